What follows belongs to an exercise in optimizing a design on an open flow for small area; a production flow would make more cautious choices.
Function was checked by simulation only, so behaviour that the tests miss may differ from the original.
Runs are listed by start time; runs that overlapped did not see each other's results, and the first one shown may already differ from the original design.
Some runs may be left out. An edit can pass the tests and still lose a function that they never use.
Power and IR drop assume default switching activity.

--- design/flow/config.mk ---
export PLATFORM = sky130hd
export DESIGN_NAME = regfile_mp
export DESIGN_NICKNAME = regfile_mp
export VERILOG_FILES = /design/flow/design.v
export SDC_FILE = /design/flow/constraint.sdc
export NUM_CORES = 8
export LEC_CHECK = 0
export CAP_MARGIN = 20
export CORE_MARGIN = 2
export CORE_UTILIZATION = 40
export SLEW_MARGIN = 20
--- design/flow/design.v ---
package regfile_pkg;
   localparam int RF_DATA_W = 32;
   localparam int RF_DEPTH  = 32;
   localparam int ZERO_IDX  = 0;
endpackage
import regfile_pkg::*;
module regfile_scoreboard
#(
   parameter int DEPTH    = RF_DEPTH,
   parameter int ADDR_W   = $clog2(DEPTH),
   parameter int ZERO_REG = 1
) (
   input  logic              clk,
   input  logic              rst_n,
   input  logic              iss_en,
   input  logic [ADDR_W-1:0] iss_addr,
   input  logic              wa_en,
   input  logic [ADDR_W-1:0] wa_addr,
   input  logic              wb_en,
   input  logic [ADDR_W-1:0] wb_addr,
   output logic [DEPTH-1:0]  busy
);
   genvar r;
   generate
      for (r = 0; r < DEPTH; r++) begin : g_busy
         if ((ZERO_REG != 0) && (r == ZERO_IDX)) begin : g_zero
            always_ff @(posedge clk or negedge rst_n) begin
               if (!rst_n)
                  busy[r] <= 1'b0;
               else
                  busy[r] <= 1'b0;
            end
         end else begin : g_live
            logic iss_hit;
            logic wr_clr;
            always_comb begin
               iss_hit = iss_en && (iss_addr == ADDR_W'(r));
               wr_clr  = (wa_en && (wa_addr == ADDR_W'(r))) ||
                         (wb_en && (wb_addr == ADDR_W'(r)));
            end
            always_ff @(posedge clk or negedge rst_n) begin
               if (!rst_n)
                  busy[r] <= 1'b0;
               else if (iss_hit)
                  busy[r] <= 1'b1;
               else if (wr_clr)
                  busy[r] <= 1'b0;
            end
         end
      end
   endgenerate
endmodule
import regfile_pkg::*;
module regfile_mp
#(
   parameter int DATA_W   = RF_DATA_W,
   parameter int DEPTH    = RF_DEPTH,
   parameter int ADDR_W   = $clog2(DEPTH),
   parameter int NUM_RD   = 2,
   parameter int ZERO_REG = 1
) (
   input  logic                     clk,
   input  logic                     rst_n,
   input  logic [NUM_RD*ADDR_W-1:0] rd_addr,
   output logic [NUM_RD*DATA_W-1:0] rd_data,
   output logic [NUM_RD-1:0]        rd_busy,
   input  logic                     wa_en,
   input  logic [ADDR_W-1:0]        wa_addr,
   input  logic [DATA_W-1:0]        wa_data,
   input  logic                     wb_en,
   input  logic [ADDR_W-1:0]        wb_addr,
   input  logic [DATA_W-1:0]        wb_data,
   input  logic                     iss_en,
   input  logic [ADDR_W-1:0]        iss_addr,
   output logic [DATA_W-1:0]        last_wr
);
   logic [DATA_W-1:0] mem [DEPTH];
   logic [DEPTH-1:0]  busy_vec;
   genvar r;
   generate
      for (r = 0; r < DEPTH; r++) begin : g_reg
         logic pick_en;
         logic pick_from_b;
         always_comb begin
            pick_from_b = wb_en && (wb_addr == ADDR_W'(r));
            pick_en     = ((wa_en && (wa_addr == ADDR_W'(r))) || pick_from_b) &&
                          !((ZERO_REG != 0) && (r == ZERO_IDX));
         end
         always_ff @(posedge clk or negedge rst_n) begin
            if (!rst_n)
               mem[r] <= '0;
            else if (pick_en)
               mem[r] <= pick_from_b ? wb_data : wa_data;
         end
      end
   endgenerate
   always_ff @(posedge clk or negedge rst_n) begin
      if (!rst_n)
         last_wr <= '0;
      else if (wb_en)
         last_wr <= wb_data;
      else if (wa_en)
         last_wr <= wa_data;
   end
   regfile_scoreboard #(
      .DEPTH    (DEPTH),
      .ADDR_W   (ADDR_W),
      .ZERO_REG (ZERO_REG)
   ) u_sb (
      .clk      (clk),
      .rst_n    (rst_n),
      .iss_en   (iss_en),
      .iss_addr (iss_addr),
      .wa_en    (wa_en),
      .wa_addr  (wa_addr),
      .wb_en    (wb_en),
      .wb_addr  (wb_addr),
      .busy     (busy_vec)
   );
   genvar k;
   generate
      for (k = 0; k < NUM_RD; k++) begin : g_rd
         logic [ADDR_W-1:0] addr;
         logic              a_hit;
         logic              b_hit;
         logic              is_zero;
         logic [DATA_W-1:0] data;
         assign addr = rd_addr[k*ADDR_W +: ADDR_W];
         always_comb begin
            a_hit   = wa_en && (wa_addr == addr);
            b_hit   = wb_en && (wb_addr == addr);
            is_zero = (ZERO_REG != 0) && (addr == ADDR_W'(ZERO_IDX));
            if (is_zero)
               data = '0;
            else if (b_hit)
               data = wb_data;
            else if (a_hit)
               data = wa_data;
            else
               data = mem[addr];
         end
         assign rd_data[k*DATA_W +: DATA_W] = data;
         assign rd_busy[k] = busy_vec[addr] & ~(a_hit | b_hit);
      end
   endgenerate
endmodule
--- design/flow/constraint.sdc ---
create_clock -name core_clock -period 10.0 [get_ports {clk}]
set_input_delay 2.0000 -clock core_clock [delete_from_list [all_inputs] [get_ports {clk}]]
set_output_delay 2.0000 -clock core_clock [all_outputs]
set_load 0.01 [all_outputs]
--- design/flow/run.sh ---
#!/bin/bash
# synth_recipe.tcl (not shown) runs the flow's synth.tcl, then flattens the netlist and writes it again
# the make line also repeats each setting of config.mk as NAME=value (left out here)
make -C /OpenROAD-flow-scripts/flow DESIGN_CONFIG=/design/flow/config.mk WORK_HOME=/design/flow/orfs CLKGATE_MAP_FILE= SYNTH_SCRIPT=/design/flow/synth_recipe.tcl finish
==> results.sh, run 1 <==
export IMPL_grt_pass1_wl_um=584900
export IMPL_final_hold_viol_count=0
export IMPL_vias_per_cell=7.659
export IMPL_report_final_slew_viol_count=0
export IMPL_synth_area_leaders="dfrtp_1 40%, mux2i_1 18%, a22oi_1 4.7%, a21oi_1 4.5%, o21ai_0 4.3%"
export IMPL_drc=0
export IMPL_fmax_mhz=110.4
export IMPL_post_cts_buffers=0
export IMPL_syn_area_um2=65340
export IMPL_max_cap_violations=0
export IMPL_r2r_setup_slack_ns=9.01
export IMPL_fin_crit_ns=9.062
export IMPL_final_core_util_pct=45.85
export IMPL_power_frac_seq_pct=45.4
export IMPL_drt_iter0_drc=16030
export IMPL_irDropWorstVdd_mv=0.2044
export IMPL_grt_max_degree=142
export IMPL_synth_top_cell_area_share_pct=40.40
export IMPL_r2r_start="mem[19][16]$_DFFE_PN0P_"
export IMPL_cts_hold_buf=0
export IMPL_setup_ws_ns=0.9382
export IMPL_die_w_um=408.2
export IMPL_slowest_delay_ns=0.77
export IMPL_drive_gt1_share_pct=10.90
export IMPL_pwr_density_cell_nw_per_um2=205.1
export IMPL_leakagePower_nw=32.35
export IMPL_worstPathRequired_ns=8.00
export IMPL_cts_htree_levels=4
export IMPL_ant_nets=0
export IMPL_crit_arrival_ns=7.06
export IMPL_layout_nets=7134
export IMPL_port_buffers=191
export IMPL_yosysTopAreaCell="dfrtp_1"
export IMPL_crit_path_start_kind="input pin"
export IMPL_p_clk_share_pct=34.0
export IMPL_relSlewSlack_pct=5.865
export IMPL_power_total_mw=15.27
export IMPL_cts_resized=0
export IMPL_crit_start="rd_addr[5]"
export IMPL_yosysSeqAreaShare_pct=40.40
export IMPL_dp_hpwl_um=277300
export IMPL_synth_common_cells="1160 x mux2i_1, 1055 x dfrtp_1, 733 x nand2_1, 618 x nor2_1, 584 x a21oi_1"
export IMPL_insertion_delay_ns=0.80
export IMPL_path_clk_slew_ns=0.06
export IMPL_dp_cells=9077
export IMPL_rsz0062_at_grt="false"
export IMPL_endpoint="rd_data[52]"
export IMPL_p_sw_mw=5.539
export IMPL_internal_power_mw=9.729
export IMPL_cp_slowest_cell="nor2_4"
export IMPL_synth_edff_count=0
export IMPL_worst_pin_slew_ns=1.412
export IMPL_hold_path_class="flip-flop to flip-flop"
export IMPL_track_usage_pct=51.49
export IMPL_path_cells="buf_4 -> buf_4 -> nand2_2 -> nor2_4 -> buf_4 -> a211oi_1 -> and3_1 -> nand4_1 -> nor3_1 -> nor3_1 -> clkdlybuf4s50_1"
export IMPL_clkSinkCount=1055
export IMPL_synth_cell_types=89
export IMPL_worst_r2r_endpoint="mem[19][16]$_DFFE_PN0P_"
export IMPL_dr_pass1_iters=14
export IMPL_final_cells=9363
export IMPL_p_sw_share_pct=36.28
export IMPL_status="timing/DRC/antenna clean"
export IMPL_yosysMostFrequentCell="mux2i_1"
export IMPL_area_growth_pct=13.94
export IMPL_wire_per_inst_um=47.51
export IMPL_grt_overflow=0
export IMPL_period_share_pct=90.62
export IMPL_antenna_found_initial=57
export IMPL_start_util_pct=40.24
export IMPL_dieArea_um2=166600
export IMPL_ys_ff_latch=1055
export IMPL_cts_root_buf="clkbuf_16"
export IMPL_core_area_um2=162400
export IMPL_reg2regPathDepth=2
export IMPL_clk_path_buf_depth=3
export IMPL_yosysWarningCount=3
export IMPL_cp_max_fo=27
export IMPL_io_pins=192
export IMPL_crit_top_cell="buf_4"
export IMPL_grt_pass1_vias=63630
export IMPL_dp_slack_ns=1.588
export IMPL_synth_area_per_cell_um2=9.038
export IMPL_end_kind="primary output"
export IMPL_via_count=71710
export IMPL_cts_tree="built"
export IMPL_die_h_um=408.2
export IMPL_async_flop_share_pct=100.0
export IMPL_syn_nets=7324
export IMPL_routed_wl_um=444800
export IMPL_setup_viol=0
export IMPL_synth_main_ff_cell="dfrtp_1"
export IMPL_cts_buffers=131
export IMPL_place_gp_congestion=1.110
export IMPL_criticalPathCategory="input pin to primary output"
export IMPL_synth_cells=7230
export IMPL_setup_tns_ns=0
export IMPL_finClkSkew_ns=0
export IMPL_power_frac_comb_pct=20.6
export IMPL_rows=148
final cells by class:
type / instances / area, um^2
diodes: 51 / 127.6
clock inverters: 51 / 747.0
repair buffers: 528 / 4820
clock buffers: 179 / 3754
flip-flops and latches: 1055 / 26400
inverters: 14 / 52.55
multi-input cells: 5310 / 35830
fillers: 15510 / 87950
well taps: 2175 / 2721
metal layers:
metal | track usage (%) | vias to the layer above | wire length, um
li1 | - | 26140 | -
met1 | 63.21 | 34750 | 158700
met2 | 65.00 | 8101 | 162100
met3 | 30.36 | 2683 | 79870
met4 | 37.48 | 42 | 43500
met5 | 3.161 | - | 622
kinds of logic after synthesis:
kind of cell / Yosys count / share of synthesized area, %
simple gates: 1937 / 13.35
mux: 1209 / 18.91
xor+xnor: 20 / 0.2681
buf+inv: 865 / 6.024
compound gates: 2144 / 21.05
flops: 1055 / 40.40
layout by cell type, fill, tap and decap left out, types with 12 or more instances in the layout:
cell type / instances
a2111oi_0: 16
a211oi_1: 32
a21oi_1: 584
a221oi_1: 155
a22o_1: 150
a22oi_1: 410
a31oi_1: 12
a32o_1: 22
a32oi_1: 16
and3_1: 20
buf_12: 25
buf_4: 315
bufinv_16: 16
clkbuf_1: 23
clkbuf_16: 135
clkbuf_8: 21
clkdlybuf4s50_1: 178
clkinv_2: 17
dfrtp_1: 1055
diode_2: 51
inv_1: 13
mux2_2: 25
mux2i_1: 1160
mux4_2: 17
nand2_1: 701
nand2_4: 31
nand2b_1: 21
nand3_1: 112
nand4_1: 122
nor2_1: 587
nor2_4: 80
nor2b_1: 19
nor3_1: 111
nor4_1: 14
o21ai_0: 561
o21ai_1: 25
o221ai_1: 32
o22ai_1: 52
o32ai_1: 18
worst min-delay path by stage:
stage | startpoint | end | depth (start not counted)
6_report | u_sb.busy[11]$_DFFE_PN0P_ | u_sb.busy[11]$_DFFE_PN0P_ | 2
2_1_floorplan | u_sb.busy[15]$_DFFE_PN0P_ | u_sb.busy[15]$_DFFE_PN0P_ | 1
3_3_place_gp | u_sb.busy[11]$_DFFE_PN0P_ | u_sb.busy[11]$_DFFE_PN0P_ | 2
5_1_grt | u_sb.busy[15]$_DFFE_PN0P_ | u_sb.busy[15]$_DFFE_PN0P_ | 1
4_1_cts | u_sb.busy[11]$_DFFE_PN0P_ | u_sb.busy[11]$_DFFE_PN0P_ | 2
3_5_place_dp | u_sb.busy[15]$_DFFE_PN0P_ | u_sb.busy[15]$_DFFE_PN0P_ | 1
stage by stage:
step	hold slack, ns	cell area [um^2]
finish	0.5563	74460
global route	0.5620	74350
CTS	0.5528	74200
detailed placement	0.5355	69700
global placement	0.5243	69620
floorplan	0.4775	65340
power by group through the flow:
stage	logic [mW]	registers (mW)	clock network, mW
after detailed placement	2.99	6.84	0
after CTS	3.00	6.78	5.15
after global routing	3.31	6.92	5.32
after floorplan	1.91	6.08	0
final	3.15	6.93	5.19
after global placement	2.92	6.84	0
flip-flops by register name, summed over array words and instances (netlist names):
signal     flops
mem          992
last_wr       32
u_sb.busy     31
critical path: cells and delay by family:
kind                   cells  cell delay [ns]
buffers and inverters      4             2.38
AND/OR/NAND/NOR            6             2.37
AO/OA/AOI/OAI              1             0.14
==> run 2: changes to the inputs <==
==> design/flow/design.v (replaced) <==
package regfile_pkg;
   localparam int RF_DATA_W = 32;
   localparam int RF_DEPTH  = 32;
   localparam int ZERO_IDX  = 0;
endpackage
import regfile_pkg::*;
module regfile_scoreboard
#(
   parameter int DEPTH    = RF_DEPTH,
   parameter int ADDR_W   = $clog2(DEPTH),
   parameter int ZERO_REG = 1
) (
   input  logic              clk,
   input  logic              rst_n,
   input  logic              iss_en,
   input  logic [ADDR_W-1:0] iss_addr,
   input  logic [DEPTH-1:0]  wr_hit,
   output logic [DEPTH-1:0]  idle
);
   genvar r;
   generate
      for (r = 0; r < DEPTH; r++) begin : g_busy
         if ((ZERO_REG != 0) && (r == ZERO_IDX)) begin : g_zero
            assign idle[r] = 1'b1;
         end else begin : g_live
            logic iss_hit;
            logic nb;
            assign iss_hit = iss_en && (iss_addr == ADDR_W'(r));
            always_ff @(posedge clk or negedge rst_n) begin
               if (!rst_n)
                  nb <= 1'b1;
               else
                  nb <= !iss_hit && (nb || wr_hit[r]);
            end
            assign idle[r] = nb;
         end
      end
   endgenerate
endmodule
import regfile_pkg::*;
module regfile_mp
#(
   parameter int DATA_W   = RF_DATA_W,
   parameter int DEPTH    = RF_DEPTH,
   parameter int ADDR_W   = $clog2(DEPTH),
   parameter int NUM_RD   = 2,
   parameter int ZERO_REG = 1
) (
   input  logic                     clk,
   input  logic                     rst_n,
   input  logic [NUM_RD*ADDR_W-1:0] rd_addr,
   output logic [NUM_RD*DATA_W-1:0] rd_data,
   output logic [NUM_RD-1:0]        rd_busy,
   input  logic                     wa_en,
   input  logic [ADDR_W-1:0]        wa_addr,
   input  logic [DATA_W-1:0]        wa_data,
   input  logic                     wb_en,
   input  logic [ADDR_W-1:0]        wb_addr,
   input  logic [DATA_W-1:0]        wb_data,
   input  logic                     iss_en,
   input  logic [ADDR_W-1:0]        iss_addr,
   output logic [DATA_W-1:0]        last_wr
);
   logic [DATA_W-1:0] mem [DEPTH];
   logic [DEPTH-1:0]  empty;
   logic [DEPTH-1:0]  idle;
   logic [DEPTH-1:0]  wr_hit;
   logic [DATA_W-1:0] lw_q;
   logic [DATA_W-1:0] wa_n;
   assign wa_n = ~wa_data;
   genvar r;
   generate
      for (r = 0; r < DEPTH; r++) begin : g_reg
         if ((ZERO_REG != 0) && (r == ZERO_IDX)) begin : g_zero
            assign mem[r]    = '0;
            assign empty[r]  = 1'b1;
            assign wr_hit[r] = 1'b0;
         end else begin : g_row
            logic              hit_a, hit_b;
            logic              c0, c1, c2;
            logic [DATA_W-1:0] y;
            logic [DATA_W-1:0] q;
            logic              e;
            assign hit_a = wa_en && (wa_addr == ADDR_W'(r));
            assign hit_b = wb_en && (wb_addr == ADDR_W'(r));
            assign c0    = hit_a && !hit_b;
            assign c1    = hit_a || hit_b;
            assign c2    = !hit_b;
            assign y     = ~((q | {DATA_W{c1}}) & (wb_data | {DATA_W{c2}}));
            always_ff @(posedge clk)
               q <= ~(({DATA_W{c0}} & wa_n) | y);
            always_ff @(posedge clk or negedge rst_n) begin
               if (!rst_n)
                  e <= 1'b1;
               else
                  e <= e && !c1;
            end
            assign mem[r]    = q;
            assign empty[r]  = e;
            assign wr_hit[r] = c1;
         end
      end
   endgenerate
   logic              lw_c0, lw_c1, lw_c2;
   logic [DATA_W-1:0] lw_y;
   assign lw_c0 = wa_en && !wb_en;
   assign lw_c1 = wa_en || wb_en;
   assign lw_c2 = !wb_en;
   assign lw_y  = ~((lw_q | {DATA_W{lw_c1}}) & (wb_data | {DATA_W{lw_c2}}));
   always_ff @(posedge clk or negedge rst_n) begin
      if (!rst_n)
         lw_q <= '0;
      else
         lw_q <= ~(({DATA_W{lw_c0}} & wa_n) | lw_y);
   end
   assign last_wr = lw_q;
   regfile_scoreboard #(
      .DEPTH    (DEPTH),
      .ADDR_W   (ADDR_W),
      .ZERO_REG (ZERO_REG)
   ) u_sb (
      .clk      (clk),
      .rst_n    (rst_n),
      .iss_en   (iss_en),
      .iss_addr (iss_addr),
      .wr_hit   (wr_hit),
      .idle     (idle)
   );
   genvar k;
   generate
      for (k = 0; k < NUM_RD; k++) begin : g_rd
         logic [ADDR_W-1:0] addr;
         logic              a_match, b_match, no_match, nonzero;
         logic              pick_a, pick_b;
         logic [DATA_W-1:0] data;
         logic              bsy;
         assign addr     = rd_addr[k*ADDR_W +: ADDR_W];
         assign a_match  = wa_en && (wa_addr == addr);
         assign b_match  = wb_en && (wb_addr == addr);
         assign no_match = !(a_match || b_match);
         assign nonzero  = !((ZERO_REG != 0) && (addr == ADDR_W'(ZERO_IDX)));
         assign pick_b   = b_match && nonzero;
         assign pick_a   = a_match && !b_match && nonzero;
         always_comb begin
            data = (wa_data & {DATA_W{pick_a}}) | (wb_data & {DATA_W{pick_b}});
            bsy  = 1'b0;
            for (int i = 0; i < DEPTH; i++) begin
               if (addr == ADDR_W'(i) && no_match) begin
                  data = data | (mem[i] & {DATA_W{!empty[i]}});
                  bsy  = bsy | !idle[i];
               end
            end
         end
         assign rd_data[k*DATA_W +: DATA_W] = data;
         assign rd_busy[k] = bsy;
      end
   endgenerate
endmodule
==> design/flow/flow/run.sh (new file) <==
#!/bin/bash
# Layout flow for regfile_mp.
#  1. the standard synthesis, unchanged (registers keep its names and cell types).
#  2. gen_netlist.py rewrites all logic between those registers gate by gate
#     (see its docstring), reading the standard netlist only for the registers.
#  3. the standard flow from floorplan to finish on that netlist.
# Each step's output goes to a log file of its own in this folder.
set -euo pipefail
W=$PWD
R=$W/orfs/results/${FLOW_PLATFORM:-sky130hd}/regfile_mp/base
bash standard.sh synth > synth.log 2>&1
cp "$R/1_2_yosys.v" "$W/standard_netlist.v"
python3 "$W/flow/gen_netlist.py" "$W/standard_netlist.v" "$W/gen_netlist.v" > gen.log 2>&1
cp "$W/gen_netlist.v" "$R/1_2_yosys.v"
rm -f "$R/1_synth.odb" "$R/1_synth.sdc"
bash standard.sh finish > layout.log 2>&1
==> design/flow/flow/gen_netlist.py (new file) <==
#!/usr/bin/env python3
"""Write the gate-level netlist of regfile_mp by hand, keeping the standard synthesis's registers.

usage: gen_netlist.py STANDARD_NETLIST OUT_NETLIST

The standard synthesis (bench's script, unchanged) maps every register; this script reads its
netlist only for the register instances (name, cell type, Q net) and writes all the logic
between them again, gate by gate, in the structure the RTL describes:

  storage bit   y = o22ai(q, c1, wb, c2), D = a21oi(c0, ~wa, y)
                c0 = A writes the row and B does not, c1 = a port writes it, c2 = B does not
  read bit      33 AND terms (31 rows, port A, port B) on one-hot selects: 11 a222oi,
                then nand4/nand4/nand3 and or3
  selects       predecoded addresses; the low predecode carries "no write port matches"
                and the row's empty bit (or, for rd_busy, its idle bit) is the third input
                of the row's nor3
"""
import re
import sys

DW, DEPTH, AW = 32, 32, 5
ROWS = range(1, DEPTH)
P = "sky130_fd_sc_hd__"


def esc(n):
    return n if re.fullmatch(r"[A-Za-z_][A-Za-z0-9_]*(\[\d+\])?", n) else "\\" + n + " "


class Net:
    def __init__(self):
        self.cells = []
        self.wires = set()
        self.n = 0

    def wire(self, name):
        self.wires.add(name)
        return name

    def cell(self, typ, out_pin, ins, out=None, name=None):
        self.n += 1
        if out is None:
            out = self.wire(f"n{self.n}")
        name = name or f"g{self.n}"
        pins = dict(ins)
        pins[out_pin] = out
        self.cells.append((typ, name, pins))
        return out


def main():
    std, outp = sys.argv[1], sys.argv[2]
    text = open(std).read()
    flops = {}
    for m in re.finditer(r"\n\s*(sky130_fd_sc_hd__\w+)\s+(\\\S+|\S+)\s*\((.*?)\);", text, re.S):
        typ, name, body = m.group(1), m.group(2), m.group(3)
        if not re.match(r"sky130_fd_sc_hd__(df|edf|sdf|sedf|dl)", typ):
            continue
        pins = {}
        for pm in re.finditer(r"\.(\w+)\((\\\S+\s|[^()\s]+)\s*\)", body):
            pins[pm.group(1)] = pm.group(2).strip().lstrip("\\")
        flops[name.lstrip("\\")] = (typ[len(P):], pins)

    want = {}
    for r in ROWS:
        for b in range(DW):
            want[f"g_reg[{r}].g_row.q[{b}]$_DFF_P_"] = "q"
        want[f"g_reg[{r}].g_row.e$_DFF_PN1_"] = "e"
        want[f"u_sb.g_busy[{r}].g_live.nb$_DFF_PN1_"] = "nb"
    for b in range(DW):
        want[f"lw_q[{b}]$_DFF_PN0_"] = "lw"
    if set(want) != set(flops):
        sys.exit(f"register set differs: missing {sorted(set(want) - set(flops))[:5]} "
                 f"extra {sorted(set(flops) - set(want))[:5]}")
    kinds = {"q": ("dfxtp",), "e": ("dfstp",), "nb": ("dfstp",), "lw": ("dfrtp",)}
    for name, kind in want.items():
        typ = flops[name][0]
        if not typ.startswith(kinds[kind]):
            sys.exit(f"unexpected cell {typ} for {name}")

    N = Net()
    Q = {name: flops[name][1]["Q"] for name in want}
    for q in Q.values():
        if not q.startswith("last_wr["):
            N.wire(q)

    def qn(name):
        return Q[name]

    inv = lambda a: N.cell(P + "inv_1", "Y", {"A": a})
    nand2 = lambda a, b: N.cell(P + "nand2_1", "Y", {"A": a, "B": b})
    nand3 = lambda a, b, c: N.cell(P + "nand3_1", "Y", {"A": a, "B": b, "C": c})
    nand4 = lambda a, b, c, d: N.cell(P + "nand4_1", "Y", {"A": a, "B": b, "C": c, "D": d})
    nor2 = lambda a, b: N.cell(P + "nor2_1", "Y", {"A": a, "B": b})
    nor3 = lambda a, b, c: N.cell(P + "nor3_1", "Y", {"A": a, "B": b, "C": c})
    nor4 = lambda a, b, c, d: N.cell(P + "nor4_1", "Y", {"A": a, "B": b, "C": c, "D": d})
    and2 = lambda a, b: N.cell(P + "and2_1", "X", {"A": a, "B": b})
    or2 = lambda a, b, out=None: N.cell(P + "or2_1", "X", {"A": a, "B": b}, out)
    or3 = lambda a, b, c, out=None: N.cell(P + "or3_1", "X", {"A": a, "B": b, "C": c}, out)
    xnor2 = lambda a, b: N.cell(P + "xnor2_1", "Y", {"A": a, "B": b})

    def bit(vec, i):
        return f"{vec}[{i}]"

    # ---------------- write-port and issue predecode (active-high) -----------------
    def predecode_hi_en(addr, en):
        """pl[i] = en & addr[1:0]==i ; ph[j] = addr[4:2]==j (active high, nor3)."""
        an = [inv(bit(addr, i)) for i in range(AW)]
        en_n = inv(en)
        lit0 = lambda i, want1: an[i] if want1 else bit(addr, i)  # 0 when literal is true
        pl = [nor3(en_n, lit0(1, i & 2), lit0(0, i & 1)) for i in range(4)]
        ph = [nor3(lit0(4, j & 4), lit0(3, j & 2), lit0(2, j & 1)) for j in range(8)]
        return pl, ph, en_n

    plA, phA, wa_en_n = predecode_hi_en("wa_addr", "wa_en")
    plB, phB, wb_en_n = predecode_hi_en("wb_addr", "wb_en")
    plI, phI, _ = predecode_hi_en("iss_addr", "iss_en")

    wan = [inv(bit("wa_data", b)) for b in range(DW)]

    # ---------------- rows ----------------
    for r in ROWS:
        wad_n = nand2(plA[r & 3], phA[r >> 2])
        wbd_n = nand2(plB[r & 3], phB[r >> 2])
        c1 = nand2(wad_n, wbd_n)
        c2 = wbd_n
        c0 = N.cell(P + "and2b_1", "X", {"A_N": wad_n, "B": wbd_n})
        for b in range(DW):
            name = f"g_reg[{r}].g_row.q[{b}]$_DFF_P_"
            q = qn(name)
            y = N.cell(P + "o22ai_1", "Y", {"A1": q, "A2": c1, "B1": bit("wb_data", b), "B2": c2})
            d = N.cell(P + "a21oi_1", "Y", {"A1": c0, "A2": wan[b], "B1": y})
            N.cells.append((P + flops[name][0], name, {"CLK": "clk", "D": d, "Q": q}))
        ename = f"g_reg[{r}].g_row.e$_DFF_PN1_"
        e = qn(ename)
        d = N.cell(P + "nor2b_1", "Y", {"A": c1, "B_N": e})
        N.cells.append((P + flops[ename][0], ename, {"CLK": "clk", "D": d, "Q": e, "SET_B": "rst_n"}))
        bname = f"u_sb.g_busy[{r}].g_live.nb$_DFF_PN1_"
        nb = qn(bname)
        iss_n = nand2(plI[r & 3], phI[r >> 2])
        d = N.cell(P + "o21a_1", "X", {"A1": nb, "A2": c1, "B1": iss_n})
        N.cells.append((P + flops[bname][0], bname, {"CLK": "clk", "D": d, "Q": nb, "SET_B": "rst_n"}))

    # ---------------- last_wr ----------------
    lw_c0 = N.cell(P + "nor2b_1", "Y", {"A": "wb_en", "B_N": "wa_en"})
    lw_c1 = nand2(wa_en_n, wb_en_n)
    lw_c2 = wb_en_n
    for b in range(DW):
        name = f"lw_q[{b}]$_DFF_PN0_"
        q = qn(name)
        y = N.cell(P + "o22ai_1", "Y", {"A1": q, "A2": lw_c1, "B1": bit("wb_data", b), "B2": lw_c2})
        d = N.cell(P + "a21oi_1", "Y", {"A1": lw_c0, "A2": wan[b], "B1": y})
        N.cells.append((P + flops[name][0], name, {"CLK": "clk", "D": d, "Q": q, "RESET_B": "rst_n"}))

    # ---------------- read ports ----------------
    for k in range(2):
        a = [bit("rd_addr", AW * k + i) for i in range(AW)]
        an = [inv(x) for x in a]
        eqA = [xnor2(a[i], bit("wa_addr", i)) for i in range(AW)]
        eqB = [xnor2(a[i], bit("wb_addr", i)) for i in range(AW)]
        mA1 = nand3("wa_en", eqA[0], eqA[1])
        mA2 = nand3(eqA[2], eqA[3], eqA[4])
        mB1 = nand3("wb_en", eqB[0], eqB[1])
        mB2 = nand3(eqB[2], eqB[3], eqB[4])
        no_match = N.cell(P + "o22a_1", "X", {"A1": mA1, "A2": mA2, "B1": mB1, "B2": mB2})
        b_match = nor2(mB1, mB2)
        zero = and2(nor3(a[0], a[1], a[2]), nor2(a[3], a[4]))
        pick_b = nor3(mB1, mB2, zero)
        pick_a = nor4(mA1, mA2, b_match, zero)
        lit = lambda i, want1: a[i] if want1 else an[i]  # 1 when the literal is true
        rl_n = [nand3(no_match, lit(1, i & 2), lit(0, i & 1)) for i in range(4)]
        rh_n = [nand3(lit(4, j & 4), lit(3, j & 2), lit(2, j & 1)) for j in range(8)]
        sel = {}
        bt = []
        for r in ROWS:
            sel[r] = nor3(rl_n[r & 3], rh_n[r >> 2], qn(f"g_reg[{r}].g_row.e$_DFF_PN1_"))
            bt.append(nor3(rl_n[r & 3], rh_n[r >> 2], qn(f"u_sb.g_busy[{r}].g_live.nb$_DFF_PN1_")))
        # rd_busy = OR of the 31 busy terms
        grp = [nor4(*bt[i:i + 4]) if len(bt[i:i + 4]) == 4 else nor3(*bt[i:i + 3])
               for i in range(0, len(bt), 4)]
        or2(nand4(*grp[0:4]), nand4(*grp[4:8]), out=bit("rd_busy", k))
        for b in range(DW):
            terms = [(qn(f"g_reg[{r}].g_row.q[{b}]$_DFF_P_"), sel[r]) for r in ROWS]
            terms += [(bit("wa_data", b), pick_a), (bit("wb_data", b), pick_b)]
            g = []
            for i in range(0, len(terms), 3):
                (x1, s1), (x2, s2), (x3, s3) = terms[i:i + 3]
                g.append(N.cell(P + "a222oi_1", "Y",
                                {"A1": x1, "A2": s1, "B1": x2, "B2": s2, "C1": x3, "C2": s3}))
            or3(nand4(*g[0:4]), nand4(*g[4:8]), nand3(*g[8:11]), out=bit("rd_data", DW * k + b))

    # ---------------- write ----------------
    ports = [("clk", "input", 1), ("rst_n", "input", 1), ("rd_addr", "input", 10),
             ("rd_data", "output", 64), ("rd_busy", "output", 2), ("wa_en", "input", 1),
             ("wa_addr", "input", 5), ("wa_data", "input", 32), ("wb_en", "input", 1),
             ("wb_addr", "input", 5), ("wb_data", "input", 32), ("iss_en", "input", 1),
             ("iss_addr", "input", 5), ("last_wr", "output", 32)]
    o = []
    o.append("module regfile_mp(" + ", ".join(p[0] for p in ports) + ");")
    for name, d, w in ports:
        rng = f" [{w - 1}:0]" if w > 1 else ""
        o.append(f"  {d}{rng} {name};")
        o.append(f"  wire{rng} {name};")
    for w in sorted(N.wires):
        o.append(f"  wire {esc(w)};")
    for typ, name, pins in N.cells:
        pl = ",\n".join(f"    .{p}({esc(v)})" for p, v in pins.items())
        o.append(f"  {typ} {esc(name)} (\n{pl}\n  );")
    o.append("endmodule")
    open(outp, "w").write("\n".join(o) + "\n")


if __name__ == "__main__":
    main()
==> design/flow/standard.sh (new file) <==
#!/bin/bash
# synth_recipe.tcl (not shown) runs the flow's synth.tcl, then flattens the netlist and writes it again
# the make line also repeats each setting of config.mk as NAME=value (left out here)
make -C /OpenROAD-flow-scripts/flow DESIGN_CONFIG=/design/flow/config.mk WORK_HOME=/design/flow/orfs CLKGATE_MAP_FILE= SYNTH_SCRIPT=/design/flow/synth_recipe.tcl "${@:-finish}"
removed: design/flow/run.sh
==> run 2 against run 1 <==
Effect of this change: still clean; sequential cell count grew 31; via count shrank 21%; critical path depth unchanged; worst hold slack lost 0.050 ns; area after synthesis down 31%; critical path type unchanged; critical endpoint is now rd_data[0]; highest routed layer unchanged.
==> results.sh, run 2 <==
export IMPL_status="timing/DRC/antenna clean"
export IMPL_routed_wl_um=278400
export IMPL_drive_gt1_share_pct=12.01
export IMPL_grt_pass1_wl_um=386100
export IMPL_die_h_um=339.8
export IMPL_slowest_delay_ns=0.87
export IMPL_max_cap_violations=0
export IMPL_largest_reg_flops=992
export IMPL_clkSinkCount=1086
export IMPL_irDropWorstVdd_mv=0.1754
export IMPL_hold_slack_ns=0.5063
export IMPL_layout_common_cells="1024 x a21oi_1, 1024 x o22ai_1, 992 x dfxtp_1"
export IMPL_ant_nets=0
export IMPL_post_cts_buffers=0
export IMPL_leakagePower_nw=19.73
export IMPL_end_kind="primary output"
export IMPL_finClkSkew_ns=0
export IMPL_area_growth_pct=22.41
export IMPL_worst_pin_slew_ns=1.356
export IMPL_insertion_delay_ns=0.74
export IMPL_cp_num_buf_inv=3
export IMPL_criticalPathCategory="input pin to primary output"
export IMPL_dr_pass1_iters=14
export IMPL_cts_htree_levels=3
export IMPL_cts_root_buf="clkbuf_16"
export IMPL_crit_family="simple AND/OR/NAND/NOR gates"
export IMPL_layout_nets=5232
export IMPL_start_util_pct=40.20
export IMPL_dp_slack_ns=1.482
export IMPL_yosysWarningCount=3
export IMPL_grt_pass1_vias=52610
export IMPL_synth_cells=4621
export IMPL_period_share_pct=90.39
export IMPL_cts_tree="built"
export IMPL_relSlewSlack_pct=9.593
export IMPL_syn_area_um2=45100
export IMPL_cts_buffers=116
export IMPL_wire_per_inst_um=41.22
export IMPL_max_flop_register="g.g_row.q"
export IMPL_worstPathRequired_ns=8.00
export IMPL_via_count=56610
export IMPL_setup_ws_ns=0.9612
export IMPL_antenna_found_initial=30
export IMPL_fin_crit_ns=9.039
export IMPL_final_core_util_pct=49.21
export IMPL_cts_hold_buf=0
export IMPL_dp_hpwl_um=153800
export IMPL_final_hold_viol_count=0
export IMPL_fmax_mhz=110.6
export IMPL_path_cells="clkdlybuf4s50_1 -> xnor2_1 -> nand3_1 -> o22a_1 -> nand3_1 -> nor3_2 -> buf_4 -> a222oi_1 -> nand4_1 -> or3_1 -> clkdlybuf4s50_1"
export IMPL_port_buffers=191
export IMPL_crit_path_start_kind="input pin"
export IMPL_hold_path_class="flip-flop to flip-flop"
export IMPL_setup_viol=0
export IMPL_setup_tns_ns=0
export IMPL_track_usage_pct=45.83
export IMPL_top_regs="g.g_row.q (992), lw_q (32)"
export IMPL_vias_per_cell=8.380
export IMPL_crit_arrival_ns=7.04
export IMPL_place_gp_congestion=1.041
export IMPL_drt_iter0_drc=14710
export IMPL_grt_overflow=0
export IMPL_pwr_density_cell_nw_per_um2=252.4
export IMPL_rows=123
export IMPL_path_clk_slew_ns=0.07
export IMPL_drc=0
export IMPL_cts_resized=0
export IMPL_cp_max_fo=32
export IMPL_die_w_um=339.8
export IMPL_synth_area_per_cell_um2=9.759
export IMPL_cp_slowest_cell="clkdlybuf4s50_1"
export IMPL_grt_max_degree=70
export IMPL_clk_path_buf_depth=3
export IMPL_syn_nets=4715
export IMPL_dieArea_um2=115400
export IMPL_report_final_slew_viol_count=0
export IMPL_io_pins=192
export IMPL_rsz0062_at_grt="false"
export IMPL_core_area_um2=112200
==> run 2: per-stage QoR <==
step / area [um^2] / instances / total power [mW]
2_1_floorplan: 45100 / 4621 / 8.065
3_3_place_gp: 50990 / 6509 / 9.160
3_5_place_dp: 51130 / 6517 / 9.271
4_1_cts: 55060 / 6733 / 13.70
5_1_grt: 55160 / 6737 / 14.37
6_report: 55200 / 6755 / 13.93
==> run 2: cell type report <==
class,instances,area [um^2]
fillers,10530,56990
well taps,1500,1877
repair buffers,399,3664
multi-input cells,3475,23170
inverters,60,225.2
diodes,19,47.55
clock buffers,174,3432
flip-flops and latches,1086,22290
clock inverters,42,500.5
==> run 2: worst reg2reg max path, stage by stage, from the launching register on <==
cell	delay [ns]
dfrtp_1	0.62
o22ai_1	0.16
a21oi_1	0.17
==> run 2: where the power goes <==
group | internal, mW | total, mW | switching, mW
clock | 2.58 | 4.52 | 1.95
sequential | 5.62 | 6.62 | 1.01
combinational | 1.31 | 2.79 | 1.47
total | 9.51 | 13.9 | 4.43
==> run 2: path summary, 6_finish.rpt <==
kind | cells past startpoint | slack [ns] | startpoint | to
worst max register to register | 2 | 8.97 | lw_q[4]$_DFF_PN0_ | lw_q[4]$_DFF_PN0_
worst min-delay path | 1 | 0.51 | g_reg[11].g_row.e$_DFF_PN1_ | g_reg[11].g_row.e$_DFF_PN1_
min in group asynchronous | 1 | 1.21 | rst_n | lw_q[25]$_DFF_PN0_
worst min register to register | 1 | 0.51 | g_reg[11].g_row.e$_DFF_PN1_ | g_reg[11].g_row.e$_DFF_PN1_
max in group asynchronous | 2 | 7.31 | rst_n | lw_q[23]$_DFF_PN0_
worst max-delay path | 11 | 0.96 | wb_addr[4] | rd_data[0]
==> run 2: layer usage <==
metal | up-vias | global-route usage [%] | routed length, um
met5 | - | 1.062 | 324
met4 | 26 | 37.91 | 29220
met2 | 6213 | 59.80 | 104000
met3 | 1806 | 22.56 | 51260
met1 | 26800 | 55.80 | 93650
li1 | 21770 | - | -
==> run 3: changes to the inputs <==
==> design/flow/flow/run.sh (replaced) <==
#!/bin/bash
# Layout flow for regfile_mp.
#  1. the standard synthesis, unchanged (registers keep its names and cell types).
#  2. gen_netlist.py rewrites all logic between those registers gate by gate
#     (see its docstring), reading the standard netlist only for the registers.
#  3. the standard flow from floorplan to finish on that netlist, with
#     - port buffers made of the smallest buffer cell,
#     - a clock tree of clkbuf_8 in clusters of at most 16 flip-flops,
#       without the dummy loads CTS otherwise adds for balancing.
# Each step's output goes to a log file of its own in this folder.
set -euo pipefail
W=$PWD
R=$W/orfs/results/${FLOW_PLATFORM:-sky130hd}/regfile_mp/base
ARGS=(
  "BUFFER_PORTS_ARGS=-buffer_cell sky130_fd_sc_hd__buf_1"
  "CTS_ARGS=-sink_clustering_enable -repair_clock_nets -dont_use_dummy_load -buf_list sky130_fd_sc_hd__clkbuf_8 -sink_clustering_size 16 -sink_clustering_max_diameter 50"
)
# Experiments may override or add make variables (one per line).
if [[ -n "${MYFLOW_EXTRA:-}" ]]; then
  while IFS= read -r line; do [[ -n "$line" ]] && ARGS+=("$line"); done <<< "$MYFLOW_EXTRA"
fi
bash standard.sh synth > synth.log 2>&1
cp "$R/1_2_yosys.v" "$W/standard_netlist.v"
python3 "$W/flow/gen_netlist.py" "$W/standard_netlist.v" "$W/gen_netlist.v" > gen.log 2>&1
cp "$W/gen_netlist.v" "$R/1_2_yosys.v"
rm -f "$R/1_synth.odb" "$R/1_synth.sdc"
bash standard.sh "${MYFLOW_TARGET:-finish}" "${ARGS[@]}" > layout.log 2>&1
--- a/design/flow/flow/gen_netlist.py
+++ b/design/flow/flow/gen_netlist.py
@@ -116,15 +116,15 @@
     plB, phB, wb_en_n = predecode_hi_en("wb_addr", "wb_en")
     plI, phI, _ = predecode_hi_en("iss_addr", "iss_en")
 
-    wan = [inv(bit("wa_data", b)) for b in range(DW)]
+    wan = [N.cell(P + "inv_1", "Y", {"A": bit("wa_data", b)}, N.wire(f"wan_{b}")) for b in range(DW)]
 
     # ---------------- rows ----------------
     for r in ROWS:
-        wad_n = nand2(plA[r & 3], phA[r >> 2])
-        wbd_n = nand2(plB[r & 3], phB[r >> 2])
-        c1 = nand2(wad_n, wbd_n)
+        wad_n = N.cell(P + "nand2_1", "Y", {"A": plA[r & 3], "B": phA[r >> 2]}, N.wire(f"wad_n_{r}"))
+        wbd_n = N.cell(P + "nand2_1", "Y", {"A": plB[r & 3], "B": phB[r >> 2]}, N.wire(f"wbd_n_{r}"))
+        c1 = N.cell(P + "nand2_1", "Y", {"A": wad_n, "B": wbd_n}, N.wire(f"c1_{r}"))
         c2 = wbd_n
-        c0 = N.cell(P + "and2b_1", "X", {"A_N": wad_n, "B": wbd_n})
+        c0 = N.cell(P + "nor2b_1", "Y", {"A": wad_n, "B_N": wbd_n}, N.wire(f"c0_{r}"))
         for b in range(DW):
             name = f"g_reg[{r}].g_row.q[{b}]$_DFF_P_"
             q = qn(name)
@@ -165,15 +165,15 @@
         no_match = N.cell(P + "o22a_1", "X", {"A1": mA1, "A2": mA2, "B1": mB1, "B2": mB2})
         b_match = nor2(mB1, mB2)
         zero = and2(nor3(a[0], a[1], a[2]), nor2(a[3], a[4]))
-        pick_b = nor3(mB1, mB2, zero)
-        pick_a = nor4(mA1, mA2, b_match, zero)
+        pick_b = N.cell(P + "nor3_1", "Y", {"A": mB1, "B": mB2, "C": zero}, N.wire(f"pick_b{k}"))
+        pick_a = N.cell(P + "nor4_1", "Y", {"A": mA1, "B": mA2, "C": b_match, "D": zero}, N.wire(f"pick_a{k}"))
         lit = lambda i, want1: a[i] if want1 else an[i]  # 1 when the literal is true
         rl_n = [nand3(no_match, lit(1, i & 2), lit(0, i & 1)) for i in range(4)]
         rh_n = [nand3(lit(4, j & 4), lit(3, j & 2), lit(2, j & 1)) for j in range(8)]
         sel = {}
         bt = []
         for r in ROWS:
-            sel[r] = nor3(rl_n[r & 3], rh_n[r >> 2], qn(f"g_reg[{r}].g_row.e$_DFF_PN1_"))
+            sel[r] = N.cell(P + "nor3_1", "Y", {"A": rl_n[r & 3], "B": rh_n[r >> 2], "C": qn(f"g_reg[{r}].g_row.e$_DFF_PN1_")}, N.wire(f"sel{k}_{r}"))
             bt.append(nor3(rl_n[r & 3], rh_n[r >> 2], qn(f"u_sb.g_busy[{r}].g_live.nb$_DFF_PN1_")))
         # rd_busy = OR of the 31 busy terms
         grp = [nor4(*bt[i:i + 4]) if len(bt[i:i + 4]) == 4 else nor3(*bt[i:i + 3])
==> run 3 against run 2 <==
Effect of this change: still clean on timing, DRC and antenna; synthesized cell count is the same; sequential cell count stayed put; first-iteration DRC count is 6.3% lower; largest cell class unchanged.
==> results.sh, run 3 <==
export IMPL_status="timing/DRC/antenna clean"
export IMPL_die_h_um=339.6
export IMPL_holdPathStages=1
export IMPL_criticalPathCategory="input pin to primary output"
export IMPL_clkSinkCount=1086
export IMPL_io_pins=192
export IMPL_via_count=55730
export IMPL_period_share_pct=81.15
export IMPL_setup_tns_ns=0
export IMPL_fmax_mhz=123.2
export IMPL_leakagePower_nw=18.45
export IMPL_end_kind="primary output"
export IMPL_post_cts_buffers=0
export IMPL_fin_crit_ns=8.115
export IMPL_cts_root_buf="clkbuf_8"
export IMPL_report_final_slew_viol_count=0
export IMPL_regArea_um2=22290
export IMPL_finClkSkew_ns=0
export IMPL_synth_area_per_cell_um2=9.751
export IMPL_slowest_delay_ns=0.65
export IMPL_cts_htree_levels=3
export IMPL_path_clk_slew_ns=0.04
export IMPL_path_cells="buf_1 -> xnor2_1 -> nand3_1 -> o22a_1 -> nand3_1 -> buf_4 -> nor3_2 -> buf_4 -> a222oi_1 -> nand4_1 -> or3_1 -> buf_1"
export IMPL_cts_hold_buf=0
export IMPL_worstPathRequired_ns=8.00
export IMPL_yosysWarningCount=3
export IMPL_multiInputGateArea_um2=23260
export IMPL_dp_hpwl_um=145000
export IMPL_syn_area_um2=45060
export IMPL_ant_nets=0
export IMPL_max_flop_register="g.g_row.q"
export IMPL_drive_gt1_share_pct=10.93
export IMPL_num_fill_cells=10910
export IMPL_layout_nets=5231
export IMPL_placed_cell_area_um2=50010
export IMPL_syn_nets=4715
export IMPL_drt_iter0_drc=13780
export IMPL_grt_pass1_wl_um=366800
export IMPL_crit_path_start_kind="input pin"
export IMPL_pwr_density_cell_nw_per_um2=228.0
export IMPL_grt_overflow=0
export IMPL_reg2regPathDepth=2
export IMPL_crit_arrival_ns=6.11
export IMPL_core_area_um2=112000
export IMPL_top_regs="g.g_row.q (992), lw_q (32)"
export IMPL_setup_viol=0
export IMPL_hold_path_class="flip-flop to flip-flop"
export IMPL_dieArea_um2=115300
export IMPL_place_gp_congestion=0.9771
export IMPL_worst_pin_slew_ns=1.382
export IMPL_grt_max_degree=68
export IMPL_final_core_util_pct=46.28
export IMPL_insertion_delay_ns=0.79
export IMPL_port_buffers=191
export IMPL_synth_cells=4621
export IMPL_area_growth_pct=15.08
export IMPL_final_hold_viol_count=0
export IMPL_die_w_um=339.6
export IMPL_dp_slack_ns=2.264
export IMPL_dr_pass1_iters=14
export IMPL_routed_wl_um=266500
export IMPL_vias_per_cell=8.381
export IMPL_grt_pass1_vias=50340
export IMPL_clk_path_buf_depth=3
export IMPL_cts_buffers=120
export IMPL_largest_reg_flops=992
export IMPL_r2r_start="lw_q[13]$_DFF_PN0_"
export IMPL_crit_start="rd_addr[2]"
export IMPL_stdcell_area_um2=51850
export IMPL_rows=123
export IMPL_irDropWorstVdd_mv=0.1268
export IMPL_hp_start="g_reg[20].g_row.e$_DFF_PN1_"
export IMPL_cp_max_fo=32
export IMPL_max_cap_violations=0
export IMPL_rsz0062_at_grt="false"
export IMPL_layout_common_cells="1024 x a21oi_1, 1024 x o22ai_1, 992 x dfxtp_1"
export IMPL_setup_ws_ns=1.885
export IMPL_antenna_found_initial=22
export IMPL_cp_slowest_cell="or3_1"
export IMPL_drc=0
export IMPL_wire_per_inst_um=40.08
export IMPL_start_util_pct=40.22
export IMPL_track_usage_pct=43.19
export IMPL_cts_tree="built"
export IMPL_relSlewSlack_pct=7.547
export IMPL_cts_resized=0
export IMPL_power_total_mw=11.82
## run 3: power breakdown
group	internal (mW)	leakage (nW)	switching [mW]	total, mW
registers	5.61	9.37	0.967	6.58
clock network	1.05	0.863	1.57	2.63
logic	1.17	8.21	1.45	2.62
## run 3: critical path: cells and delay by family
kind,cells,cell delay (ns)
AND/OR/NAND/NOR,5,2.08
AO/OA/AOI/OAI,2,0.71
buffers and inverters,4,1.12
XOR/XNOR,1,0.17
## run 3: worst paths after layout
kind / end / slack, ns
max in group asynchronous: g_reg[20].g_row.e$_DFF_PN1_ / 7.39
hold / removal: g_reg[20].g_row.e$_DFF_PN1_ / 0.50
setup reg to reg: lw_q[13]$_DFF_PN0_ / 9.12
setup / recovery: rd_data[4] / 1.89
min in group asynchronous: lw_q[29]$_DFF_PN0_ / 1.18
hold reg to reg: g_reg[20].g_row.e$_DFF_PN1_ / 0.50
## run 3: layout make-up
class	instances	area share (%)
antenna	15	0.07239
multi-input combinational	3475	44.86
clock buffer	120	3.185
tap	1500	3.619
inverter	60	0.4343
timing repair buffer	394	4.850
sequential	1086	42.98
## run 3: stage by stage
stage	std cells	hold WS, ns
final	6650	0.5026
after floorplan	4621	0.4730
after detailed placement	6510	0.4956
after CTS	6630	0.5024
after global placement	6500	0.4906
after global routing	6640	0.5098
## run 3: layer usage
metal,GRT usage (%),up-vias,wire [um]
met1,55.30,26490,92110
li1,-,21610,-
met2,55.88,6207,99980
met5,0.4493,-,165
met3,19.72,1406,49350
met4,32.32,20,24930
==> run 4: changes to the inputs <==
--- a/design/flow/flow/run.sh
+++ b/design/flow/flow/run.sh
@@ -5,7 +5,7 @@
 #     (see its docstring), reading the standard netlist only for the registers.
 #  3. the standard flow from floorplan to finish on that netlist, with
 #     - port buffers made of the smallest buffer cell,
-#     - a clock tree of clkbuf_8 in clusters of at most 16 flip-flops,
+#     - a clock tree of clkbuf_4 in clusters of at most 9 flip-flops,
 #       without the dummy loads CTS otherwise adds for balancing.
 # Each step's output goes to a log file of its own in this folder.
 set -euo pipefail
@@ -13,7 +13,7 @@
 R=$W/orfs/results/${FLOW_PLATFORM:-sky130hd}/regfile_mp/base
 ARGS=(
   "BUFFER_PORTS_ARGS=-buffer_cell sky130_fd_sc_hd__buf_1"
-  "CTS_ARGS=-sink_clustering_enable -repair_clock_nets -dont_use_dummy_load -buf_list sky130_fd_sc_hd__clkbuf_8 -sink_clustering_size 16 -sink_clustering_max_diameter 50"
+  "CTS_ARGS=-sink_clustering_enable -repair_clock_nets -dont_use_dummy_load -buf_list sky130_fd_sc_hd__clkbuf_4 -sink_clustering_size 9 -sink_clustering_max_diameter 40"
 )
 # Experiments may override or add make variables (one per line).
 if [[ -n "${MYFLOW_EXTRA:-}" ]]; then
==> run 4 against run 3 <==
Effect of this change: combinational power about the same; die area unchanged; still clean on timing, DRC and antenna; core utilization decreased by 0.35 points.
==> results.sh, run 4 <==
export IMPL_maxUsedRoutingLayer="met5"
export IMPL_start_util_pct=40.22
export IMPL_ant_nets=0
export IMPL_status="timing/DRC/antenna clean"
export IMPL_insertion_delay_ns=1.12
export IMPL_final_cells=6700
export IMPL_path_clk_slew_ns=0.06
export IMPL_synth_cells=4621
export IMPL_report_final_slew_viol_count=0
export IMPL_largest_reg_flops=992
export IMPL_post_cts_buffers=0
export IMPL_setup_viol=0
export IMPL_vias_per_cell=8.406
export IMPL_reg2regPathDepth=2
export IMPL_place_gp_congestion=0.9771
export IMPL_max_flop_register="g.g_row.q"
export IMPL_worstPathRequired_ns=8.00
export IMPL_syn_nets=4715
export IMPL_core_area_um2=112000
export IMPL_syn_area_um2=45060
export IMPL_leakagePower_nw=18.35
export IMPL_hold_path_class="flip-flop to flip-flop"
export IMPL_cts_resized=0
export IMPL_dp_hpwl_um=145000
export IMPL_criticalPathCategory="input pin to primary output"
export IMPL_worst_pin_slew_ns=1.365
export IMPL_dr_pass1_iters=15
export IMPL_period_share_pct=81.60
export IMPL_drive_gt1_share_pct=11.73
export IMPL_io_pins=192
export IMPL_dieArea_um2=115300
export IMPL_top_regs="g.g_row.q (992), lw_q (32)"
export IMPL_via_count=56320
export IMPL_worst_r2r_endpoint="lw_q[13]$_DFF_PN0_"
export IMPL_layout_nets=5278
export IMPL_grt_max_degree=68
export IMPL_port_buffers=191
export IMPL_cp_max_fo=32
export IMPL_grt_pass1_vias=50940
export IMPL_drt_iter0_drc=13770
export IMPL_layout_common_cells="1024 x a21oi_1, 1024 x o22ai_1, 992 x dfxtp_1"
export IMPL_finClkSkew_ns=0
export IMPL_wl_met1_um=92210
export IMPL_die_w_um=339.6
export IMPL_grt_overflow=0
export IMPL_cts_hold_buf=0
export IMPL_rows=123
export IMPL_synth_area_per_cell_um2=9.751
export IMPL_cts_htree_levels=4
export IMPL_setup_tns_ns=0
export IMPL_area_growth_pct=14.21
export IMPL_routed_wl_um=268600
export IMPL_drc=0
export IMPL_dp_cells=6510
export IMPL_relSlewSlack_pct=8.664
export IMPL_end_kind="primary output"
export IMPL_whs_endpoint="g_reg[8].g_row.e$_DFF_PN1_"
export IMPL_wl_met3_um=50960
export IMPL_yosysWarningCount=3
export IMPL_wire_per_inst_um=40.09
export IMPL_cts_tree="built"
export IMPL_clkSinkCount=1086
export IMPL_irDropWorstVdd_mv=0.1268
export IMPL_hold_slack_ns=0.5062
export IMPL_pwr_density_cell_nw_per_um2=224.5
export IMPL_cts_root_buf="clkbuf_4"
export IMPL_cts_buffers=167
export IMPL_track_usage_pct=43.58
export IMPL_setup_ws_ns=1.840
export IMPL_holdPathStages=1
export IMPL_r2r_start="lw_q[13]$_DFF_PN0_"
export IMPL_final_hold_viol_count=0
export IMPL_rsz0062_at_grt="false"
export IMPL_r2r_setup_slack_ns=9.13
export IMPL_crit_arrival_ns=6.16
export IMPL_fmax_mhz=122.6
export IMPL_grt_pass1_wl_um=369100
export IMPL_clk_path_buf_depth=3
export IMPL_met2WireLength_um=99860
export IMPL_power_total_mw=11.55
export IMPL_fin_crit_ns=8.160
export IMPL_antenna_found_initial=26
export IMPL_die_h_um=339.6
export IMPL_dp_slack_ns=2.264
export IMPL_crit_path_start_kind="input pin"
export IMPL_hp_start="g_reg[8].g_row.e$_DFF_PN1_"
export IMPL_max_cap_violations=0
[run 4: through the flow]
stage          util (%)  cell area [um^2]
2_1_floorplan         -             45060
3_3_place_gp      44.43             49780
3_5_place_dp      44.64             50010
4_1_cts           45.76             51270
5_1_grt           45.91             51430
6_report          45.93             51460
[run 4: metal layers]
metal,GRT usage (%),up-vias
li1,-,21750
met1,55.12,26690
met2,56.85,6329
met3,20.77,1532
met4,32.02,24
met5,0.08170,-
[run 4: power by group]
group	internal (mW)	switching (mW)	leakage, nW	total (mW)
sequential	5.61	0.967	9.37	6.57
combinational	1.17	1.46	8.21	2.62
clock	0.762	1.59	0.768	2.36
total	7.53	4.02	18.4	11.6
[run 4: final cells by class]
cell class | count | area [um^2]
antenna | 18 | 45.04
clock buffer | 167 | 1254
fill | 10980 | 60580
inverter | 60 | 225.2
multi-input combinational | 3475 | 23260
sequential | 1086 | 22290
tap | 1500 | 1877
timing repair buffer | 394 | 2510
[run 4: worst max-delay path: stages]
cell      delay, ns
buf_1          0.32
xnor2_1        0.17
nand3_1        0.13
o22a_1         0.26
nand3_1        0.62
buf_4          0.29
nor3_2         0.05
buf_4          0.36
a222oi_1       0.41
nand4_1        0.66
or3_1          0.68
buf_1          0.17
[run 4: worst max-delay path by stage]
stage                           from  slack [ns]     endpoint  depth (start not counted)
final                     rd_addr[2]        1.84   rd_data[4]                         12
after global routing      rd_addr[2]        1.80  rd_data[13]                         12
after global placement    rd_addr[2]        2.24  rd_data[13]                         12
after CTS                 rd_addr[2]        2.24  rd_data[13]                         12
after floorplan           rd_addr[1]        2.77   rd_data[0]                          6
after detailed placement  rd_addr[2]        2.26  rd_data[13]                         12
==> run 5: changes to the inputs <==
--- a/design/flow/design.v
+++ b/design/flow/design.v
@@ -62,7 +62,7 @@
    output logic [DATA_W-1:0]        last_wr
 );
    logic [DATA_W-1:0] mem [DEPTH];
-   logic [DEPTH-1:0]  empty;
+   logic [DEPTH-1:0]  valid;
    logic [DEPTH-1:0]  idle;
    logic [DEPTH-1:0]  wr_hit;
    logic [DATA_W-1:0] lw_q;
@@ -73,14 +73,14 @@
       for (r = 0; r < DEPTH; r++) begin : g_reg
          if ((ZERO_REG != 0) && (r == ZERO_IDX)) begin : g_zero
             assign mem[r]    = '0;
-            assign empty[r]  = 1'b1;
+            assign valid[r]  = 1'b0;
             assign wr_hit[r] = 1'b0;
          end else begin : g_row
             logic              hit_a, hit_b;
             logic              c0, c1, c2;
             logic [DATA_W-1:0] y;
             logic [DATA_W-1:0] q;
-            logic              e;
+            logic              v;
             assign hit_a = wa_en && (wa_addr == ADDR_W'(r));
             assign hit_b = wb_en && (wb_addr == ADDR_W'(r));
             assign c0    = hit_a && !hit_b;
@@ -91,12 +91,12 @@
                q <= ~(({DATA_W{c0}} & wa_n) | y);
             always_ff @(posedge clk or negedge rst_n) begin
                if (!rst_n)
-                  e <= 1'b1;
+                  v <= 1'b0;
                else
-                  e <= e && !c1;
+                  v <= v || c1;
             end
             assign mem[r]    = q;
-            assign empty[r]  = e;
+            assign valid[r]  = v;
             assign wr_hit[r] = c1;
          end
       end
@@ -146,7 +146,7 @@
             bsy  = 1'b0;
             for (int i = 0; i < DEPTH; i++) begin
                if (addr == ADDR_W'(i) && no_match) begin
-                  data = data | (mem[i] & {DATA_W{!empty[i]}});
+                  data = data | (mem[i] & {DATA_W{valid[i]}});
                   bsy  = bsy | !idle[i];
                end
             end
--- a/design/flow/flow/gen_netlist.py
+++ b/design/flow/flow/gen_netlist.py
@@ -11,14 +11,16 @@
                 c0 = A writes the row and B does not, c1 = a port writes it, c2 = B does not
   read bit      33 AND terms (31 rows, port A, port B) on one-hot selects: 11 a222oi,
                 then nand4/nand4/nand3 and or3
-  selects       predecoded addresses; the low predecode carries "no write port matches"
-                and the row's empty bit (or, for rd_busy, its idle bit) is the third input
-                of the row's nor3
+  selects       predecoded addresses; the low predecode carries "no write port matches";
+                a row's data select is and3(low, high, valid), its busy term
+                nor3(~low, ~high, idle)
 """
+
 import re
 import sys
 
 DW, DEPTH, AW = 32, 32, 5
+WAN_INV = "inv_2"
 ROWS = range(1, DEPTH)
 P = "sky130_fd_sc_hd__"
 
@@ -65,14 +67,14 @@
     for r in ROWS:
         for b in range(DW):
             want[f"g_reg[{r}].g_row.q[{b}]$_DFF_P_"] = "q"
-        want[f"g_reg[{r}].g_row.e$_DFF_PN1_"] = "e"
+        want[f"g_reg[{r}].g_row.v$_DFF_PN0_"] = "v"
         want[f"u_sb.g_busy[{r}].g_live.nb$_DFF_PN1_"] = "nb"
     for b in range(DW):
         want[f"lw_q[{b}]$_DFF_PN0_"] = "lw"
     if set(want) != set(flops):
         sys.exit(f"register set differs: missing {sorted(set(want) - set(flops))[:5]} "
                  f"extra {sorted(set(flops) - set(want))[:5]}")
-    kinds = {"q": ("dfxtp",), "e": ("dfstp",), "nb": ("dfstp",), "lw": ("dfrtp",)}
+    kinds = {"q": ("dfxtp",), "v": ("dfrtp",), "nb": ("dfstp",), "lw": ("dfrtp",)}
     for name, kind in want.items():
         typ = flops[name][0]
         if not typ.startswith(kinds[kind]):
@@ -116,7 +118,7 @@
     plB, phB, wb_en_n = predecode_hi_en("wb_addr", "wb_en")
     plI, phI, _ = predecode_hi_en("iss_addr", "iss_en")
 
-    wan = [N.cell(P + "inv_1", "Y", {"A": bit("wa_data", b)}, N.wire(f"wan_{b}")) for b in range(DW)]
+    wan = [N.cell(P + WAN_INV, "Y", {"A": bit("wa_data", b)}, N.wire(f"wan_{b}")) for b in range(DW)]
 
     # ---------------- rows ----------------
     for r in ROWS:
@@ -124,17 +126,17 @@
         wbd_n = N.cell(P + "nand2_1", "Y", {"A": plB[r & 3], "B": phB[r >> 2]}, N.wire(f"wbd_n_{r}"))
         c1 = N.cell(P + "nand2_1", "Y", {"A": wad_n, "B": wbd_n}, N.wire(f"c1_{r}"))
         c2 = wbd_n
-        c0 = N.cell(P + "nor2b_1", "Y", {"A": wad_n, "B_N": wbd_n}, N.wire(f"c0_{r}"))
+        c0 = N.cell(P + "and2b_1", "X", {"A_N": wad_n, "B": wbd_n}, N.wire(f"c0_{r}"))
         for b in range(DW):
             name = f"g_reg[{r}].g_row.q[{b}]$_DFF_P_"
             q = qn(name)
             y = N.cell(P + "o22ai_1", "Y", {"A1": q, "A2": c1, "B1": bit("wb_data", b), "B2": c2})
             d = N.cell(P + "a21oi_1", "Y", {"A1": c0, "A2": wan[b], "B1": y})
             N.cells.append((P + flops[name][0], name, {"CLK": "clk", "D": d, "Q": q}))
-        ename = f"g_reg[{r}].g_row.e$_DFF_PN1_"
-        e = qn(ename)
-        d = N.cell(P + "nor2b_1", "Y", {"A": c1, "B_N": e})
-        N.cells.append((P + flops[ename][0], ename, {"CLK": "clk", "D": d, "Q": e, "SET_B": "rst_n"}))
+        vname = f"g_reg[{r}].g_row.v$_DFF_PN0_"
+        v = qn(vname)
+        d = or2(v, c1)
+        N.cells.append((P + flops[vname][0], vname, {"CLK": "clk", "D": d, "Q": v, "RESET_B": "rst_n"}))
         bname = f"u_sb.g_busy[{r}].g_live.nb$_DFF_PN1_"
         nb = qn(bname)
         iss_n = nand2(plI[r & 3], phI[r >> 2])
@@ -170,10 +172,12 @@
         lit = lambda i, want1: a[i] if want1 else an[i]  # 1 when the literal is true
         rl_n = [nand3(no_match, lit(1, i & 2), lit(0, i & 1)) for i in range(4)]
         rh_n = [nand3(lit(4, j & 4), lit(3, j & 2), lit(2, j & 1)) for j in range(8)]
+        rl = [inv(x) for x in rl_n]
+        rh = [inv(x) for x in rh_n]
         sel = {}
         bt = []
         for r in ROWS:
-            sel[r] = N.cell(P + "nor3_1", "Y", {"A": rl_n[r & 3], "B": rh_n[r >> 2], "C": qn(f"g_reg[{r}].g_row.e$_DFF_PN1_")}, N.wire(f"sel{k}_{r}"))
+            sel[r] = N.cell(P + "and3_1", "X", {"A": rl[r & 3], "B": rh[r >> 2], "C": qn(f"g_reg[{r}].g_row.v$_DFF_PN0_")}, N.wire(f"sel{k}_{r}"))
             bt.append(nor3(rl_n[r & 3], rh_n[r >> 2], qn(f"u_sb.g_busy[{r}].g_live.nb$_DFF_PN1_")))
         # rd_busy = OR of the 31 busy terms
         grp = [nor4(*bt[i:i + 4]) if len(bt[i:i + 4]) == 4 else nor3(*bt[i:i + 3])
==> run 5 against run 4 <==
Effect of this change: still clean; worst hold slack got worse by 0.024 ns; die area rose by 0.37%; fmax fell by 1.9%; clock skew did not move; count of clock-buffer cells in the layout fell by 5; sequential power rose by 2%; synthesized cell count rose by 0.52%; area after synthesis rose by 0.37%; register-to-register slack got worse by 0.11 ns; routed wire length fell by 1.2%; combinational power barely moved; highest routed layer unchanged.
==> results.sh, run 5 <==
export IMPL_cts_buffers=162
export IMPL_insertion_delay_ns=1.06
export IMPL_track_usage_pct=43.11
export IMPL_fin_crit_ns=8.317
export IMPL_end_kind="primary output"
export IMPL_p_sw_share_pct=35.04
export IMPL_cts_htree_levels=4
export IMPL_p_clk_share_pct=19.9
export IMPL_reg2regPathDepth=2
export IMPL_max_flop_register="g.g_row.q"
export IMPL_cts_tree="built"
export IMPL_via_count=55440
export IMPL_crit_path_start_kind="input pin"
export IMPL_vias_per_cell=8.406
export IMPL_leakagePower_nw=17.96
export IMPL_top_regs="g.g_row.q (992), lw_q (32)"
export IMPL_power_frac_seq_pct=57.8
export IMPL_fmax_mhz=120.2
export IMPL_die_h_um=340.3
export IMPL_power_frac_comb_pct=22.3
export IMPL_drive_gt1_share_pct=9.635
export IMPL_place_gp_congestion=0.9881
export IMPL_drc=0
export IMPL_rsz0062_at_grt="false"
export IMPL_relSlewSlack_pct=7.332
export IMPL_p_sw_mw=4.066
export IMPL_clkSinkCount=1086
export IMPL_synth_cells=4645
export IMPL_grt_pass1_wl_um=366200
export IMPL_dp_cells=6411
export IMPL_dieArea_um2=115800
export IMPL_final_core_util_pct=44.65
export IMPL_grt_overflow=0
export IMPL_placed_cell_area_um2=48780
export IMPL_hold_slack_ns=0.4826
export IMPL_layout_nets=5171
export IMPL_setup_tns_ns=0
export IMPL_cp_depth=11
export IMPL_stdcell_area_um2=50170
export IMPL_die_w_um=340.3
export IMPL_grt_pass1_vias=51030
export IMPL_ant_nets=0
export IMPL_pwr_density_cell_nw_per_um2=231.3
export IMPL_crit_arrival_ns=6.32
export IMPL_port_buffers=191
export IMPL_crit_start="rd_addr[6]"
export IMPL_slowest_delay_ns=0.82
export IMPL_area_growth_pct=10.93
export IMPL_largest_reg_flops=992
export IMPL_antenna_found_initial=26
export IMPL_irDropWorstVdd_mv=0.1072
export IMPL_cp_num_buf_inv=3
export IMPL_criticalPathCategory="input pin to primary output"
export IMPL_core_area_um2=112300
export IMPL_worst_r2r_endpoint="lw_q[8]$_DFF_PN0_"
export IMPL_cts_resized=0
export IMPL_post_cts_buffers=0
export IMPL_cts_hold_buf=0
export IMPL_report_final_slew_viol_count=0
export IMPL_synth_area_per_cell_um2=9.736
export IMPL_dr_pass1_iters=22
export IMPL_path_cells="buf_1 -> xnor2_1 -> nand3_1 -> o22a_1 -> nand3_1 -> inv_1 -> and3_2 -> a222oi_1 -> nand4_1 -> or3_1 -> buf_1"
export IMPL_setup_ws_ns=1.683
export IMPL_r2r_setup_slack_ns=9.02
export IMPL_hp_start="g_reg[17].g_row.v$_DFF_PN0_"
export IMPL_internal_power_mw=7.536
export IMPL_yosysWarningCount=3
export IMPL_routed_wl_um=265400
export IMPL_finClkSkew_ns=0
export IMPL_final_hold_viol_count=0
export IMPL_crit_family="simple AND/OR/NAND/NOR gates"
export IMPL_r2r_start="lw_q[8]$_DFF_PN0_"
export IMPL_rows=123
export IMPL_endpoint="rd_data[39]"
export IMPL_io_pins=192
export IMPL_start_util_pct=40.26
export IMPL_period_share_pct=83.17
export IMPL_worst_pin_slew_ns=1.390
export IMPL_clk_path_buf_depth=3
export IMPL_hold_path_class="flip-flop to flip-flop"
export IMPL_wire_per_inst_um=40.23
export IMPL_setup_viol=0
export IMPL_dp_hpwl_um=144300
export IMPL_final_cells=6596
export IMPL_worstPathRequired_ns=8.00
export IMPL_cp_max_fo=32
export IMPL_drt_iter0_drc=14430
export IMPL_dp_slack_ns=2.359
export IMPL_layout_common_cells="1024 x a21oi_1, 1024 x o22ai_1, 992 x dfxtp_1"
export IMPL_syn_nets=4739
export IMPL_power_total_mw=11.60
export IMPL_cp_slowest_cell="nand4_1"
export IMPL_grt_max_degree=58
export IMPL_path_clk_slew_ns=0.05
export IMPL_status="timing/DRC/antenna clean"
export IMPL_syn_area_um2=45230
export IMPL_max_cap_violations=0
export IMPL_cts_root_buf="clkbuf_4"
-- run 5: worst min path at each step --
stage,endpoint,cells past startpoint
floorplan,g_reg[10].g_row.v$_DFF_PN0_,1
global placement,g_reg[27].g_row.v$_DFF_PN0_,1
detailed placement,g_reg[9].g_row.v$_DFF_PN0_,1
CTS,g_reg[17].g_row.v$_DFF_PN0_,1
global route,g_reg[27].g_row.v$_DFF_PN0_,1
finish,g_reg[17].g_row.v$_DFF_PN0_,1
-- run 5: final cells by class --
cell class / instances / area [um^2]
fill: 11120 / 62180
multi-input combinational: 3475 / 23060
sequential: 1086 / 22250
tap: 1500 / 1877
timing repair buffer: 268 / 1396
clock buffer: 162 / 1216
inverter: 84 / 315.3
antenna: 21 / 52.55
-- run 5: per-layer routing --
metal | GRT usage [%] | part of all wire [%] | up-vias
met5 | 1.797 | 0.15 | -
met4 | 28.91 | 8.2 | 25
met3 | 21.70 | 18 | 1448
met2 | 57.89 | 39 | 5995
met1 | 53.32 | 35 | 26430
li1 | - | - | 21550
-- run 5: worst register-to-register path, cell delays in order (launching register included) --
cell	delay, ns
dfrtp_1	0.59
o22ai_1	0.15
a21oi_1	0.17
-- run 5: power groups by stage --
stage	sequential, mW	combinational (mW)	clock [mW]
CTS	6.63	2.47	2.29
global placement	6.68	2.38	0
finish	6.70	2.59	2.31
floorplan	6.40	1.73	0
global route	6.81	2.76	2.45
detailed placement	6.71	2.47	0
==> run 6: changes to the inputs <==
--- a/design/flow/flow/gen_netlist.py
+++ b/design/flow/flow/gen_netlist.py
@@ -10,7 +10,7 @@
   storage bit   y = o22ai(q, c1, wb, c2), D = a21oi(c0, ~wa, y)
                 c0 = A writes the row and B does not, c1 = a port writes it, c2 = B does not
   read bit      33 AND terms (31 rows, port A, port B) on one-hot selects: 11 a222oi,
-                then nand4/nand4/nand3 and or3
+                then nand4(nor2(nand4, nand4), three a222oi)
   selects       predecoded addresses; the low predecode carries "no write port matches";
                 a row's data select is and3(low, high, valid), its busy term
                 nor3(~low, ~high, idle)
@@ -191,7 +191,8 @@
                 (x1, s1), (x2, s2), (x3, s3) = terms[i:i + 3]
                 g.append(N.cell(P + "a222oi_1", "Y",
                                 {"A1": x1, "A2": s1, "B1": x2, "B2": s2, "C1": x3, "C2": s3}))
-            or3(nand4(*g[0:4]), nand4(*g[4:8]), nand3(*g[8:11]), out=bit("rd_data", DW * k + b))
+            N.cell(P + "nand4_1", "Y", {"A": nor2(nand4(*g[0:4]), nand4(*g[4:8])),
+                                        "B": g[8], "C": g[9], "D": g[10]}, bit("rd_data", DW * k + b))
 
     # ---------------- write ----------------
     ports = [("clk", "input", 1), ("rst_n", "input", 1), ("rd_addr", "input", 10),
==> run 6 against run 5 <==
Effect of this change: non-clock buffer count grew 18; worst hold slack gained 0.0092 ns; still clean on timing, DRC and antenna; synthesized cell count is the same; fmax grew 0.30%; largest cell class unchanged.
==> results.sh, run 6 <==
export IMPL_top_regs="g.g_row.q (992), lw_q (32)"
export IMPL_pwr_density_cell_nw_per_um2=231.9
export IMPL_cts_hold_buf=0
export IMPL_dr_pass1_iters=14
export IMPL_leakagePower_nw=17.65
export IMPL_crit_path_start_kind="input pin"
export IMPL_finClkSkew_ns=0
export IMPL_cts_buffers=163
export IMPL_io_pins=192
export IMPL_die_w_um=340.0
export IMPL_rsz0062_at_grt="false"
export IMPL_setup_viol=0
export IMPL_start_util_pct=40.24
export IMPL_cts_tree="built"
export IMPL_drt_iter0_drc=14120
export IMPL_cts_root_buf="clkbuf_4"
export IMPL_layout_common_cells="1024 x a21oi_1, 1024 x o22ai_1, 992 x dfxtp_1"
export IMPL_drc=0
export IMPL_fin_crit_ns=8.292
export IMPL_die_h_um=340.0
export IMPL_core_area_um2=112200
export IMPL_grt_pass1_vias=51520
export IMPL_layout_nets=5190
export IMPL_vias_per_cell=8.306
export IMPL_wire_per_inst_um=38.98
export IMPL_setup_ws_ns=1.708
export IMPL_cts_htree_levels=4
export IMPL_report_final_slew_viol_count=0
export IMPL_fmax_mhz=120.6
export IMPL_dp_slack_ns=2.068
export IMPL_setup_tns_ns=0
export IMPL_stdcell_area_um2=50110
export IMPL_largest_reg_flops=992
export IMPL_grt_max_degree=71
export IMPL_grt_overflow=0
export IMPL_max_cap_violations=0
export IMPL_cts_resized=0
export IMPL_clkSinkCount=1086
export IMPL_drive_gt1_share_pct=9.325
export IMPL_dieArea_um2=115600
export IMPL_path_clk_slew_ns=0.10
export IMPL_rows=123
export IMPL_placed_cell_area_um2=48760
export IMPL_insertion_delay_ns=1.16
export IMPL_grt_pass1_wl_um=361700
export IMPL_irDropWorstVdd_mv=0.1234
export IMPL_antenna_found_initial=20
export IMPL_status="timing/DRC/antenna clean"
export IMPL_end_kind="primary output"
export IMPL_r2r_setup_slack_ns=9.01
export IMPL_clk_path_buf_depth=3
export IMPL_area_growth_pct=10.99
export IMPL_worst_pin_slew_ns=1.346
export IMPL_synth_area_per_cell_um2=9.719
export IMPL_via_count=54850
export IMPL_worstPathRequired_ns=8.00
export IMPL_synth_cells=4645
export IMPL_ant_nets=0
export IMPL_cp_max_fo=32
export IMPL_yosysWarningCount=3
export IMPL_relSlewSlack_pct=10.25
export IMPL_post_cts_buffers=0
export IMPL_hold_path_class="flip-flop to flip-flop"
export IMPL_syn_nets=4739
export IMPL_period_share_pct=82.92
export IMPL_syn_area_um2=45150
export IMPL_final_hold_viol_count=0
export IMPL_place_gp_congestion=0.9912
export IMPL_crit_arrival_ns=6.29
export IMPL_criticalPathCategory="input pin to primary output"
export IMPL_max_flop_register="g.g_row.q"
export IMPL_dp_hpwl_um=149100
export IMPL_port_buffers=191
export IMPL_routed_wl_um=257400
export IMPL_track_usage_pct=42.14
-- run 6: cell count changes in the layout (fill, tap and decap cells not counted), sizes merged --
| cell | delta |
|---|---|
| nand4 | +64 |
| or3 | -64 |
| clkbuf | -5 |
| nor2 | +64 |
| nand3 | -64 |
| buf | +24 |
| diode | -11 |
-- run 6: through the flow --
| stage | total power, mW | instances | utilization [%] | hold slack (ns) |
|---|---|---|---|---|
| 6_report | 11.62 | 6604 | 44.66 | 0.4918 |
| 5_1_grt | 12.09 | 6602 | 44.66 | 0.5033 |
| 4_1_cts | 11.42 | 6592 | 44.56 | 0.4827 |
| 3_5_place_dp | 9.189 | 6429 | 43.47 | 0.4650 |
| 3_3_place_gp | 9.076 | 6428 | 43.43 | 0.4550 |
| 2_1_floorplan | 8.128 | 4645 | - | 0.4417 |
-- run 6: cell type report --
cell class	instances	area, um^2
Fill cell	11030	62080
Multi-Input combinational cell	3475	22900
Sequential cell	1086	22250
Tap cell	1500	1877
Timing Repair Buffer	286	1519
Clock buffer	163	1224
Inverter	84	315.3
Antenna cell	10	25.02
-- run 6: layer usage --
| layer | share of wire, % | track usage, % |
|---|---|---|
| met2 | 40 | 59.86 |
| met5 | 0.044 | 0.2859 |
| met1 | 35 | 53.02 |
| met3 | 17 | 16.83 |
| met4 | 7.7 | 26.39 |
-- run 6: critical path, stage by stage --
cell and delay (ns):
buf_1 0.34, xnor2_1 0.17, nand3_1 0.16, o22a_1 0.29
nand3_1 0.39, inv_1 0.34, and3_2 0.62, a222oi_1 0.49
nand4_1 0.33, nor2_1 0.53, nand4_1 0.38, buf_1 0.23
-- run 6: worst paths after layout --
check,depth (start not counted),end,start
worst min register to register,1,g_reg[10].g_row.v$_DFF_PN0_,g_reg[10].g_row.v$_DFF_PN0_
max in group asynchronous,2,g_reg[28].g_row.v$_DFF_PN0_,rst_n
min in group asynchronous,1,lw_q[2]$_DFF_PN0_,rst_n
worst max-delay path,12,rd_data[12],rd_addr[2]
worst max register to register,2,lw_q[30]$_DFF_PN0_,lw_q[30]$_DFF_PN0_
worst min-delay path,1,g_reg[10].g_row.v$_DFF_PN0_,g_reg[10].g_row.v$_DFF_PN0_
-- run 6: where the power goes --
group / leakage (nW) / switching [mW] / internal (mW)
logic: 7.52 / 1.48 / 1.15
clock network: 0.750 / 1.57 / 0.745
registers: 9.37 / 1.03 / 5.63
==> run 7: changes to the inputs <==
--- a/design/flow/design.v
+++ b/design/flow/design.v
@@ -15,24 +15,24 @@
    input  logic              iss_en,
    input  logic [ADDR_W-1:0] iss_addr,
    input  logic [DEPTH-1:0]  wr_hit,
-   output logic [DEPTH-1:0]  idle
+   output logic [DEPTH-1:0]  busy
 );
    genvar r;
    generate
       for (r = 0; r < DEPTH; r++) begin : g_busy
          if ((ZERO_REG != 0) && (r == ZERO_IDX)) begin : g_zero
-            assign idle[r] = 1'b1;
+            assign busy[r] = 1'b0;
          end else begin : g_live
             logic iss_hit;
-            logic nb;
+            logic b;
             assign iss_hit = iss_en && (iss_addr == ADDR_W'(r));
             always_ff @(posedge clk or negedge rst_n) begin
                if (!rst_n)
-                  nb <= 1'b1;
+                  b <= 1'b0;
                else
-                  nb <= !iss_hit && (nb || wr_hit[r]);
+                  b <= iss_hit || (b && !wr_hit[r]);
             end
-            assign idle[r] = nb;
+            assign busy[r] = b;
          end
       end
    endgenerate
@@ -63,7 +63,7 @@
 );
    logic [DATA_W-1:0] mem [DEPTH];
    logic [DEPTH-1:0]  valid;
-   logic [DEPTH-1:0]  idle;
+   logic [DEPTH-1:0]  busy_vec;
    logic [DEPTH-1:0]  wr_hit;
    logic [DATA_W-1:0] lw_q;
    logic [DATA_W-1:0] wa_n;
@@ -124,7 +124,7 @@
       .iss_en   (iss_en),
       .iss_addr (iss_addr),
       .wr_hit   (wr_hit),
-      .idle     (idle)
+      .busy     (busy_vec)
    );
    genvar k;
    generate
@@ -147,7 +147,7 @@
             for (int i = 0; i < DEPTH; i++) begin
                if (addr == ADDR_W'(i) && no_match) begin
                   data = data | (mem[i] & {DATA_W{valid[i]}});
-                  bsy  = bsy | !idle[i];
+                  bsy  = bsy | busy_vec[i];
                end
             end
          end
--- a/design/flow/flow/gen_netlist.py
+++ b/design/flow/flow/gen_netlist.py
@@ -12,8 +12,8 @@
   read bit      33 AND terms (31 rows, port A, port B) on one-hot selects: 11 a222oi,
                 then nand4(nor2(nand4, nand4), three a222oi)
   selects       predecoded addresses; the low predecode carries "no write port matches";
-                a row's data select is and3(low, high, valid), its busy term
-                nor3(~low, ~high, idle)
+                a row's data select is and3(low, high, valid); rd_busy is an a22oi/a21oi
+                tree over the low and high predecodes
 """
 
 import re
@@ -68,13 +68,13 @@
         for b in range(DW):
             want[f"g_reg[{r}].g_row.q[{b}]$_DFF_P_"] = "q"
         want[f"g_reg[{r}].g_row.v$_DFF_PN0_"] = "v"
-        want[f"u_sb.g_busy[{r}].g_live.nb$_DFF_PN1_"] = "nb"
+        want[f"u_sb.g_busy[{r}].g_live.b$_DFF_PN0_"] = "b"
     for b in range(DW):
         want[f"lw_q[{b}]$_DFF_PN0_"] = "lw"
     if set(want) != set(flops):
         sys.exit(f"register set differs: missing {sorted(set(want) - set(flops))[:5]} "
                  f"extra {sorted(set(flops) - set(want))[:5]}")
-    kinds = {"q": ("dfxtp",), "v": ("dfrtp",), "nb": ("dfstp",), "lw": ("dfrtp",)}
+    kinds = {"q": ("dfxtp",), "v": ("dfrtp",), "b": ("dfrtp",), "lw": ("dfrtp",)}
     for name, kind in want.items():
         typ = flops[name][0]
         if not typ.startswith(kinds[kind]):
@@ -116,7 +116,11 @@
 
     plA, phA, wa_en_n = predecode_hi_en("wa_addr", "wa_en")
     plB, phB, wb_en_n = predecode_hi_en("wb_addr", "wb_en")
-    plI, phI, _ = predecode_hi_en("iss_addr", "iss_en")
+    # issue predecode, active low: plI_n[i] = ~(iss_en & addr[1:0]==i), phI_n[j] = ~(addr[4:2]==j)
+    isn = [inv(bit("iss_addr", i)) for i in range(AW)]
+    lit1 = lambda i, want1: bit("iss_addr", i) if want1 else isn[i]  # 1 when the literal is true
+    plI_n = [nand3("iss_en", lit1(1, i & 2), lit1(0, i & 1)) for i in range(4)]
+    phI_n = [nand3(lit1(4, j & 4), lit1(3, j & 2), lit1(2, j & 1)) for j in range(8)]
 
     wan = [N.cell(P + WAN_INV, "Y", {"A": bit("wa_data", b)}, N.wire(f"wan_{b}")) for b in range(DW)]
 
@@ -137,11 +141,12 @@
         v = qn(vname)
         d = or2(v, c1)
         N.cells.append((P + flops[vname][0], vname, {"CLK": "clk", "D": d, "Q": v, "RESET_B": "rst_n"}))
-        bname = f"u_sb.g_busy[{r}].g_live.nb$_DFF_PN1_"
-        nb = qn(bname)
-        iss_n = nand2(plI[r & 3], phI[r >> 2])
-        d = N.cell(P + "o21a_1", "X", {"A1": nb, "A2": c1, "B1": iss_n})
-        N.cells.append((P + flops[bname][0], bname, {"CLK": "clk", "D": d, "Q": nb, "SET_B": "rst_n"}))
+        bname = f"u_sb.g_busy[{r}].g_live.b$_DFF_PN0_"
+        bq = qn(bname)
+        iss = nor2(plI_n[r & 3], phI_n[r >> 2])
+        # busy' = issue | (busy & no write), with no write = wad_n & wbd_n
+        d = N.cell(P + "a31o_1", "X", {"A1": bq, "A2": wad_n, "A3": wbd_n, "B1": iss})
+        N.cells.append((P + flops[bname][0], bname, {"CLK": "clk", "D": d, "Q": bq, "RESET_B": "rst_n"}))
 
     # ---------------- last_wr ----------------
     lw_c0 = N.cell(P + "nor2b_1", "Y", {"A": "wb_en", "B_N": "wa_en"})
@@ -175,14 +180,20 @@
         rl = [inv(x) for x in rl_n]
         rh = [inv(x) for x in rh_n]
         sel = {}
-        bt = []
         for r in ROWS:
             sel[r] = N.cell(P + "and3_1", "X", {"A": rl[r & 3], "B": rh[r >> 2], "C": qn(f"g_reg[{r}].g_row.v$_DFF_PN0_")}, N.wire(f"sel{k}_{r}"))
-            bt.append(nor3(rl_n[r & 3], rh_n[r >> 2], qn(f"u_sb.g_busy[{r}].g_live.nb$_DFF_PN1_")))
-        # rd_busy = OR of the 31 busy terms
-        grp = [nor4(*bt[i:i + 4]) if len(bt[i:i + 4]) == 4 else nor3(*bt[i:i + 3])
-               for i in range(0, len(bt), 4)]
-        or2(nand4(*grp[0:4]), nand4(*grp[4:8]), out=bit("rd_busy", k))
+        # rd_busy: for each high predecode j, t_j = rh_j & OR_i(rl_i & busy[4j+i]),
+        # then the OR of the eight t_j
+        bq = lambda r: qn(f"u_sb.g_busy[{r}].g_live.b$_DFF_PN0_")
+        t = []
+        for j in range(8):
+            if j == 0:
+                n1 = nand2(rl[1], bq(1))
+            else:
+                n1 = N.cell(P + "a22oi_1", "Y", {"A1": rl[0], "A2": bq(4 * j), "B1": rl[1], "B2": bq(4 * j + 1)})
+            n2 = N.cell(P + "a22oi_1", "Y", {"A1": rl[2], "A2": bq(4 * j + 2), "B1": rl[3], "B2": bq(4 * j + 3)})
+            t.append(N.cell(P + "a21oi_1", "Y", {"A1": n1, "A2": n2, "B1": rh_n[j]}))
+        N.cell(P + "nand2_1", "Y", {"A": nor4(*t[0:4]), "B": nor4(*t[4:8])}, bit("rd_busy", k))
         for b in range(DW):
             terms = [(qn(f"g_reg[{r}].g_row.q[{b}]$_DFF_P_"), sel[r]) for r in ROWS]
             terms += [(bit("wa_data", b), pick_a), (bit("wb_data", b), pick_b)]
==> run 7 against run 6 <==
Effect of this change: sequential power is 0.6% lower; setup slack improved by 0.38 ns; synthesized cell count is 0.67% lower; count of clock-buffer cells in the layout down 4; combinational power shrank 2%; sequential share of layout area decreased by 0.18 points; first-iteration DRC count is 4.1% lower; die area shrank 0.23%; area after synthesis is 0.23% lower; core utilization grew 0.16 points; clock skew unchanged; highest routed layer unchanged.
==> results.sh, run 7 <==
export IMPL_cts_hold_buf=0
export IMPL_port_buffers=191
export IMPL_layout_commonest_cell="a21oi_1"
export IMPL_p_sw_share_pct=34.90
export IMPL_yosysWarningCount=3
export IMPL_power_frac_seq_pct=57.6
export IMPL_worstPathRequired_ns=8.00
export IMPL_cts_tree="built"
export IMPL_hold_path_class="flip-flop to flip-flop"
export IMPL_cts_htree_levels=4
export IMPL_whs_endpoint="g_reg[20].g_row.v$_DFF_PN0_"
export IMPL_path_clk_slew_ns=0.06
export IMPL_relSlewSlack_pct=11.05
export IMPL_leakagePower_nw=18.11
export IMPL_io_pins=192
export IMPL_crit_arrival_ns=5.91
export IMPL_layout_nets=5222
export IMPL_max_cap_violations=0
export IMPL_die_w_um=339.6
export IMPL_cts_root_buf="clkbuf_4"
export IMPL_finClkSkew_ns=0
export IMPL_clk_path_buf_depth=3
export IMPL_power_total_mw=11.49
export IMPL_drt_iter0_drc=13540
export IMPL_insertion_delay_ns=1.06
export IMPL_largest_reg_flops=992
export IMPL_core_area_um2=112000
export IMPL_grt_pass1_vias=51840
export IMPL_syn_area_um2=45040
export IMPL_hp_start="g_reg[20].g_row.v$_DFF_PN0_"
export IMPL_final_cells=6632
export IMPL_rows=123
export IMPL_reg2regPathDepth=2
export IMPL_drive_gt1_share_pct=8.194
export IMPL_cts_resized=0
export IMPL_area_growth_pct=11.50
export IMPL_dp_cells=6467
export IMPL_post_cts_buffers=0
export IMPL_fin_crit_ns=7.910
export IMPL_worst_pin_slew_ns=1.330
export IMPL_cts_buffers=159
export IMPL_holdPathStages=1
export IMPL_dr_pass1_iters=14
export IMPL_syn_nets=4708
export IMPL_rsz0062_at_grt="false"
export IMPL_vias_per_cell=8.261
export IMPL_end_kind="primary output"
export IMPL_criticalPathCategory="input pin to primary output"
export IMPL_track_usage_pct=40.79
export IMPL_pwr_density_cell_nw_per_um2=228.8
export IMPL_p_sw_mw=4.011
export IMPL_routed_wl_um=249100
export IMPL_max_flop_register="g.g_row.q"
export IMPL_layout_common_cells="1040 x a21oi_1, 1024 x o22ai_1, 992 x dfxtp_1"
export IMPL_setup_tns_ns=0
export IMPL_final_hold_viol_count=0
export IMPL_wire_per_inst_um=37.56
export IMPL_r2r_start="lw_q[4]$_DFF_PN0_"
export IMPL_antenna_found_initial=11
export IMPL_internal_power_mw=7.481
export IMPL_dieArea_um2=115300
export IMPL_setup_viol=0
export IMPL_dp_hpwl_um=135900
export IMPL_grt_pass1_wl_um=352700
export IMPL_status="timing/DRC/antenna clean"
export IMPL_cp_max_fo=32
export IMPL_final_core_util_pct=44.83
export IMPL_p_clk_share_pct=19.9
export IMPL_report_final_slew_viol_count=0
export IMPL_power_frac_comb_pct=22.5
export IMPL_die_h_um=339.6
export IMPL_r2r_setup_slack_ns=9.14
export IMPL_start_util_pct=40.20
export IMPL_top_regs="g.g_row.q (992), lw_q (32)"
export IMPL_crit_path_start_kind="input pin"
export IMPL_clkSinkCount=1086
export IMPL_via_count=54790
export IMPL_synth_cells=4614
export IMPL_synth_area_per_cell_um2=9.762
export IMPL_period_share_pct=79.10
export IMPL_grt_max_degree=67
export IMPL_worst_r2r_endpoint="lw_q[4]$_DFF_PN0_"
export IMPL_grt_overflow=0
export IMPL_irDropWorstVdd_mv=0.1240
export IMPL_drc=0
export IMPL_fmax_mhz=126.4
export IMPL_place_gp_congestion=0.9463
export IMPL_ant_nets=0
-- run 7: final cells by class --
class	instances	area (um^2)
inverters	83	311.5
clock buffers	159	1194
well taps	1500	1877
fillers	11130	61810
flip-flops and latches	1086	22210
repair buffers	353	1976
multi-input cells	3445	22640
diodes	6	15.01
-- run 7: how the worst max path moves through the flow --
stage	startpoint	end	slack, ns	cells past startpoint
final	rd_addr[8]	rd_data[37]	2.09	12
after global routing	rd_addr[8]	rd_data[49]	2.09	12
after CTS	rd_addr[8]	rd_data[37]	2.49	12
after detailed placement	rd_addr[8]	rd_data[37]	2.46	12
after global placement	rd_addr[7]	rd_data[37]	2.57	12
after floorplan	rd_addr[1]	rd_data[0]	2.84	5
-- run 7: power by group through the flow --
| stage | logic [mW] | clock network, mW | registers [mW] |
|---|---|---|---|
| 4_1_cts | 2.47 | 2.28 | 6.56 |
| 3_5_place_dp | 2.46 | 0 | 6.63 |
| 5_1_grt | 2.78 | 2.45 | 6.75 |
| 3_3_place_gp | 2.37 | 0 | 6.61 |
| 2_1_floorplan | 1.73 | 0 | 6.36 |
| 6_report | 2.58 | 2.29 | 6.62 |
-- run 7: metal layers --
layer / routed length [um] / GRT usage [%] / up-vias
met5: 79 / 0.1634 / -
met4: 19480 / 25.79 / 14
met3: 44970 / 17.76 / 1617
met2: 100200 / 58.50 / 5765
met1: 84410 / 49.84 / 25800
li1: - / - / 21590
-- run 7: through the flow --
step / setup WS [ns] / instance area [um^2] / hold WS, ns
floorplan: 2.839 / 45040 / 0.4417
global placement: 2.572 / 48970 / 0.4549
detailed placement: 2.464 / 49000 / 0.4606
CTS: 2.488 / 50190 / 0.4785
global route: 2.091 / 50220 / 0.5018
finish: 2.090 / 50220 / 0.4800
-- run 7: critical path, cell delays in order --
cell and delay [ns]:
buf_1 0.31, xnor2_1 0.18, nand3_1 0.16, o22a_1 0.28, nand3_1 0.08, inv_1 0.33
and3_2 0.70, a222oi_1 0.54, nand4_1 0.54, nor2_1 0.44, nand4_1 0.15, buf_1 0.16

[re-timing with driven ports]
No port has a modelled driver above. Below, the same layouts with a new extraction and two added sets of constraints.
Step 1 sets driving cells, clkbuf_16 on the clock port and buf_2 on the other inputs (assumed; they add their load-dependent delay and slew).
Step 2 times the ports against the registers' clock, not the clock port: input delays grow and output delays shrink by t, the midpoint of the rising clock arrivals with the driver on.
a / b / c = no drivers / after step 1 / after step 2; a / b = the first two.
| run | t, ns | setup slack, ns | worst setup path after step 2 | worst slew at a driven data input, ns |
|---|---|---|---|---|
| run 1 | 0.909 | 0.938 / 0.914 / 0.914 | input to output | 0.05 |
| run 2 | 0.809 | 0.961 / 0.877 / 0.877 | input to output | 0.22 |
| run 3 | 0.881 | 1.885 / 1.859 / 1.859 | input to output | 0.23 |
| run 4 | 1.200 | 1.840 / 1.814 / 1.814 | input to output | 0.22 |
| run 5 | 1.129 | 1.683 / 1.658 / 1.658 | input to output | 0.20 |
| run 6 | 1.199 | 1.708 / 1.677 / 1.677 | input to output | 0.13 |
| run 7 | 1.149 | 2.090 / 2.062 / 2.062 | input to output | 0.10 |
After both steps every run listed still meets setup and hold. For run 2, which loses most, drivers alone change the setup slack by -0.084 ns; drivers and shift together by -0.084 ns.
